From an optimization exercise on the open Yosys and OpenROAD flow, aimed at small area; shortcuts taken in it are not production practice. In this exercise RTL edits were held to simulation tests only and were not proved equivalent to the original. Order is by start time. A run may have started before the one above it ended, and the first run may already hold edits. Not every run is shown, and edits may drop behaviour that the tests do not exercise. Power is estimated from default activity; no workload was simulated. No driver is modelled on the clock port, so clocking that relies on it looks cheaper here than on a real chip.

==> design/flow/design.v <==
package tlbrr_pkg;
	localparam int ENTRIES    = 32;
	localparam int PAGE_BITS  = 11;
	localparam int FRAME_BITS = 10;
	localparam int STAMP_BITS = 32;
	localparam int SLOT_W     = $clog2(ENTRIES);
	localparam int LFSR_W     = 16;
	localparam logic [LFSR_W-1:0] LFSR_TAPS = 16'hB400;
	localparam logic [LFSR_W-1:0] LFSR_SEED = 16'hACE1;
	localparam logic [1:0] ACT_LOOKUP = 2'd0;
	localparam logic [1:0] ACT_FILL   = 2'd1;
	localparam logic [1:0] ACT_FLUSH  = 2'd2;
	typedef struct packed {
		logic [1:0]            action;
		logic [PAGE_BITS-1:0]  page_number;
		logic [FRAME_BITS-1:0] frame_number;
	} in_item_t;
	typedef struct packed {
		logic                  hit;
		logic [FRAME_BITS-1:0] found_frame;
		logic [SLOT_W-1:0]     slot;
		logic                  evicted;
	} out_item_t;
	typedef struct packed {
		logic latch_in;
		logic scan_start;
		logic scan_step;
		logic commit;
	} dp_cmd_t;
	typedef struct packed {
		logic need_scan;
		logic scan_last;
		logic out_free;
	} dp_stat_t;
	function automatic logic [SLOT_W:0] first_set(input logic [ENTRIES-1:0] vec);
		logic              found;
		logic [SLOT_W-1:0] idx;
		found = 1'b0;
		idx   = '0;
		for (int i = ENTRIES - 1; i >= 0; i--) begin
			if (vec[i]) begin
				found = 1'b1;
				idx   = SLOT_W'(i);
			end
		end
		first_set = {found, idx};
	endfunction
	function automatic logic [LFSR_W-1:0] lfsr_step(input logic [LFSR_W-1:0] cur);
		logic [LFSR_W-1:0] nxt;
		nxt = cur >> 1;
		if (cur[0]) begin
			nxt = nxt ^ LFSR_TAPS;
		end
		lfsr_step = nxt;
	endfunction
endpackage
module tlbrr_ctrl(
	input  logic               clk,
	input  logic               arst_n,
	input  logic               in_valid,
	output logic               in_stall,
	input  tlbrr_pkg::dp_stat_t stat,
	output tlbrr_pkg::dp_cmd_t  cmd
);
	localparam logic [1:0] ST_IDLE   = 2'd0;
	localparam logic [1:0] ST_EXEC   = 2'd1;
	localparam logic [1:0] ST_SCAN   = 2'd2;
	localparam logic [1:0] ST_FINISH = 2'd3;
	logic [1:0] state_q;
	logic [1:0] state_d;
	assign in_stall = (state_q != ST_IDLE);
	always_comb begin
		state_d = state_q;
		cmd     = '0;
		case (state_q)
			ST_IDLE: begin
				if (in_valid) begin
					cmd.latch_in = 1'b1;
					state_d      = ST_EXEC;
				end
			end
			ST_EXEC: begin
				if (stat.need_scan) begin
					cmd.scan_start = 1'b1;
					state_d        = ST_SCAN;
				end else if (stat.out_free) begin
					cmd.commit = 1'b1;
					state_d    = ST_IDLE;
				end
			end
			ST_SCAN: begin
				cmd.scan_step = 1'b1;
				if (stat.scan_last) begin
					state_d = ST_FINISH;
				end
			end
			ST_FINISH: begin
				if (stat.out_free) begin
					cmd.commit = 1'b1;
					state_d    = ST_IDLE;
				end
			end
			default: begin
				state_d = ST_IDLE;
			end
		endcase
	end
	always_ff @(posedge clk or negedge arst_n) begin
		if (!arst_n) begin
			state_q <= ST_IDLE;
		end else begin
			state_q <= state_d;
		end
	end
endmodule
module tlbrr_datapath(
	input  logic                 clk,
	input  logic                 arst_n,
	input  logic                 cfg_we,
	input  logic                 cfg_data,
	input  tlbrr_pkg::in_item_t  in_data,
	output logic                 out_valid,
	input  logic                 out_stall,
	output tlbrr_pkg::out_item_t out_data,
	input  tlbrr_pkg::dp_cmd_t   cmd,
	output tlbrr_pkg::dp_stat_t  stat
);
	tlbrr_pkg::in_item_t              item_q;
	logic                  mode_q;
	logic [tlbrr_pkg::ENTRIES-1:0]    valid_q;
	logic [tlbrr_pkg::PAGE_BITS-1:0]  page_q  [tlbrr_pkg::ENTRIES];
	logic [tlbrr_pkg::FRAME_BITS-1:0] frame_q [tlbrr_pkg::ENTRIES];
	logic [tlbrr_pkg::STAMP_BITS-1:0] stamp_q [tlbrr_pkg::ENTRIES];
	logic [tlbrr_pkg::STAMP_BITS-1:0] counter_q;
	logic [tlbrr_pkg::LFSR_W-1:0]     lfsr_q;
	logic [tlbrr_pkg::SLOT_W-1:0]     scan_idx_q;
	logic [tlbrr_pkg::SLOT_W-1:0]     best_q;
	logic [tlbrr_pkg::STAMP_BITS-1:0] least_q;
	logic                  out_valid_q;
	tlbrr_pkg::out_item_t             out_q;
	logic [tlbrr_pkg::ENTRIES-1:0]    match_vec;
	logic [tlbrr_pkg::SLOT_W:0]       hit_enc;
	logic [tlbrr_pkg::SLOT_W:0]       free_enc;
	logic                  hit_any;
	logic [tlbrr_pkg::SLOT_W-1:0]     hit_idx;
	logic                  free_any;
	logic [tlbrr_pkg::SLOT_W-1:0]     free_idx;
	logic [tlbrr_pkg::LFSR_W-1:0]     lfsr_next;
	logic [tlbrr_pkg::SLOT_W-1:0]     fill_idx;
	logic [tlbrr_pkg::STAMP_BITS-1:0] scan_rd;
	tlbrr_pkg::out_item_t             out_next;
	always_comb begin
		for (int i = 0; i < tlbrr_pkg::ENTRIES; i++) begin
			match_vec[i] = valid_q[i] && (page_q[i] == item_q.page_number);
		end
	end
	assign hit_enc   = tlbrr_pkg::first_set(match_vec);
	assign free_enc  = tlbrr_pkg::first_set(~valid_q);
	assign hit_any   = hit_enc[tlbrr_pkg::SLOT_W];
	assign hit_idx   = hit_enc[tlbrr_pkg::SLOT_W-1:0];
	assign free_any  = free_enc[tlbrr_pkg::SLOT_W];
	assign free_idx  = free_enc[tlbrr_pkg::SLOT_W-1:0];
	assign lfsr_next = tlbrr_pkg::lfsr_step(lfsr_q);
	assign scan_rd   = stamp_q[scan_idx_q];
	always_comb begin
		if (free_any) begin
			fill_idx = free_idx;
		end else if (mode_q) begin
			fill_idx = lfsr_next[tlbrr_pkg::SLOT_W-1:0];
		end else begin
			fill_idx = best_q;
		end
	end
	always_comb begin
		out_next = '0;
		case (item_q.action)
			tlbrr_pkg::ACT_LOOKUP: begin
				if (hit_any) begin
					out_next.hit         = 1'b1;
					out_next.found_frame = frame_q[hit_idx];
					out_next.slot        = hit_idx;
				end
			end
			tlbrr_pkg::ACT_FILL: begin
				out_next.slot    = fill_idx;
				out_next.evicted = !free_any;
			end
			default: begin
				out_next = '0;
			end
		endcase
	end
	assign stat.need_scan = (item_q.action == tlbrr_pkg::ACT_FILL) && (&valid_q) && !mode_q;
	assign stat.scan_last = (scan_idx_q == tlbrr_pkg::SLOT_W'(tlbrr_pkg::ENTRIES - 1));
	assign stat.out_free  = !out_valid_q || !out_stall;
	assign out_valid = out_valid_q;
	assign out_data  = out_q;
	always_ff @(posedge clk or negedge arst_n) begin
		if (!arst_n) begin
			mode_q      <= 1'b0;
			valid_q     <= '0;
			for (int i = 0; i < tlbrr_pkg::ENTRIES; i++) begin
				stamp_q[i] <= '0;
			end
			counter_q   <= '0;
			lfsr_q      <= tlbrr_pkg::LFSR_SEED;
			out_valid_q <= 1'b0;
		end else begin
			if (cfg_we) begin
				mode_q <= cfg_data;
			end
			if (cmd.commit) begin
				out_valid_q <= 1'b1;
			end else if (!out_stall) begin
				out_valid_q <= 1'b0;
			end
			if (cmd.commit) begin
				case (item_q.action)
					tlbrr_pkg::ACT_LOOKUP: begin
						if (hit_any && !mode_q) begin
							stamp_q[hit_idx] <= counter_q;
							counter_q        <= counter_q + 1'b1;
						end
					end
					tlbrr_pkg::ACT_FILL: begin
						valid_q[fill_idx] <= 1'b1;
						if (!mode_q) begin
							stamp_q[fill_idx] <= counter_q;
							counter_q         <= counter_q + 1'b1;
						end else if (!free_any) begin
							lfsr_q <= lfsr_next;
						end
					end
					tlbrr_pkg::ACT_FLUSH: begin
						valid_q <= '0;
					end
					default: begin
						valid_q <= valid_q;
					end
				endcase
			end
		end
	end
	always_ff @(posedge clk) begin
		if (cmd.latch_in) begin
			item_q <= in_data;
		end
		if (cmd.commit) begin
			out_q <= out_next;
			if (item_q.action == tlbrr_pkg::ACT_FILL) begin
				page_q[fill_idx]  <= item_q.page_number;
				frame_q[fill_idx] <= item_q.frame_number;
			end
		end
		if (cmd.scan_start) begin
			scan_idx_q <= tlbrr_pkg::SLOT_W'(1);
			best_q     <= '0;
			least_q    <= stamp_q[0];
		end else if (cmd.scan_step) begin
			scan_idx_q <= scan_idx_q + 1'b1;
			if (scan_rd < least_q) begin
				least_q <= scan_rd;
				best_q  <= scan_idx_q;
			end
		end
	end
endmodule
module tlb_lru_random_replace_top(
	input  logic                 clk,
	input  logic                 arst_n,
	input  logic                 cfg_we,
	input  logic                 cfg_data,
	input  logic                 in_valid,
	output logic                 in_stall,
	input  tlbrr_pkg::in_item_t  in_data,
	output logic                 out_valid,
	input  logic                 out_stall,
	output tlbrr_pkg::out_item_t out_data
);
	tlbrr_pkg::dp_cmd_t  cmd;
	tlbrr_pkg::dp_stat_t stat;
	tlbrr_ctrl u_ctrl (
		.clk      (clk),
		.arst_n   (arst_n),
		.in_valid (in_valid),
		.in_stall (in_stall),
		.stat     (stat),
		.cmd      (cmd)
	);
	tlbrr_datapath u_dp (
		.clk       (clk),
		.arst_n    (arst_n),
		.cfg_we    (cfg_we),
		.cfg_data  (cfg_data),
		.in_data   (in_data),
		.out_valid (out_valid),
		.out_stall (out_stall),
		.out_data  (out_data),
		.cmd       (cmd),
		.stat      (stat)
	);
endmodule
==> design/flow/run.sh <==
#!/bin/bash
# synth_recipe.tcl (not shown) runs the flow's synth.tcl, then flattens the netlist and writes it again
# the make line also repeats each setting of config.mk as NAME=value (left out here)
make -C /OpenROAD-flow-scripts/flow DESIGN_CONFIG=/design/flow/config.mk WORK_HOME=/design/flow/orfs CLKGATE_MAP_FILE= SYNTH_SCRIPT=/design/flow/synth_recipe.tcl finish
==> design/flow/config.mk <==
export PLATFORM = sky130hd
export DESIGN_NAME = tlb_lru_random_replace_top
export DESIGN_NICKNAME = tlb_lru_random_replace_top
export VERILOG_FILES = /design/flow/design.v
export SDC_FILE = /design/flow/constraint.sdc
export NUM_CORES = 4
export LEC_CHECK = 0
export CAP_MARGIN = 20
export CORE_MARGIN = 2
export CORE_UTILIZATION = 40
export SLEW_MARGIN = 20
==> design/flow/constraint.sdc <==
create_clock -name core_clock -period 7.5 [get_ports {clk}]
set_input_delay 1.5000 -clock core_clock [delete_from_list [all_inputs] [get_ports {clk}]]
set_output_delay 1.5000 -clock core_clock [all_outputs]
set_load 0.01 [all_outputs]
==> notes.md, run 1 <==
pins over their slew limit 0; CP Depth 18; CTS root buf clkbuf_16; post-route ant nets 0; area of the core 204000 um^2; worst hold start u_dp.lfsr_q[10]$_DFFE_PN1P_; number of antenna violations at the first check in global routing 3; clk buf depth 3; diodes inserted 0; Critical Path Start Type register; Slew HR 23.3%; Most common cell on crit path a21oi_1; mux contribution to synthesized area 16.6%; largest family of logic cells by synthesized area multiplexers; Final Hold Viols 0; crit path max fanout 32; first-pass GRT wire length 376 mm; largest net degree at the start of global routing 173; Arr. time, crit path 7000 ps; Worst R2R Path Depth 18; Ports 48; CP Class reg2reg; initial DRC count 5681; final RePlAce weighted congestion 0.892; clk_skew 98.4 ps; required time worst endpoint 7980 ps; P per Cell Area 258 nW/um^2; CP Capture Type register; Mapped Nets 5841; Synth-to-Final Area Change 13.2%; number of synthesized register bits 1862; Post-synth ARST share 59.5%; vias in the first global route 51483; synthesized area per cell 14.2 um^2; RSZ-0062 raised after global routing false; drt via density 6.02; CTS Sinks 1862; post-layout util 45.4%; status no timing/DRC/antenna violations; crit path buf inv count 1; Leakage 39.1 nW; CTS tree done; Hold Path Class reg2reg; initial core utilization 40.1%; register area share after synthesis 61.4%; Die H 456 um; final cycle utilization of the critical path 87.0%; WL/cell 30.0 um; worst reg2reg path startpoint u_dp.scan_idx_q[2]$_SDFFE_PP0P_; Final TNS setup 0 ps; Distinct cells, synth 100; Top FF cell, synth dfrtp_1; Post-DP HPWL 163 mm; Reg2Reg Setup Slack 970 ps; FP Rows 166; H-tree depth 4; area occupied by multi-input gates 29500 um^2; Detailed Route WL 261 mm; worst setup path endpoint u_dp.least_q[5]$_DFFE_PP_; Cell Chain, Critical Path nand2b_1 -> nor2_4 -> buf_4 -> a22o_1 -> a221oi_1 -> nand4_1 -> nor3_1 -> a21oi_1 -> ha_1 -> a21o_1 -> a21oi_1 -> nor2b_1 -> o21ai_0 -> nand2b_1 -> a211oi_1 -> a21oi_1 -> nor3_2 -> or2_2; DIE AREA 208000 um^2; Mapped Area 81900 um^2; max_cap viols 0; post-synthesis cell count 5765; Tot GR Track Use 24.6%; Layout Cells excl Fill 8676; Nets 5900; post-synth top area share 33.6%; Vias 52238; die width 456 um; worst ir drop on vdd 0.294 mV; Post-synth EDFFs 744; adder-cell share of the synthesized area 0.718%; Ys Warns 3; XOR/XNOR share of the synthesized area 4.21%; Compound-Gate Fraction of Synth Area 7.87%; crit path launch u_dp.scan_idx_q[2]$_SDFFE_PP0P_; Max stage delay cell, worst path or2_2; slowest stage delay, CP 840 ps; Worst-Margin Slew 1150 ps; Top Family by Delay on Critical Path simple AND/OR/NAND/NOR gates; Placed Cells 8305; Post-CTS Hold Buffers 0; leading area contributor after synthesis dfrtp_1; post-synthesis simple-gate area fraction 6.10%; Final setup viols 0; GR Overflow Total 0; CTS buffer count 197; FF+latch area 50300 um^2; Skew-Pair Late Insertion Delay 890 ps; fin crit period 6530 ps; share of post-route cells with drive strength above 1 27.2%; ranking of synthesized cells by area dfrtp_1, edfxtp_1, mux2_2, xnor2_1, mux2_1; Achievable Freq 153 MHz; post-CTS setup buffer count 0; Gates resized, CTS repair 0; clk slew on worst S/H paths 60 ps; port bufs 47; Fillers 17988; drt first pass iters 6; DRC viols 0; R2R Path End u_dp.least_q[5]$_DFFE_PP_
-- placed cells by master, fill, tap and decap left out, drive strengths merged, types with 11 or more instances in the layout --
master,instances
clkinv,59
a211oi,21
and3,13
mux2,1073
nor2,196
o22ai,22
nand2,170
o21ai,86
mux2i,117
nand2b,23
a31oi,11
a22oi,203
nor4,15
inv,72
clkbuf,286
a221oi,141
a22o,150
edfxtp,744
dfrtp,1100
xnor2,374
a32o,25
a21oi,71
ha,47
nand4,251
or3,15
clkdlybuf4s50,46
nand3,94
xor2,19
nor3,116
buf,242
a222oi,32
nor2b,16
-- per-layer routing --
metal	global-route usage (%)	share of wire, %	up-vias
met5	0	0.0058	-
met4	7.48	3.1	4
met3	4.75	7.8	452
met2	38.6	46	2332
met1	34.5	43	27578
li1	-	-	21872
-- synthesized netlist by cell type (35+ instances only) --
| cell type | n |
|---|---|
| xnor2_1 | 373 |
| buf_2 | 96 |
| ha_1 | 47 |
| a21oi_1 | 67 |
| nand4_1 | 250 |
| mux2_4 | 91 |
| nor2_1 | 192 |
| dfrtp_1 | 1100 |
| mux2i_1 | 117 |
| nand2_1 | 155 |
| inv_1 | 59 |
| nand3_1 | 93 |
| buf_6 | 35 |
| a22oi_1 | 200 |
| mux2_1 | 161 |
| clkbuf_1 | 237 |
| a221oi_1 | 137 |
| edfxtp_1 | 744 |
| nor3_1 | 107 |
| a22o_1 | 149 |
| o21ai_0 | 83 |
| mux2_2 | 821 |
-- through the flow --
stage	setup slack, ps	hold slack, ps	total power [W]	instance area (um^2)
final	972	474	0.0239	92700
after floorplan	2690	446	0.0132	81900
after global placement	1120	459	0.0142	86000
after CTS	1060	479	0.0240	92600
after detailed placement	1100	470	0.0143	86000
after global routing	618	500	0.0247	92700
-- cell type report --
| class | instances | share of cell area (%) |
|---|---|---|
| clock buffers | 286 | 6.10 |
| clock inverters | 77 | 0.960 |
| inverters | 67 | 0.271 |
| multi-input cells | 3408 | 31.8 |
| flip-flops and latches | 1862 | 54.3 |
| well taps | 2688 | 3.63 |
| repair buffers | 288 | 2.96 |
-- worst register-to-register path: stages, from the launching register on --
cell      delay [ps]
dfxtp_1          590
nand2b_1         740
nor2_4           300
buf_4            360
a22o_1           300
a221oi_1         240
nand4_1          140
nor3_1           380
a21oi_1          160
ha_1             310
a21o_1           160
a21oi_1          150
nor2b_1           70
o21ai_0          150
nand2b_1          80
a211oi_1         420
a21oi_1          170
nor3_2           560
or2_2            840
-- power breakdown --
group          switching (W)  internal (W)
Sequential          0.000392        0.0112
Clock                0.00427       0.00556
Combinational        0.00161      0.000912
-- logic make-up (layout without fill, tap and decap cells) --
family | Yosys count | in the layout
DFF | 1862 | 1862
buffers and inverters | 495 | 718
AOI/OAI and AO/OA | 824 | 824
adders and majority gates | 47 | 47
muxes | 1190 | 1190
and+or+nand+nor | 954 | 954
xor gates and xnor gates | 393 | 393
-- sequential cells by signal, indices dropped and copies added, names as in the netlist --
register	flops
u_dp.stamp_q	1024
u_dp.page_q	352
u_dp.frame_q	320
u_dp.counter_q	32
u_dp.least_q	32
u_dp.valid_q	32
u_dp.item_q	23
u_dp.out_q	17
u_dp.lfsr_q	16
u_dp.best_q	5
u_dp.scan_idx_q	5
u_ctrl.state_q	2
u_dp.mode_q	1
u_dp.out_valid_q	1
-- how the worst min path moves through the flow --
stage                                           endpoint  slack [ps]  cells past startpoint
after global placement       u_dp.lfsr_q[12]$_DFFE_PN0P_         460                      2
after global routing      u_dp.stamp_q[5][3]$_DFFE_PN0P_         500                      1
after CTS                    u_dp.lfsr_q[10]$_DFFE_PN1P_         480                      2
after floorplan              u_dp.lfsr_q[12]$_DFFE_PN0P_         450                      2
final                        u_dp.lfsr_q[10]$_DFFE_PN1P_         470                      2
after detailed placement     u_dp.lfsr_q[10]$_DFFE_PN1P_         470                      2
==> run 2: changes to the inputs <==
==> design/flow/design.v (replaced) <==
package tlbrr_pkg;
	localparam int ENTRIES    = 32;
	localparam int PAGE_BITS  = 11;
	localparam int FRAME_BITS = 10;
	localparam int STAMP_BITS = 32;
	localparam int SLOT_W     = $clog2(ENTRIES);
	localparam int LFSR_W     = 16;
	localparam logic [LFSR_W-1:0] LFSR_TAPS = 16'hB400;
	localparam logic [LFSR_W-1:0] LFSR_SEED = 16'hACE1;
	localparam logic [1:0] ACT_LOOKUP = 2'd0;
	localparam logic [1:0] ACT_FILL   = 2'd1;
	localparam logic [1:0] ACT_FLUSH  = 2'd2;
	typedef struct packed {
		logic [1:0]            action;
		logic [PAGE_BITS-1:0]  page_number;
		logic [FRAME_BITS-1:0] frame_number;
	} in_item_t;
	typedef struct packed {
		logic                  hit;
		logic [FRAME_BITS-1:0] found_frame;
		logic [SLOT_W-1:0]     slot;
		logic                  evicted;
	} out_item_t;
	typedef struct packed {
		logic latch_in;
		logic scan_start;
		logic scan_step;
		logic commit;
	} dp_cmd_t;
	typedef struct packed {
		logic need_scan;
		logic scan_last;
		logic out_free;
	} dp_stat_t;
	function automatic logic [SLOT_W:0] first_set(input logic [ENTRIES-1:0] vec);
		logic              found;
		logic [SLOT_W-1:0] idx;
		found = 1'b0;
		idx   = '0;
		for (int i = ENTRIES - 1; i >= 0; i--) begin
			if (vec[i]) begin
				found = 1'b1;
				idx   = SLOT_W'(i);
			end
		end
		first_set = {found, idx};
	endfunction
	function automatic logic [LFSR_W-1:0] lfsr_step(input logic [LFSR_W-1:0] cur);
		logic [LFSR_W-1:0] nxt;
		nxt = cur >> 1;
		if (cur[0]) begin
			nxt = nxt ^ LFSR_TAPS;
		end
		lfsr_step = nxt;
	endfunction
endpackage
module tlb_lru_random_replace_top(
	input  logic                 clk,
	input  logic                 arst_n,
	input  logic                 cfg_we,
	input  logic                 cfg_data,
	input  logic                 in_valid,
	output logic                 in_stall,
	input  tlbrr_pkg::in_item_t  in_data,
	output logic                 out_valid,
	input  logic                 out_stall,
	output tlbrr_pkg::out_item_t out_data
);
	localparam int N  = tlbrr_pkg::ENTRIES;
	localparam int PB = tlbrr_pkg::PAGE_BITS;
	localparam int FB = tlbrr_pkg::FRAME_BITS;
	localparam int SW = tlbrr_pkg::SLOT_W;
	localparam int W  = 1 + PB + FB + SW;    
	localparam logic [1:0] ST_INIT = 2'd0;
	localparam logic [1:0] ST_IDLE = 2'd1;
	localparam logic [1:0] ST_P1   = 2'd2;
	localparam logic [1:0] ST_P2   = 2'd3;
	logic [N*W-1:0]            ring_q;
	logic [1:0]                state_q;
	logic [SW-1:0]             ptr_q;
	logic                      mode_q;
	logic                      used_q;
	logic [tlbrr_pkg::LFSR_W-1:0] lfsr_q;
	logic                      out_valid_q;
	tlbrr_pkg::out_item_t      out_q;
	logic [SW-1:0]             rank_q;
	logic          h_valid;
	logic [PB-1:0] h_page;
	logic [FB-1:0] h_frame;
	logic [SW-1:0] h_rank;
	assign {h_valid, h_page, h_frame, h_rank} = ring_q[W-1:0];
	logic [1:0] act;
	assign act = in_data.action;
	logic is_lookup, is_fill, is_flush;
	assign is_lookup = (act == tlbrr_pkg::ACT_LOOKUP);
	assign is_fill   = (act == tlbrr_pkg::ACT_FILL);
	assign is_flush  = (act == tlbrr_pkg::ACT_FLUSH);
	logic in_init, in_idle, in_p1, in_p2, last;
	assign in_init = (state_q == ST_INIT);
	assign in_idle = (state_q == ST_IDLE);
	assign in_p1   = (state_q == ST_P1);
	assign in_p2   = (state_q == ST_P2);
	assign last    = (ptr_q == SW'(N - 1));
	logic [tlbrr_pkg::LFSR_W-1:0] lfsr_next;
	assign lfsr_next = tlbrr_pkg::lfsr_step(lfsr_q);
	logic upd;
	assign upd = !mode_q && used_q;
	logic cap_l, cap_f, hit_now;
	assign cap_l   = in_p1 && is_lookup && !out_q.hit && h_valid && (h_page == in_data.page_number);
	assign cap_f   = in_p1 && is_fill && out_q.evicted &&
	                 (!h_valid || (mode_q ? (ptr_q == lfsr_next[SW-1:0]) : (h_rank == '0)));
	assign hit_now = out_q.hit || cap_l;
	logic start, accept;
	assign start  = in_idle && last && in_valid && !out_valid_q;
	assign accept = last && (in_p2 || (in_p1 && !(is_fill || (hit_now && upd))));
	assign in_stall = !accept;
	logic          tgt, wr;
	logic          n_valid;
	logic [PB-1:0] n_page;
	logic [FB-1:0] n_frame;
	logic [SW-1:0] n_rank;
	assign tgt = (ptr_q == out_q.slot);
	assign wr  = in_p2 && tgt && is_fill;
	always_comb begin
		n_valid = h_valid;
		n_page  = h_page;
		n_frame = h_frame;
		n_rank  = h_rank;
		if (in_init || (in_p1 && is_flush)) begin
			n_valid = 1'b0;
		end
		if (wr) begin
			n_valid = 1'b1;
			n_page  = in_data.page_number;
			n_frame = in_data.frame_number;
		end
		if (in_init) begin
			n_rank = ptr_q;
		end else if (in_p2 && upd) begin
			if (tgt) begin
				n_rank = SW'(N - 1);
			end else if (h_rank > rank_q) begin
				n_rank = h_rank - 1'b1;
			end
		end
	end
	always_ff @(posedge clk) begin
		ring_q <= {n_valid, n_page, n_frame, n_rank, ring_q[N*W-1:W]};
		if (start) begin
			out_q         <= '0;
			out_q.evicted <= is_fill;
		end else if (cap_l) begin
			out_q.hit         <= 1'b1;
			out_q.found_frame <= h_frame;
			out_q.slot        <= ptr_q;
			rank_q            <= h_rank;
		end else if (cap_f) begin
			out_q.slot    <= ptr_q;
			out_q.evicted <= h_valid;
			rank_q        <= h_rank;
		end
	end
	always_ff @(posedge clk or negedge arst_n) begin
		if (!arst_n) begin
			state_q     <= ST_INIT;
			ptr_q       <= '0;
			mode_q      <= 1'b0;
			used_q      <= 1'b0;
			lfsr_q      <= tlbrr_pkg::LFSR_SEED;
			out_valid_q <= 1'b0;
		end else begin
			ptr_q <= ptr_q + 1'b1;
			if (cfg_we) begin
				mode_q <= cfg_data;
			end
			case (state_q)
				ST_INIT: if (last) state_q <= ST_IDLE;
				ST_IDLE: if (start) state_q <= ST_P1;
				ST_P1:   if (last) state_q <= accept ? ST_IDLE : ST_P2;
				default: if (last) state_q <= ST_IDLE;
			endcase
			if (accept) begin
				out_valid_q <= 1'b1;
				if (!mode_q && (is_fill || hit_now)) begin
					used_q <= 1'b1;
				end
				if (mode_q && is_fill && out_q.evicted) begin
					lfsr_q <= lfsr_next;
				end
			end else if (!out_stall) begin
				out_valid_q <= 1'b0;
			end
		end
	end
	assign out_valid = out_valid_q;
	assign out_data  = out_q;
endmodule
==> run 2 against run 1 <==
- first-iteration DRC count shrank 95%
- global-route usage fell by 15 points
- still clean
- clock-buffer cell count is 170 lower
- sequential share of layout area up 22 points
- largest cell class unchanged
- setup slack better by 670 ps
- core utilization is 3.1 points higher
- final area fell by 74%
- final cell count shrank 77%
==> notes.md, run 2 <==
status no timing/DRC/antenna violations; Worst R2R Path Depth 9; clk buf depth 3; Cell Chain, Critical Path clkdlybuf4s50_1 -> nor4b_2 -> nand4_1 -> nor4_4 -> buf_4 -> o311ai_1 -> and2_1 -> inv_1 -> clkdlybuf4s50_1; required time worst endpoint 6000 ps; number of antenna violations at the first check in global routing 0; die width 228 um; Top FF cell, synth dfxtp_1; Skew-Pair Late Insertion Delay 610 ps; CTS root buf clkbuf_16; area of the core 49900 um^2; WL/cell 12.3 um; DRC viols 0; Ys Warns 1; count leader, synth dfxtp_1; met2 Use GR 13.1%; Mapped Nets 1167; port bufs 47; synthesized area per cell 17.9 um^2; Max stage delay cell, worst path clkdlybuf4s50_1; R2R Path End rank_q[3]$_DFFE_PP_; H-tree depth 3; global route hottest layer met1; Nets 1294; CTS Sinks 912; largest net degree at the start of global routing 27; Slew HR 39.4%; Critical Path Start Type input pin; Reg2Reg Setup Slack 4360 ps; crit path launch in_data[21]; post-route ant nets 0; Final Hold Viols 0; share of post-route cells with drive strength above 1 13.9%; Achievable Freq 171 MHz; Detailed Route WL 24.3 mm; area occupied by multi-input gates 1540 um^2; diodes inserted 0; post-synthesis cell count 1124; clk_skew 30.6 ps; Die H 228 um; CP Class in2out; list of most frequent post-synthesis cells dfxtp_1, mux2_2, nor2_1, dfrtp_1, xnor2_1; leading area contributor after synthesis dfxtp_1; met1 usage 13.7%; Most common cell on crit path clkdlybuf4s50_1; initial DRC count 271; Post-CTS Hold Buffers 0; CTS buffer count 83; vias in the first global route 7954; met3 global-route usage 3.25%; GR Overflow Total 0; first-pass GRT wire length 40.6 mm; crit path max fanout 13; CP Capture Type output port; RSZ-0062 raised after global routing false; Arr. time, crit path 4360 ps; number of synthesized register bits 912; pins over their slew limit 0; Largest regs ring_q x864, out_q x17, lfsr_q x16; post-synth top area share 87.7%; Post-DP HPWL 12.9 mm; clk slew on worst S/H paths 60 ps; worst reg2reg path startpoint state_q[0]$_DFFE_PN0P_; slowest stage delay, CP 530 ps; Post-synth ARST share 2.85%; Fillers 4204; CTS tree done; Ports 48; Post-synth EDFFs 6; Worst-Margin Slew 909 ps; Final setup viols 0; Mapped Area 20100 um^2; Gates resized, CTS repair 0; drt first pass iters 6; post-CTS setup buffer count 0; register area share after synthesis 91.9%; FF+latch area 18500 um^2; Largest register FFs 864; initial core utilization 40.3%; Tot GR Track Use 9.84%; Hold Path Class reg2reg; drt via density 3.82; Final TNS setup 0 ps; Top reg by flops ring_q; max_cap viols 0; Distinct cells, synth 43; commonest non-fill, non-tap cell in the layout dfxtp_1; final cycle utilization of the critical path 78.1%; DIE AREA 52000 um^2; fin crit period 5860 ps; worst setup path endpoint in_stall; Vias 7579; final RePlAce weighted congestion 0.732; Synth-to-Final Area Change 20.5%; FP Rows 82; ranking of synthesized cells by area dfxtp_1, dfrtp_1, mux2_2, dfstp_2, edfxtp_1; most frequent cells in the layout dfxtp_1, clkbuf_16, clkdlybuf4s50_1
[run 2: cell types whose count changed after synthesis, moves of 199 or more]
| cell | previous run | this run |
|---|---|---|
| dfrtp_1 | 1100 | 18 |
| nand4_1 | 250 | 2 |
| edfxtp_1 | 744 | 6 |
| xnor2_1 | 373 | 18 |
| mux2_2 | 821 | 35 |
| a22oi_1 | 200 | 1 |
| dfxtp_1 | 10 | 880 |
| clkbuf_1 | 237 | 2 |
[run 2: cell type report]
type | instances | area share (%)
inverters | 15 | 0.233
clock inverters | 31 | 1.76
clock buffers | 116 | 9.89
well taps | 672 | 3.47
multi-input cells | 189 | 6.35
repair buffers | 50 | 2.04
flip-flops and latches | 912 | 76.2
[run 2: logic make-up after synthesis]
family,count (synthesis),synth area share [%]
buf+inv,23,0.480
flops,912,91.9
xor+xnor,29,1.26
simple gates,63,1.65
mux,52,2.82
fa+ha+maj,14,0.872
compound gates,31,1.03
[run 2: worst max-delay path: cells and delay by family]
family | cells | cell delay (ps)
AO/OA/AOI/OAI | 1 | 170
buffers and inverters | 4 | 1450
AND/OR/NAND/NOR | 4 | 1230
[run 2: layer usage]
metal	wire length [um]	vias to the layer above
met5	0	-
met4	905	0
met3	1270	60
met2	9410	124
met1	12700	3571
li1	-	3824
[run 2: worst min path at each step]
stage	from	to	slack (ps)	cells past startpoint
final	ring_q[389]$_DFF_P_	ring_q[362]$_DFF_P_	290	0
after global routing	ring_q[389]$_DFF_P_	ring_q[362]$_DFF_P_	310	0
after CTS	ring_q[389]$_DFF_P_	ring_q[362]$_DFF_P_	300	0
after detailed placement	ring_q[37]$_DFF_P_	ring_q[10]$_DFF_P_	310	0
after global placement	ring_q[507]$_DFF_P_	ring_q[480]$_DFF_P_	310	0
after floorplan	ring_q[27]$_DFF_P_	ring_q[0]$_DFF_P_	310	0
[run 2: metrics by stage]
step	hold slack, ps	setup slack [ps]	cell area (um^2)	utilization (%)	std cells
final	292	1640	24200	48.5	1985
after global routing	310	1580	24200	48.5	1985
after CTS	296	1620	24200	48.5	1985
after detailed placement	312	1640	21400	42.9	1838
after global placement	310	1630	21400	42.9	1838
after floorplan	310	3370	20100	-	1124
Power of run 2 is not shown: the default activity estimate is doubtful for this run.
==> run 3: changes to the inputs <==
--- a/design/flow/config.mk
+++ b/design/flow/config.mk
@@ -5,7 +5,10 @@
 export SDC_FILE = /design/flow/constraint.sdc
 export NUM_CORES = 4
 export LEC_CHECK = 0
+export ABC_AREA = 1
 export CAP_MARGIN = 20
 export CORE_MARGIN = 2
-export CORE_UTILIZATION = 40
+export CORE_UTILIZATION = 60
+export CTS_BUF_LIST = sky130_fd_sc_hd__clkbuf_4
+export CTS_CLUSTER_SIZE = 20
 export SLEW_MARGIN = 20
==> run 3 against run 2 <==
- still clean
- fmax shrank 4.2%
- clock skew shrank 2.3 ps
- flip-flop and latch count is the same
- hold slack gained 8.4 ps
- final area shrank 1.4%
- critical endpoint unchanged
- largest cell class unchanged
==> notes.md, run 3 <==
status no timing/DRC/antenna violations; Nets 1554; Tot GR Track Use 15.2%; leading area contributor after synthesis dfxtp_1; first-pass GRT wire length 42.1 mm; RSZ-0062 raised after global routing false; final RePlAce weighted congestion 0.834; Post-synth EDFFs 6; die width 188 um; CP Class in2out; post-synthesis cell count 1271; largest family of logic cells by synthesized area simple AND/OR/NAND/NOR gates; largest net degree at the start of global routing 33; worst hold start ring_q[587]$_DFF_P_; Mapped Area 20300 um^2; mux contribution to synthesized area 0.776%; CTS Sinks 912; number of antenna violations at the first check in global routing 1; Largest register FFs 864; Skew-Pair Late Insertion Delay 820 ps; clk slew on worst S/H paths 70 ps; Gates resized, CTS repair 0; Worst R2R Path Depth 16; vias in the first global route 9049; Final setup viols 0; Post-CTS Hold Buffers 0; Top FF cell, synth dfxtp_1; pins over their slew limit 0; CP Capture Type output port; FP Rows 67; Ys Warns 1; R2R Path End lfsr_q[6]$_DFFE_PN1P_; clk_skew 28.3 ps; post-synthesis simple-gate area fraction 4.40%; initial DRC count 294; CTS buffer count 200; Top reg by flops ring_q; Layout Cells excl Fill 2106; post-route ant nets 0; final cycle utilization of the critical path 81.6%; clk buf depth 3; share of post-route cells with drive strength above 1 21.2%; DRC viols 0; WL/cell 11.9 um; drt via density 4.18; Vias 8810; worst reg2reg path startpoint state_q[0]$_DFFE_PN0P_; Slew HR 40.7%; hold slack 301 ps; Detailed Route WL 25.0 mm; Die H 188 um; slowest stage delay, CP 660 ps; Arr. time, crit path 4620 ps; GR Overflow Total 0; CTS root buf clkbuf_4; max_cap viols 0; H-tree depth 4; Post-DP HPWL 13.7 mm; Synth-to-Final Area Change 17.5%; Largest regs ring_q x864, out_q x17, lfsr_q x16; register area share after synthesis 90.8%; adder-cell share of the synthesized area 0.862%; Distinct cells, synth 36; Ports 48; Final TNS setup 0 ps; DIE AREA 35400 um^2; Final Hold Viols 0; synthesized area per cell 16.0 um^2; Reg2Reg Setup Slack 4290 ps; ranking of synthesized cells by area dfxtp_1, dfrtp_1, nand2_1, dfstp_2, inv_1; worst hold stages 0; Min-Delay Endpoint ring_q[560]$_DFF_P_; Mapped Nets 1314; Max stage delay cell, worst path nor2_1; CTS tree done; Worst-Margin Slew 887 ps; Hold Path Class reg2reg; initial core utilization 60.7%; Placed Cells 1757; Critical Path Start Type input pin; area of the core 33400 um^2; drt first pass iters 5; post-synth top area share 86.7%; number of synthesized register bits 912; commonest non-fill, non-tap cell in the layout dfxtp_1; count leader, synth dfxtp_1; port bufs 47; most frequent cells in the layout dfxtp_1, clkbuf_4, nand2_1; post-CTS setup buffer count 0; list of most frequent post-synthesis cells dfxtp_1, nand2_1, inv_1, nor2_1, nand3_1; required time worst endpoint 6000 ps; Cell Chain, Critical Path clkdlybuf4s50_1 -> inv_1 -> nand2_1 -> nand2_1 -> nor2_1 -> nand2_1 -> nor2_1 -> nand2_1 -> nand2_1 -> nand2_1 -> nand2_1 -> nand2_2 -> nand2_4 -> clkdlybuf4s50_1; Post-synth ARST share 2.85%; XOR/XNOR share of the synthesized area 0.517%; Achievable Freq 163 MHz; Most common cell on crit path nand2_1; fin crit period 6120 ps; Compound-Gate Fraction of Synth Area 1.29%; crit path max fanout 12
[run 3: cell types whose count changed in the layout (fill, tap and decap cells not counted), sizes merged, moves of 13 or more]
cell | before | now
nor3 | 0 | 15
clkinv | 16 | 31
inv | 17 | 53
nand2 | 8 | 118
xnor2 | 18 | 2
mux2i | 15 | 0
a21oi | 10 | 23
mux2 | 37 | 11
clkbuf | 116 | 310
nand3 | 6 | 32
[run 3: area by class of cell]
cell class / instances / area (um^2)
clock buffer: 310 / 2330
sequential: 912 / 18500
multi-input combinational: 295 / 1590
tap: 448 / 561
fill: 2287 / 9580
inverter: 52 / 198
antenna: 1 / 2.50
clock inverter: 38 / 236
timing repair buffer: 50 / 493
[run 3: kinds of logic after synthesis]
group	after synthesis
adders and majority gates	14
and+or+nand+nor	210
AOI/OAI and AO/OA	48
DFF	912
xor gates and xnor gates	12
buffers and inverters	64
muxes	11
[run 3: worst max-delay path by stage]
stage,start,end,cells past startpoint
2_1_floorplan,in_data[21],in_stall,11
3_3_place_gp,in_data[14],in_stall,14
3_5_place_dp,in_data[17],in_stall,14
4_1_cts,in_data[17],in_stall,14
5_1_grt,in_data[14],in_stall,14
6_report,in_data[14],in_stall,14
[run 3: critical path: cells and delay by family]
kind	cells	cell delay [ps]
and+or+nand+nor	11	1980
buffers and inverters	3	1120
[run 3: metal layers]
| metal | part of all wire, % | GRT usage, % | vias up |
|---|---|---|---|
| met5 | 0 | 0 | - |
| met4 | 1.8 | 8.45 | 0 |
| met3 | 4.5 | 5.93 | 30 |
| met2 | 42 | 20.8 | 127 |
| met1 | 52 | 20.6 | 4062 |
| li1 | - | - | 4591 |
[run 3: metrics by stage]
stage	util [%]	area (um^2)	setup WS, ps
floorplan	-	20300	3700
finish	71.4	23900	1380
global placement	63.7	21300	1440
detailed placement	63.7	21300	1360
global route	71.4	23900	1120
CTS	71.4	23900	1350
Power of run 3 is not shown: the default activity estimate is doubtful for this run.
==> run 4: changes to the inputs <==
--- a/design/flow/config.mk
+++ b/design/flow/config.mk
@@ -9,6 +9,6 @@
 export CAP_MARGIN = 20
 export CORE_MARGIN = 2
 export CORE_UTILIZATION = 60
-export CTS_BUF_LIST = sky130_fd_sc_hd__clkbuf_4
-export CTS_CLUSTER_SIZE = 20
+export CTS_BUF_LIST = sky130_fd_sc_hd__clkbuf_8
+export CTS_CLUSTER_SIZE = 30
 export SLEW_MARGIN = 20
==> run 4 against run 3 <==
- highest routed layer unchanged
- first-iteration DRC count increased by 5.4%
- still clean on timing, DRC and antenna
- via count down 4.3%
- synthesized cell count unchanged
- flip-flop and latch count stayed put
==> notes.md, run 4 <==
status no timing/DRC/antenna violations; Fillers 2208; Vias 8431; Slew HR 40.2%; H-tree depth 4; max_cap viols 0; Placed Area 21300 um^2; met1 usage 20.9%; first-pass GRT wire length 41.1 mm; Ports 48; post-layout util 71.0%; worst reg2reg path startpoint state_q[0]$_DFFE_PN0P_; CP Capture Type output port; Ys Warns 1; fin crit period 6130 ps; CTS tree done; drt via density 4.28; post-route ant nets 0; leading area contributor after synthesis dfxtp_1; clk_skew 21.6 ps; Detailed Route WL 24.7 mm; crit path max fanout 12; pins over their slew limit 0; Max stage delay cell, worst path nor2_1; clk buf depth 3; Tot GR Track Use 14.9%; Cell Chain, Critical Path clkdlybuf4s50_1 -> inv_1 -> nand2_1 -> nand2_1 -> nor2_1 -> nand2_1 -> nor2_1 -> nand2_1 -> nand2_1 -> nand2_1 -> nand2_1 -> nand2_2 -> nand2_4 -> clkdlybuf4s50_1; area occupied by multi-input gates 1590 um^2; DIE AREA 35400 um^2; crit path buf inv count 3; GR Overflow Total 0; Top Family by Delay on Critical Path simple AND/OR/NAND/NOR gates; Distinct cells, synth 36; list of most frequent post-synthesis cells dfxtp_1, nand2_1, inv_1, nor2_1, nand3_1; hold slack 308 ps; Post-CTS Hold Buffers 0; Final Hold Viols 0; post-CTS setup buffer count 0; Final TNS setup 0 ps; global route hottest layer met1; initial core utilization 60.7%; ranking of synthesized cells by area dfxtp_1, dfrtp_1, nand2_1, dfstp_2, inv_1; final RePlAce weighted congestion 0.834; diodes inserted 0; Final setup viols 0; Die H 188 um; Worst-Margin Slew 894 ps; slowest stage delay, CP 670 ps; Top FF cell, synth dfxtp_1; Mapped Area 20300 um^2; Achievable Freq 163 MHz; Post-synth ARST share 2.85%; drt first pass iters 4; largest net degree at the start of global routing 33; register area share after synthesis 90.8%; synthesized area per cell 16.0 um^2; Nets 1484; Arr. time, crit path 4630 ps; Post-synth EDFFs 6; DRC viols 0; Largest regs ring_q x864, out_q x17, lfsr_q x16; commonest non-fill, non-tap cell in the layout dfxtp_1; RSZ-0062 raised after global routing false; crit path launch in_data[14]; post-route cell area 23800 um^2; Gates resized, CTS repair 0; Skew-Pair Late Insertion Delay 650 ps; number of antenna violations at the first check in global routing 0; CTS root buf clkbuf_8; clk slew on worst S/H paths 60 ps; Mapped Nets 1314; initial DRC count 310; Top reg by flops ring_q; FP Rows 67; port bufs 47; share of post-route cells with drive strength above 1 13.4%; CP Class in2out; final cycle utilization of the critical path 81.8%; count leader, synth dfxtp_1; post-synth top area share 86.7%; Critical Path Start Type input pin; vias in the first global route 8500; Post-DP HPWL 13.7 mm; Synth-to-Final Area Change 16.9%; FF+latch area 18500 um^2; die width 188 um; met3 global-route usage 4.66%; Most common cell on crit path nand2_1; CTS buffer count 130; most frequent cells in the layout dfxtp_1, clkbuf_8, nand2_1; Largest register FFs 864; number of synthesized register bits 912; required time worst endpoint 6000 ps; met2 Use GR 20.2%; Hold Path Class reg2reg; area of the core 33400 um^2; post-synthesis cell count 1271; WL/cell 12.5 um; worst hold start ring_q[289]$_DFF_P_; CTS Sinks 912
[run 4: stage by stage]
stage | setup WS (ps) | cells
after floorplan | 3700 | 1271
after global placement | 1440 | 1757
after detailed placement | 1360 | 1757
after CTS | 1350 | 1970
after global routing | 1120 | 1970
final | 1370 | 1970
[run 4: cell type report]
type                            instances  share of cell area, %
Clock buffer                          157                   9.10
Timing Repair Buffer                   50                   2.08
Inverter                               52                  0.832
Tap cell                              448                   2.36
Sequential cell                       912                   77.7
Clock inverter                         56                   1.24
Multi-Input combinational cell        295                   6.70
[run 4: path summary, 6_finish.rpt]
check,cells past startpoint,slack (ps),end
min reg2reg,0,310,ring_q[262]$_DFF_P_
max reg2reg,16,4280,lfsr_q[6]$_DFFE_PN1P_
min in group asynchronous,2,1230,mode_q$_DFFE_PN0P_
min,0,310,ring_q[262]$_DFF_P_
max in group asynchronous,2,5960,lfsr_q[5]$_DFFE_PN1P_
max,14,1370,in_stall
[run 4: worst register-to-register path, stage by stage, from the launching register on]
cell and delay [ps]:
dfrtp_1 430, inv_1 100, ha_1 250, nand2_1 90, nor2_2 100, nand3_1 80
nor2_1 660, nand2_1 480, nand2_1 210, nand2_1 70, nand2_1 80, nand2_2 60
nand2_4 120, inv_4 110, nand2_4 170, nand2_1 80, nand2_1 60
[run 4: metal layers]
metal,part of all wire (%),up-vias
li1,-,4331
met1,52,3886
met2,40,154
met3,4.6,60
met4,3.0,0
met5,0,-
[run 4: logic make-up after synthesis]
logic type                 synth area share (%)
AOI/OAI and AO/OA                          1.29
xor gates and xnor gates                  0.517
adders and majority gates                 0.862
buffers and inverters                      1.32
DFF                                        90.8
muxes                                     0.776
and+or+nand+nor                            4.40
Power of run 4 is not shown: the default activity estimate is doubtful for this run.
==> run 5: changes to the inputs <==
==> design/flow/flow/run.sh (new file) <==
#!/bin/bash
# Standard ORFS layout, with the clock tree built from the options in flow/cts_args.txt.
set -euo pipefail
export CTS_ARGS="$(cat flow/cts_args.txt)"
bash standard.sh > standard.log 2>&1
==> design/flow/flow/cts_args.txt (new file) <==
-sink_clustering_enable -repair_clock_nets -dont_use_dummy_load -sink_clustering_size 35 -sink_clustering_max_diameter 70
==> design/flow/standard.sh (new file) <==
#!/bin/bash
# synth_recipe.tcl (not shown) runs the flow's synth.tcl, then flattens the netlist and writes it again
# the make line also repeats each setting of config.mk as NAME=value (left out here)
make -C /OpenROAD-flow-scripts/flow DESIGN_CONFIG=/design/flow/config.mk WORK_HOME=/design/flow/orfs CLKGATE_MAP_FILE= SYNTH_SCRIPT=/design/flow/synth_recipe.tcl "${@:-finish}"
==> design/flow/config.mk (replaced) <==
export PLATFORM = sky130hd
export DESIGN_NAME = tlb_lru_random_replace_top
export DESIGN_NICKNAME = tlb_lru_random_replace_top
export VERILOG_FILES = /design/flow/design.v
export SDC_FILE = /design/flow/constraint.sdc
export NUM_CORES = 4
export LEC_CHECK = 0
export CAP_MARGIN = 20
export CORE_MARGIN = 2
export CORE_UTILIZATION = 70
export SLEW_MARGIN = 20
removed: design/flow/run.sh
==> run 5 against run 4 <==
- clock skew grew 56 ps
- hold slack lost 27 ps
- critical path type unchanged
- register-to-register slack gained 270 ps
- global-route usage grew 1.2 points
- fmax grew 9.0%
- final area shrank 8.2%
- final cell count shrank 20%
- synthesized cell count shrank 12%
- setup slack gained 500 ps
==> notes.md, run 5 <==
status no timing/DRC/antenna violations; synthesized area per cell 17.9 um^2; adder-cell share of the synthesized area 0.872%; commonest non-fill, non-tap cell in the layout dfxtp_1; WL met3 665 um; crit path max fanout 13; clk buf depth 3; Nets 1242; drt via density 4.47; Final WS setup 1870 ps; Layout Cells excl Fill 1581; register area share after synthesis 91.9%; diodes inserted 0; largest family of logic cells by synthesized area multiplexers; RSZ-0062 raised after global routing false; Worst-Margin Slew 877 ps; Reg2Reg Setup Slack 4550 ps; Largest regs ring_q x864, out_q x17, lfsr_q x16; count leader, synth dfxtp_1; share of post-route cells with drive strength above 1 7.02%; area of the core 28500 um^2; fin crit period 5630 ps; DP Worst Slack 1890 ps; Largest register FFs 864; CTS buffer count 31; Ys Warns 1; pins over their slew limit 0; Tot GR Track Use 16.1%; crit path launch in_data[21]; first-pass GRT wire length 38.5 mm; mux contribution to synthesized area 2.82%; Post-synth EDFFs 6; Worst R2R Path Depth 9; worst setup path endpoint in_stall; post-synthesis simple-gate area fraction 1.65%; required time worst endpoint 6000 ps; Critical Path Start Type input pin; Final TNS setup 0 ps; max_cap viols 0; CP Class in2out; DRC viols 0; Post-synth ARST share 2.85%; worst reg2reg path startpoint state_q[0]$_DFFE_PN0P_; Post-DP HPWL 13.2 mm; post-synthesis cell count 1124; post-CTS setup buffer count 0; Die H 173 um; Vias 7065; Final Hold Viols 0; initial DRC count 377; Top reg by flops ring_q; most frequent cells in the layout dfxtp_1, clkdlybuf4s50_1, mux2_2; Final setup viols 0; Achievable Freq 178 MHz; highest metal used met4; FP Rows 62; die width 173 um; Placed Cells 1550; Skew-Pair Late Insertion Delay 610 ps; Post-CTS Hold Buffers 0; Ports 48; number of synthesized register bits 912; final RePlAce weighted congestion 0.762; Hold Path Class reg2reg; number of antenna violations at the first check in global routing 0; XOR/XNOR share of the synthesized area 1.26%; leading area contributor after synthesis dfxtp_1; CTS Sinks 912; met2 WL post-DR 9.54 mm; CTS tree done; Arr. time, crit path 4130 ps; list of most frequent post-synthesis cells dfxtp_1, mux2_2, nor2_1, dfrtp_1, xnor2_1; vias in the first global route 7414; Distinct cells, synth 43; post-synth top area share 87.7%; Compound-Gate Fraction of Synth Area 1.03%; clk slew on worst S/H paths 110 ps; post-route ant nets 0; initial core utilization 70.6%; ranking of synthesized cells by area dfxtp_1, dfrtp_1, mux2_2, dfstp_2, edfxtp_1; CTS root buf clkbuf_16; GR Overflow Total 0; WL/cell 14.7 um; Top FF cell, synth dfxtp_1; Gates resized, CTS repair 0; R2R Path End rank_q[1]$_DFFE_PP_; CP Capture Type output port; largest net degree at the start of global routing 36; Detailed Route WL 23.2 mm; port bufs 47; final cycle utilization of the critical path 75.0%; Mapped Area 20100 um^2; Mapped Nets 1167; clk_skew 77.3 ps; H-tree depth 1; drt first pass iters 4; DIE AREA 30100 um^2; wire length on met1 12.2 mm; Synth-to-Final Area Change 8.52%; Slew HR 41.5%
## run 5: cell types whose count changed after synthesis, moves of 14 or more
cell,change
nand2_1,-106
inv_1,-35
mux2_2,+33
nand3_1,-26
xnor2_1,+16
mux2i_1,+15
nor3_1,-14
## run 5: layout make-up
type                            count  area, um^2
Sequential cell                   912       18500
Fill cell                        1614        6670
Multi-Input combinational cell    189        1540
Clock buffer                       31         776
Timing Repair Buffer               50         493
Tap cell                          384         480
Inverter                           15        56.3
## run 5: how the worst min path moves through the flow
stage                                    from  slack [ps]  depth (start not counted)             endpoint
final                     ring_q[856]$_DFF_P_         280                          0  ring_q[829]$_DFF_P_
after global routing      ring_q[785]$_DFF_P_         280                          0  ring_q[758]$_DFF_P_
after CTS                 ring_q[860]$_DFF_P_         280                          0  ring_q[833]$_DFF_P_
after detailed placement  ring_q[327]$_DFF_P_         310                          0  ring_q[300]$_DFF_P_
after global placement    ring_q[841]$_DFF_P_         310                          0  ring_q[814]$_DFF_P_
after floorplan            ring_q[27]$_DFF_P_         310                          0    ring_q[0]$_DFF_P_
## run 5: critical path: stages
cell and delay [ps]:
clkdlybuf4s50_1 480, nor4b_2 280, nand4_1 180, nor4_4 380
buf_4 310, o311ai_1 140, and2_1 260, inv_1 80
clkdlybuf4s50_1 530
## run 5: cells by family after synthesis
group | count (synthesis)
compound gates | 31
buf+inv | 23
simple gates | 63
fa+ha+maj | 14
flops | 912
xor+xnor | 29
mux | 52
## run 5: routing by layer
| metal | vias to the layer above | GRT usage (%) |
|---|---|---|
| met3 | 47 | 2.74 |
| met5 | - | 0 |
| met2 | 64 | 24.2 |
| li1 | 3660 | - |
| met1 | 3294 | 24.4 |
| met4 | 0 | 5.26 |
## run 5: metrics by stage
stage | instance area, um^2 | hold WS, ps | util (%)
after floorplan | 20100 | 310 | -
after global placement | 21000 | 310 | 73.9
after detailed placement | 21000 | 312 | 73.9
after CTS | 21800 | 280 | 76.6
after global routing | 21800 | 279 | 76.6
final | 21800 | 281 | 76.6
Power of run 5 is not shown: the default activity estimate is doubtful for this run.
==> run 6: changes to the inputs <==
==> design/flow/flow/cts_args.txt (replaced) <==
-sink_clustering_enable -repair_clock_nets -dont_use_dummy_load -sink_clustering_size 30 -sink_clustering_max_diameter 90
--- a/design/flow/config.mk
+++ b/design/flow/config.mk
@@ -7,5 +7,5 @@
 export LEC_CHECK = 0
 export CAP_MARGIN = 20
 export CORE_MARGIN = 2
-export CORE_UTILIZATION = 70
+export CORE_UTILIZATION = 60
 export SLEW_MARGIN = 20
==> run 6 against run 5 <==
- clock-buffer cell count increased by 5
- final area grew 0.94%
- flip-flop and latch count did not move
==> notes.md, run 6 <==
status no timing/DRC/antenna violations; Final Hold Viols 0; pins over their slew limit 0; Vias 7121; register area share after synthesis 91.9%; RSZ-0062 raised after global routing false; Skew-Pair Late Insertion Delay 540 ps; Fillers 2371; Top FF cell, synth dfxtp_1; list of most frequent post-synthesis cells dfxtp_1, mux2_2, nor2_1, dfrtp_1, xnor2_1; Post-CTS Hold Buffers 0; share of post-route cells with drive strength above 1 7.40%; Post-DP HPWL 12.7 mm; count leader, synth dfxtp_1; Synth-to-Final Area Change 9.54%; post-synth top area share 87.7%; vias in the first global route 7021; Achievable Freq 181 MHz; synthesized area per cell 17.9 um^2; clk slew on worst S/H paths 100 ps; port bufs 47; Cell Chain, Critical Path clkdlybuf4s50_1 -> nor4b_2 -> nand4_1 -> nor4_4 -> buf_4 -> o311ai_1 -> and2_1 -> inv_1 -> clkdlybuf4s50_1; die width 187 um; Distinct cells, synth 43; initial DRC count 284; CP Class in2out; post-synthesis cell count 1124; post-layout util 66.1%; post-CTS setup buffer count 0; Ports 48; CTS Sinks 912; Critical Path Start Type input pin; Tot GR Track Use 12.7%; Largest regs ring_q x864, out_q x17, lfsr_q x16; Max stage delay cell, worst path clkdlybuf4s50_1; final cycle utilization of the critical path 73.6%; first-pass GRT wire length 35.5 mm; largest net degree at the start of global routing 31; CP Capture Type output port; FP Rows 67; clk_skew 37.9 ps; crit path max fanout 13; Hold Path Class reg2reg; slowest stage delay, CP 530 ps; area of the core 33300 um^2; Mapped Area 20100 um^2; fin crit period 5520 ps; Final TNS setup 0 ps; number of synthesized register bits 912; initial core utilization 60.4%; Slew HR 42.6%; commonest non-fill, non-tap cell in the layout dfxtp_1; Mapped Nets 1167; number of antenna violations at the first check in global routing 0; Most common cell on crit path clkdlybuf4s50_1; post-route ant nets 0; Top reg by flops ring_q; drt via density 4.32; Arr. time, crit path 4020 ps; leading area contributor after synthesis dfxtp_1; final RePlAce weighted congestion 0.733; GR Overflow Total 0; H-tree depth 2; CTS root buf clkbuf_16; Nets 1247; Final setup viols 0; post-route cell area 22000 um^2; CTS tree done; CTS buffer count 36; Gates resized, CTS repair 0; Largest register FFs 864; Worst-Margin Slew 860 ps; drt first pass iters 4; Ys Warns 1; Die H 187 um; most frequent cells in the layout dfxtp_1, clkdlybuf4s50_1, clkbuf_16; DIE AREA 35000 um^2; Post-synth ARST share 2.85%; WL/cell 13.1 um; required time worst endpoint 6000 ps; Detailed Route WL 21.6 mm; DRC viols 0; Placed Area 21100 um^2; clk buf depth 3; diodes inserted 0; ranking of synthesized cells by area dfxtp_1, dfrtp_1, mux2_2, dfstp_2, edfxtp_1; Post-synth EDFFs 6; max_cap viols 0
==> run 6: changes by cell type in the layout (fill, tap and decap cells not counted) <==
cell / previous run / this run
clkbuf_16: 31 / 36
==> run 6: routing by layer <==
layer / up-vias / wire [um] / global-route usage (%)
met5: - / 0 / 0
met4: 0 / 468 / 4.09
met3: 37 / 829 / 2.83
met2: 70 / 8500 / 17.7
met1: 3349 / 11800 / 19.6
li1: 3665 / - / -
==> run 6: worst paths after layout <==
path                                         end              startpoint  depth (start not counted)  slack, ps
setup / recovery                        in_stall             in_data[21]                          9       1980
hold / removal               ring_q[726]$_DFF_P_     ring_q[753]$_DFF_P_                          0        280
setup reg to reg             rank_q[1]$_DFFE_PP_  state_q[0]$_DFFE_PN0P_                          9       4610
hold reg to reg              ring_q[726]$_DFF_P_     ring_q[753]$_DFF_P_                          0        280
max in group asynchronous  lfsr_q[6]$_DFFE_PN1P_                  arst_n                          2       5810
min in group asynchronous     mode_q$_DFFE_PN0P_                  arst_n                          2       1360
==> run 6: cell families (layout without fill, tap and decap cells) <==
group                      count (synthesis)  in the layout  share of synthesized area [%]
buffers and inverters                     23            101                          0.480
xor gates and xnor gates                  29             29                           1.26
and+or+nand+nor                           63             63                           1.65
AOI/OAI and AO/OA                         31             31                           1.03
adders and majority gates                 14             14                          0.872
DFF                                      912            912                           91.9
muxes                                     52             52                           2.82
==> run 6: layout make-up <==
cell class	instances	area [um^2]	share of cell area (%)
Sequential cell	912	18500	83.9
Multi-Input combinational cell	189	1540	6.99
Clock buffer	36	901	4.09
Tap cell	448	561	2.55
Timing Repair Buffer	50	493	2.24
Inverter	15	56.3	0.256
==> run 6: metrics by stage <==
| stage | worst slack (ps) | cells | hold slack (ps) |
|---|---|---|---|
| finish | 1980 | 1650 | 283 |
| global route | 1810 | 1650 | 282 |
| CTS | 1960 | 1650 | 285 |
| detailed placement | 1960 | 1614 | 312 |
| global placement | 1980 | 1614 | 310 |
| floorplan | 3370 | 1124 | 310 |
==> run 6: critical path: cells and delay by family <==
family	cells	cell delay [ps]
compound gates	1	140
simple gates	4	1010
buf+inv	4	1360
Power of run 6 is not shown: the default activity estimate is doubtful for this run.
==> run 7: changes to the inputs <==
==> design/flow/flow/run.sh (replaced) <==
#!/bin/bash
# The standard ORFS layout (bash standard.sh), with two changes:
#  - port buffers are the smallest buffer (buf_1) instead of the resizer's default pick;
#  - the clock tree uses larger sink clusters and no dummy loads (options in flow/cts_args.txt).
# All tool output goes to standard.log here and to ORFS's own logs under orfs/logs/.
set -euo pipefail
export CTS_ARGS="$(cat flow/cts_args.txt)"
export BUFFER_PORTS_ARGS="-inputs -outputs -buffer_cell sky130_fd_sc_hd__buf_1"
bash standard.sh > standard.log 2>&1
==> design/flow/flow/cts_args.txt (replaced) <==
-sink_clustering_enable -repair_clock_nets -dont_use_dummy_load -sink_clustering_size 35 -sink_clustering_max_diameter 75
==> run 7 against run 6 <==
- final cell count fell by 0.30%
- final area is 1.9% lower
- first-iteration DRC count is 13% higher
- global-route usage barely moved
- via count fell by 0.51%
- largest cell class unchanged
- clock skew is 5.2 ps higher
- area after synthesis did not move
- register-to-register slack is essentially flat
- setup slack better by 680 ps
- clock-buffer cell count shrank 5
==> notes.md, run 7 <==
Ports 48; most frequent cells in the layout dfxtp_1, buf_1, mux2_2; clk_skew 43.1 ps; Max stage delay cell, worst path nor4_4; largest net degree at the start of global routing 36; number of antenna violations at the first check in global routing 0; Most common cell on crit path buf_1; Final setup viols 0; crit path max fanout 13; crit path buf inv count 4; port bufs 47; first-pass GRT wire length 35.6 mm; Final Hold Viols 0; Largest regs ring_q x864, out_q x17, lfsr_q x16; status no timing/DRC/antenna violations; diodes inserted 0; Nets 1242; vias in the first global route 6936; Largest register FFs 864; share of post-route cells with drive strength above 1 7.02%; Slew HR 39.9%; fin crit period 4830 ps; list of most frequent post-synthesis cells dfxtp_1, mux2_2, nor2_1, dfrtp_1, xnor2_1; register area share after synthesis 91.9%; pins over their slew limit 0; DP Worst Slack 2620 ps; CTS buffer count 31; Mapped Area 20100 um^2; post-synthesis cell count 1124; mux contribution to synthesized area 2.82%; largest family of logic cells by synthesized area multiplexers; H-tree depth 1; CTS root buf clkbuf_16; Gates resized, CTS repair 0; Post-DP HPWL 12.5 mm; final cycle utilization of the critical path 64.5%; initial core utilization 60.4%; synthesized area per cell 17.9 um^2; commonest non-fill, non-tap cell in the layout dfxtp_1; drt first pass iters 4; initial DRC count 321; max_cap viols 0; Hold Path Class reg2reg; CTS Sinks 912; Cell Chain, Critical Path buf_1 -> nor4b_2 -> nand4_1 -> nor4_4 -> buf_4 -> o311ai_1 -> and2_1 -> inv_1 -> buf_1; Top reg by flops ring_q; number of synthesized register bits 912; Distinct cells, synth 43; clk slew on worst S/H paths 90 ps; die width 187 um; Synth-to-Final Area Change 7.46%; post-route ant nets 0; GR Overflow Total 0; clk buf depth 3; ranking of synthesized cells by area dfxtp_1, dfrtp_1, mux2_2, dfstp_2, edfxtp_1; Compound-Gate Fraction of Synth Area 1.03%; Post-synth ARST share 2.85%; Ys Warns 1; final RePlAce weighted congestion 0.726; Top FF cell, synth dfxtp_1; slowest stage delay, CP 370 ps; Final WS setup 2670 ps; Worst-Margin Slew 901 ps; Vias 7085; Arr. time, crit path 3330 ps; area of the core 33300 um^2; Layout Cells excl Fill 1645; count leader, synth dfxtp_1; Post-CTS Hold Buffers 0; FP Rows 67; hold slack 298 ps; adder-cell share of the synthesized area 0.872%; Critical Path Start Type input pin; Post-synth EDFFs 6; Final TNS setup 0 ps; CP Class in2out; Placed Cells 1614; DRC viols 0; RSZ-0062 raised after global routing false; Achievable Freq 207 MHz; XOR/XNOR share of the synthesized area 1.26%; Top Family by Delay on Critical Path simple AND/OR/NAND/NOR gates; CTS tree done; Detailed Route WL 21.5 mm; drt via density 4.31; leading area contributor after synthesis dfxtp_1; required time worst endpoint 6000 ps; post-synthesis simple-gate area fraction 1.65%; post-synth top area share 87.7%; post-CTS setup buffer count 0; Skew-Pair Late Insertion Delay 590 ps; CP Capture Type output port; WL/cell 13.1 um; Tot GR Track Use 12.6%; Die H 187 um; Mapped Nets 1167; DIE AREA 35000 um^2
## run 7: final timing paths
kind                                        start                endpoint  slack (ps)  depth (start not counted)
setup / recovery                      in_data[21]                in_stall        2670                          9
hold / removal                ring_q[625]$_DFF_P_     ring_q[598]$_DFF_P_         300                          0
setup reg to reg           state_q[0]$_DFFE_PN0P_     rank_q[0]$_DFFE_PP_        4600                          9
hold reg to reg               ring_q[625]$_DFF_P_     ring_q[598]$_DFF_P_         300                          0
max in group asynchronous                  arst_n  lfsr_q[15]$_DFFE_PN1P_        6200                          2
min in group asynchronous                  arst_n      mode_q$_DFFE_PN0P_         910                          2
## run 7: logic make-up after synthesis
logic type,count (synthesis)
buffers and inverters,23
AO/OA/AOI/OAI,31
AND/OR/NAND/NOR,63
adder cells (fa/ha/maj),14
flip-flops,912
XOR/XNOR,29
multiplexers,52
## run 7: cell type report
cell class,instances,area [um^2]
Fill cell,2395,11700
Clock buffer,31,776
Multi-Input combinational cell,189,1540
Inverter,15,56.3
Tap cell,448,561
Timing Repair Buffer,50,199
Sequential cell,912,18500
## run 7: metal layers
| layer | wire length [um] | GRT usage, % | vias up |
|---|---|---|---|
| met4 | 390 | 3.36 | 0 |
| met3 | 790 | 2.53 | 33 |
| met2 | 8310 | 17.8 | 58 |
| li1 | - | - | 3655 |
| met5 | 0 | 0 | - |
| met1 | 12000 | 20.0 | 3339 |
## run 7: per-stage QoR
stage,cell area [um^2],util (%)
final,21600,64.9
after global routing,21600,64.9
after CTS,21600,64.9
after detailed placement,20800,62.5
after global placement,20800,62.5
after floorplan,20100,-
## run 7: worst register-to-register path: cells and delay by family, from the launching register on
| kind | cells | cell delay [ps] |
|---|---|---|
| AO/OA/AOI/OAI | 1 | 240 |
| adder cells (fa/ha/maj) | 1 | 280 |
| buffers and inverters | 3 | 450 |
| flip-flops | 1 | 450 |
| AND/OR/NAND/NOR | 4 | 1150 |
Power of run 7 is not shown: the default activity estimate is doubtful for this run.
==> run 8: changes to the inputs <==
--- a/design/flow/config.mk
+++ b/design/flow/config.mk
@@ -8,4 +8,5 @@
 export CAP_MARGIN = 20
 export CORE_MARGIN = 2
 export CORE_UTILIZATION = 60
+export PLACE_DENSITY = 0.85
 export SLEW_MARGIN = 20
==> run 8 against run 7 <==
- die area stayed put
- critical path depth did not move
- first-iteration DRC count shrank 8.7%
- synthesized cell count unchanged
==> notes.md, run 8 <==
status no timing/DRC/antenna violations; fin crit period 4730 ps; Critical Path Start Type input pin; Worst-Margin Slew 882 ps; Detailed Route WL 25.1 mm; Placed Cells 1614; Mapped Nets 1167; CTS Sinks 912; list of most frequent post-synthesis cells dfxtp_1, mux2_2, nor2_1, dfrtp_1, xnor2_1; required time worst endpoint 6000 ps; DIE AREA 35000 um^2; Skew-Pair Late Insertion Delay 600 ps; Top FF cell, synth dfxtp_1; initial core utilization 60.4%; number of antenna violations at the first check in global routing 0; Layout Cells excl Fill 1645; share of post-route cells with drive strength above 1 6.94%; count leader, synth dfxtp_1; drt via density 4.41; Largest register FFs 864; most frequent cells in the layout dfxtp_1, buf_1, mux2_2; drt first pass iters 4; pins over their slew limit 0; Top Family by Delay on Critical Path simple AND/OR/NAND/NOR gates; CP Class in2out; Distinct cells, synth 43; post-CTS setup buffer count 0; Final setup viols 0; final RePlAce weighted congestion 0.796; RSZ-0062 raised after global routing false; clk_skew 52.8 ps; commonest non-fill, non-tap cell in the layout dfxtp_1; final cycle utilization of the critical path 63.1%; synthesized area per cell 17.9 um^2; Reg2Reg Setup Slack 4580 ps; slowest stage delay, CP 320 ps; post-route ant nets 0; Ys Warns 1; DRC viols 0; register area share after synthesis 91.9%; Tot GR Track Use 14.6%; CTS buffer count 30; Synth-to-Final Area Change 7.34%; number of synthesized register bits 912; first-pass GRT wire length 40.1 mm; vias in the first global route 7497; Post-DP HPWL 15.2 mm; WL/cell 15.3 um; post-synth top area share 87.7%; Post-CTS Hold Buffers 0; met1 usage 19.4%; area of the core 33300 um^2; CP Capture Type output port; met3 global-route usage 2.93%; initial DRC count 293; Gates resized, CTS repair 0; CTS tree done; Slew HR 41.2%; Largest regs ring_q x864, out_q x17, lfsr_q x16; port bufs 47; crit path max fanout 13; ranking of synthesized cells by area dfxtp_1, dfrtp_1, mux2_2, dfstp_2, edfxtp_1; hold slack 310 ps; Cell Chain, Critical Path buf_1 -> nor4b_2 -> nand4_1 -> nor4_4 -> buf_4 -> o311ai_1 -> and2_1 -> inv_1 -> buf_1; clk slew on worst S/H paths 110 ps; global route hottest layer met2; Hold Path Class reg2reg; leading area contributor after synthesis dfxtp_1; Nets 1241; Post-synth ARST share 2.85%; Most common cell on crit path buf_1; CTS root buf clkbuf_16; largest net degree at the start of global routing 36; die width 187 um; H-tree depth 1; met2 Use GR 24.5%; Die H 187 um; Placed Area 20800 um^2; clk buf depth 3; Arr. time, crit path 3230 ps; Max stage delay cell, worst path buf_4; Vias 7248; Top reg by flops ring_q; Ports 48; Achievable Freq 211 MHz; Final TNS setup 0 ps; post-synthesis cell count 1124; crit path buf inv count 4; FP Rows 67; Post-synth EDFFs 6; Final Hold Viols 0; GR Overflow Total 0; Mapped Area 20100 um^2; post-route cell area 21600 um^2; max_cap viols 0
run 8: cell counts after synthesis:
Identical to the previous run, type by type.
run 8: layout make-up:
type                    instances  area, um^2
multi-input cells             189        1540
flip-flops and latches        912       18500
repair buffers                 50         199
diodes                          1        2.50
clock buffers                  30         751
inverters                      15        56.3
well taps                     448         561
fillers                      2137       11700
run 8: logic make-up (layout without fill, tap and decap cells):
logic type / Yosys count / count (layout) / synth area share [%]
AO/OA/AOI/OAI: 31 / 31 / 1.03
XOR/XNOR: 29 / 29 / 1.26
adder cells (fa/ha/maj): 14 / 14 / 0.872
buffers and inverters: 23 / 95 / 0.480
flip-flops: 912 / 912 / 91.9
multiplexers: 52 / 52 / 2.82
other: 0 / 1 / 0
AND/OR/NAND/NOR: 63 / 63 / 1.65
run 8: worst paths after layout:
| kind | from | end | cells after the start |
|---|---|---|---|
| hold / removal | ring_q[597]$_DFF_P_ | ring_q[570]$_DFF_P_ | 0 |
| hold reg to reg | ring_q[597]$_DFF_P_ | ring_q[570]$_DFF_P_ | 0 |
| setup / recovery | in_data[21] | in_stall | 9 |
| max in group asynchronous | arst_n | lfsr_q[13]$_DFFE_PN1P_ | 2 |
| min in group asynchronous | arst_n | lfsr_q[14]$_DFFE_PN0P_ | 2 |
| setup reg to reg | state_q[0]$_DFFE_PN0P_ | rank_q[3]$_DFFE_PP_ | 9 |
run 8: worst reg2reg max path: stages (launching register included):
cell,delay (ps)
dfrtp_1,450
inv_1,100
ha_1,270
nor4b_2,240
nand4_1,170
nor4_4,290
buf_4,320
o21bai_4,250
inv_2,40
nor2_1,410
run 8: metrics by stage:
step,setup slack (ps),utilization [%]
5_1_grt,2680,64.8
3_5_place_dp,2780,62.5
4_1_cts,2770,64.8
2_1_floorplan,3370,-
6_report,2770,64.8
3_3_place_gp,2810,62.5
run 8: metal layers:
metal	up-vias	wire (um)	part of all wire [%]
li1	3661	-	-
met1	3444	11800	47
met2	98	11800	47
met3	45	911	3.6
met4	0	639	2.5
met5	-	0	0
Power of run 8 is not shown: the default activity estimate is doubtful for this run.
==> run 9: changes to the inputs <==
--- a/design/flow/design.v
+++ b/design/flow/design.v
@@ -108,7 +108,7 @@
 	logic cap_l, cap_f, hit_now;
 	assign cap_l   = in_p1 && is_lookup && !out_q.hit && h_valid && (h_page == in_data.page_number);
 	assign cap_f   = in_p1 && is_fill && out_q.evicted &&
-	                 (!h_valid || (mode_q ? (ptr_q == lfsr_next[SW-1:0]) : (h_rank == '0)));
+	                 (!h_valid || (!mode_q && (h_rank == '0)));
 	assign hit_now = out_q.hit || cap_l;
 	logic start, accept;
 	assign start  = in_idle && last && in_valid && !out_valid_q;
@@ -149,6 +149,9 @@
 		if (start) begin
 			out_q         <= '0;
 			out_q.evicted <= is_fill;
+			if (is_fill && mode_q) begin
+				out_q.slot <= lfsr_next[SW-1:0];
+			end
 		end else if (cap_l) begin
 			out_q.hit         <= 1'b1;
 			out_q.found_frame <= h_frame;
==> design/flow/flow/run.sh (replaced) <==
#!/bin/bash
# The standard ORFS layout (bash standard.sh), with two changes:
#  - port buffers are the smallest buffer (buf_1) instead of the resizer's default pick;
#  - the clock tree uses large sink clusters and no dummy loads. Large clusters
#    save clock buffers but raise the clock slew at the flip-flops, so the flow
#    tries the cluster settings in flow/cts_tries.txt in turn, from largest to
#    smallest, and keeps the first whose routed layout has a flip-flop clock-pin
#    slew (measured by flow/clkslew.tcl on ORFS's extracted parasitics) of at
#    most SLEW_OK_PS.
# Each attempt's output goes to standard_N.log and its ORFS logs to attempt_N_logs/.
set -euo pipefail
SLEW_OK_PS=122
PLAT=$FLOW_HOME/platforms/sky130hd
RES=orfs/results/sky130hd/tlb_lru_random_replace_top/base
export BUFFER_PORTS_ARGS="-inputs -outputs -buffer_cell sky130_fd_sc_hd__buf_1"
BASE="-sink_clustering_enable -repair_clock_nets -dont_use_dummy_load"
n=0
while read -r size diam; do
  [[ -z "$size" ]] && continue
  n=$((n + 1))
  export CTS_ARGS="$BASE -sink_clustering_size $size -sink_clustering_max_diameter $diam"
  echo "attempt $n: $CTS_ARGS" >> attempts.log
  if [[ $n -gt 1 ]]; then
    bash standard.sh clean_cts clean_route clean_finish > clean_$n.log 2>&1
  fi
  bash standard.sh > standard_$n.log 2>&1
  cp -r orfs/logs attempt_${n}_logs
  LIBFILE=$PLAT/lib/sky130_fd_sc_hd__tt_025C_1v80.lib ODB=$RES/6_final.odb SDCF=$RES/6_final.sdc \
    SPEFF=$RES/6_final.spef PLATFORM_DIR_=$PLAT \
    openroad -no_init -exit flow/clkslew.tcl > clkslew_$n.log 2>&1
  slew=$(awk '/^CLKSLEW_PS/ {print $2}' clkslew_$n.log)
  echo "attempt $n: clock-pin slew $slew ps" >> attempts.log
  if [[ -n "$slew" ]] && awk -v s="$slew" -v l="$SLEW_OK_PS" 'BEGIN {exit !(s <= l)}'; then
    break
  fi
done < flow/cts_tries.txt
==> design/flow/flow/clkslew.tcl (new file) <==
# Prints the largest slew at a flip-flop clock pin of the final layout, in ps.
read_liberty $::env(LIBFILE)
read_db $::env(ODB)
read_sdc $::env(SDCF)
source $::env(PLATFORM_DIR_)/setRC.tcl
read_spef $::env(SPEFF)
set_propagated_clock [all_clocks]
set mx 0
foreach pin [all_registers -clock_pins -edge_triggered] {
  foreach edge {rise fall} {
    foreach analysis {min max} {
      set s [sta::time_ui_sta [get_property $pin slew_${analysis}_$edge]]
      set mx [expr {max($mx, $s * 1e12)}]
    }
  }
}
puts "CLKSLEW_PS $mx"
==> design/flow/flow/cts_tries.txt (new file) <==
40 80
36 80
33 75
30 75
25 60
removed: design/flow/flow/cts_args.txt
==> run 9 against run 8 <==
- register-to-register slack better by 60 ps
- non-clock buffer count down 1
- sequential share of layout area up 0.15 points
- clock skew up 22 ps
- synthesized cell count down 0.89%
- die area down 0.34%
- hold slack worse by 56 ps
- global-route usage up 0.51 points
- highest routed layer unchanged
==> notes.md, run 9 <==
CTS tree done; final RePlAce weighted congestion 0.837; mux contribution to synthesized area 2.52%; Hold Path Class reg2reg; final cycle utilization of the critical path 70.5%; vias in the first global route 7735; Ys Warns 1; H-tree depth 2; count leader, synth dfxtp_1; Mapped Nets 1157; Final TNS setup 0 ps; GR Overflow Total 0; Ports 48; register area share after synthesis 92.4%; Distinct cells, synth 39; Final setup viols 0; FP Rows 66; post-synthesis cell count 1114; ranking of synthesized cells by area dfxtp_1, dfrtp_1, mux2_2, edfxtp_1, dfstp_2; required time worst endpoint 6000 ps; clk buf depth 3; Tot GR Track Use 15.1%; drt first pass iters 4; Arr. time, crit path 3790 ps; XOR/XNOR share of the synthesized area 1.05%; number of antenna violations at the first check in global routing 1; Top FF cell, synth dfxtp_1; Synth-to-Final Area Change 7.81%; DRC viols 0; area of the core 32700 um^2; leading area contributor after synthesis dfxtp_1; post-route ant nets 0; list of most frequent post-synthesis cells dfxtp_1, mux2_2, nor2_1, dfrtp_1, xnor2_1; Slew HR 43.9%; CTS root buf clkbuf_16; Vias 7226; Critical Path Start Type input pin; Post-DP HPWL 15.6 mm; Skew-Pair Late Insertion Delay 550 ps; initial core utilization 61.2%; largest family of logic cells by synthesized area multiplexers; port bufs 47; DIE AREA 34800 um^2; crit path max fanout 13; CTS buffer count 34; CP Class in2out; drt via density 4.43; post-CTS setup buffer count 0; clk slew on worst S/H paths 110 ps; pins over their slew limit 0; post-layout util 66.0%; Gates resized, CTS repair 0; Worst-Margin Slew 841 ps; Fillers 2126; post-synthesis simple-gate area fraction 1.56%; most frequent cells in the layout dfxtp_1, buf_1, clkbuf_16; RSZ-0062 raised after global routing false; Post-synth EDFFs 11; first-pass GRT wire length 41.0 mm; Detailed Route WL 26.1 mm; synthesized area per cell 18.0 um^2; post-synth top area share 87.5%; Compound-Gate Fraction of Synth Area 1.12%; max_cap viols 0; Largest register FFs 864; CP Capture Type output port; Post-CTS Hold Buffers 0; adder-cell share of the synthesized area 0.875%; die width 187 um; WL/cell 16.0 um; Post-synth ARST share 2.85%; Final Hold Viols 0; Layout Cells excl Fill 1631; Die H 187 um; number of synthesized register bits 912; Achievable Freq 189 MHz; clk_skew 75.1 ps; Top reg by flops ring_q; share of post-route cells with drive strength above 1 6.48%; CTS Sinks 912; fin crit period 5290 ps; Nets 1234; diodes inserted 0; Mapped Area 20000 um^2; Largest regs ring_q x864, out_q x17, lfsr_q x16; initial DRC count 334; status no timing/DRC/antenna violations; largest net degree at the start of global routing 34; commonest non-fill, non-tap cell in the layout dfxtp_1; Placed Cells 1597
run 9: cell count changes after synthesis, moves of 2 or more:
cell	change
nor2_1	-6
dfxtp_1	-5
edfxtp_1	+5
mux2_2	-5
mux2i_1	-5
mux2_1	+4
xor2_1	-4
a22o_1	+3
nand2_1	+3
o21ai_0	+3
buf_1	+2
buf_2	-2
run 9: critical path, cell delays in order:
cell and delay [ps]:
buf_1 110, nor4b_1 290, nand4_1 110, or4_1 940, nor2b_4 290, a41o_1 310, inv_1 80, buf_1 150
run 9: path summary, 6_finish.rpt:
path / startpoint / end / slack [ps] / cells after the start
max in group asynchronous: arst_n / lfsr_q[6]$_DFFE_PN1P_ / 6270 / 2
min in group asynchronous: arst_n / ptr_q[3]$_DFF_PN0_ / 920 / 2
hold reg to reg: ring_q[625]$_DFF_P_ / ring_q[598]$_DFF_P_ / 250 / 0
hold / removal: ring_q[625]$_DFF_P_ / ring_q[598]$_DFF_P_ / 250 / 0
setup / recovery: in_data[21] / in_stall / 2210 / 8
setup reg to reg: state_q[0]$_DFFE_PN0P_ / rank_q[1]$_DFFE_PP_ / 4640 / 5
run 9: cells by family (layout without fill, tap and decap cells):
group	after synthesis	after routing
AND/OR/NAND/NOR	61	61
flip-flops	912	912
multiplexers	46	46
buffers and inverters	22	97
AO/OA/AOI/OAI	35	35
adder cells (fa/ha/maj)	14	14
XOR/XNOR	24	24
run 9: cell type report:
| class | count | area (um^2) | share of cell area (%) |
|---|---|---|---|
| flip-flops and latches | 912 | 18500 | 85.7 |
| well taps | 442 | 553 | 2.56 |
| multi-input cells | 180 | 1430 | 6.62 |
| inverters | 14 | 52.6 | 0.243 |
| clock buffers | 34 | 851 | 3.94 |
| repair buffers | 49 | 191 | 0.887 |
run 9: through the flow:
| step | cell area [um^2] | hold WS [ps] | worst slack [ps] |
|---|---|---|---|
| floorplan | 20000 | 310 | 2990 |
| global placement | 20700 | 310 | 2220 |
| detailed placement | 20700 | 312 | 2210 |
| CTS | 21600 | 257 | 2210 |
| global route | 21600 | 261 | 2110 |
| finish | 21600 | 254 | 2210 |
run 9: routing by layer:
metal | GRT usage, % | routed length, um | up-vias
li1 | - | - | 3641
met1 | 19.1 | 12000 | 3456
met2 | 25.9 | 12400 | 85
met3 | 3.39 | 1020 | 44
met4 | 4.88 | 640 | 0
met5 | 0 | 0 | -
Power of run 9 is not shown: the default activity estimate is doubtful for this run.
==> run 10: changes to the inputs <==
==> design/flow/flow/cts_tries.txt (replaced) <==
37 120
35 90
33 75
30 75
25 60
==> run 10 against run 9 <==
- setup slack is the same
- via count did not move
- synthesized cell count unchanged
- still clean
- fmax is the same
- first-iteration DRC count is the same
- register-to-register slack is essentially flat
- highest routed layer unchanged
- clock-buffer cell count stayed put
==> notes.md, run 10 <==
status no timing/DRC/antenna violations; clk buf depth 3; Top FF cell, synth dfxtp_1; Min-Delay Endpoint ring_q[598]$_DFF_P_; drt first pass iters 4; Top reg by flops ring_q; drt via density 4.43; Cell Chain, Critical Path buf_1 -> nor4b_1 -> nand4_1 -> or4_1 -> nor2b_4 -> a41o_1 -> inv_1 -> buf_1; H-tree depth 2; Mapped Area 20000 um^2; Distinct cells, synth 39; CP Class in2out; Hold Path Class reg2reg; Largest register FFs 864; initial DRC count 334; Tot GR Track Use 15.1%; clk slew on worst S/H paths 110 ps; most frequent cells in the layout dfxtp_1, buf_1, clkbuf_16; Reg2Reg Setup Slack 4640 ps; Post-CTS Hold Buffers 0; Fillers 2126; Top Family by Delay on Critical Path simple AND/OR/NAND/NOR gates; area of the core 32700 um^2; DP Worst Slack 2210 ps; final cycle utilization of the critical path 70.5%; Slew HR 43.9%; Mapped Nets 1157; CTS Sinks 912; Vias 7226; worst reg2reg path startpoint state_q[0]$_DFFE_PN0P_; Final TNS setup 0 ps; post-CTS setup buffer count 0; Compound-Gate Fraction of Synth Area 1.12%; CTS tree done; adder-cell share of the synthesized area 0.875%; first-pass GRT wire length 41.0 mm; final RePlAce weighted congestion 0.837; Ports 48; Ys Warns 1; Largest regs ring_q x864, out_q x17, lfsr_q x16; post-synth top area share 87.5%; post-route ant nets 0; diodes inserted 0; Post-synth ARST share 2.85%; crit path launch in_data[21]; largest net degree at the start of global routing 34; Placed Cells 1597; die width 187 um; area occupied by multi-input gates 1430 um^2; Most common cell on crit path buf_1; number of synthesized register bits 912; pins over their slew limit 0; Synth-to-Final Area Change 7.81%; fin crit period 5290 ps; GR Overflow Total 0; Arr. time, crit path 3790 ps; Critical Path Start Type input pin; Final WS setup 2210 ps; register area share after synthesis 92.4%; Post-synth EDFFs 11; FP Rows 66; crit path max fanout 13; Skew-Pair Late Insertion Delay 550 ps; CTS buffer count 34; post-synthesis cell count 1114; RSZ-0062 raised after global routing false; commonest non-fill, non-tap cell in the layout dfxtp_1; share of post-route cells with drive strength above 1 6.48%; worst hold start ring_q[625]$_DFF_P_; DIE AREA 34800 um^2; required time worst endpoint 6000 ps; Final Hold Viols 0; slowest stage delay, CP 940 ps; CTS root buf clkbuf_16; R2R Path End rank_q[1]$_DFFE_PP_; max_cap viols 0; Die H 187 um; clk_skew 75.1 ps; Layout Cells excl Fill 1631; Max stage delay cell, worst path or4_1; FF+latch area 18500 um^2; Final setup viols 0; Achievable Freq 189 MHz; count leader, synth dfxtp_1; Nets 1234; Worst-Margin Slew 841 ps; post-synthesis simple-gate area fraction 1.56%; mux contribution to synthesized area 2.52%; ranking of synthesized cells by area dfxtp_1, dfrtp_1, mux2_2, edfxtp_1, dfstp_2; Worst R2R Path Depth 5; list of most frequent post-synthesis cells dfxtp_1, mux2_2, nor2_1, dfrtp_1, xnor2_1; DRC viols 0; Post-DP HPWL 15.6 mm; Gates resized, CTS repair 0; Detailed Route WL 26.1 mm; worst hold stages 0; leading area contributor after synthesis dfxtp_1; CP Capture Type output port; crit path buf inv count 3; number of antenna violations at the first check in global routing 1; port bufs 47; XOR/XNOR share of the synthesized area 1.05%; initial core utilization 61.2%; synthesized area per cell 18.0 um^2; WL/cell 16.0 um; largest family of logic cells by synthesized area multiplexers; vias in the first global route 7735
run 10: worst register-to-register path, cell delays in order (launching register included):
cell and delay, ps:
dfrtp_1 450, inv_1 110, ha_1 280, nand4_1 100, or4_1 940, a21oi_1 620
run 10: layout make-up:
type | instances | area share [%]
well taps | 442 | 2.56
inverters | 14 | 0.243
repair buffers | 49 | 0.887
multi-input cells | 180 | 6.62
clock buffers | 34 | 3.94
flip-flops and latches | 912 | 85.7
run 10: kinds of logic after synthesis:
kind of cell | count (synthesis)
mux | 46
xor+xnor | 24
fa+ha+maj | 14
compound gates | 35
buf+inv | 22
simple gates | 61
flops | 912
run 10: worst max-delay path by stage:
stage                     endpoint  slack [ps]  cells after the start
after floorplan           in_stall        2990                      7
after global placement    in_stall        2220                      8
after detailed placement  in_stall        2210                      8
after CTS                 in_stall        2210                      8
after global routing      in_stall        2110                      8
final                     in_stall        2210                      8
run 10: stage by stage:
stage	hold slack (ps)	util [%]	cell area, um^2
after detailed placement	312	63.4	20700
after CTS	257	66.0	21600
final	254	66.0	21600
after floorplan	310	-	20000
after global routing	261	66.0	21600
after global placement	310	63.4	20700
run 10: per-layer routing:
| layer | vias up | wire (um) | GRT usage [%] |
|---|---|---|---|
| met2 | 85 | 12400 | 25.9 |
| li1 | 3641 | - | - |
| met4 | 0 | 640 | 4.88 |
| met3 | 44 | 1020 | 3.39 |
| met1 | 3456 | 12000 | 19.1 |
| met5 | - | 0 | 0 |
Power of run 10 is not shown: the default activity estimate is doubtful for this run.
==> run 11: changes to the inputs <==
--- a/design/flow/design.v
+++ b/design/flow/design.v
@@ -70,7 +70,7 @@
 	localparam int PB = tlbrr_pkg::PAGE_BITS;
 	localparam int FB = tlbrr_pkg::FRAME_BITS;
 	localparam int SW = tlbrr_pkg::SLOT_W;
-	localparam int W  = 1 + PB + FB + SW;    
+	localparam int W  = PB + FB + SW;    
 	localparam logic [1:0] ST_INIT = 2'd0;
 	localparam logic [1:0] ST_IDLE = 2'd1;
 	localparam logic [1:0] ST_P1   = 2'd2;
@@ -78,59 +78,57 @@
 	logic [N*W-1:0]            ring_q;
 	logic [1:0]                state_q;
 	logic [SW-1:0]             ptr_q;
+	logic [SW:0]               nvalid_q;
 	logic                      mode_q;
 	logic                      used_q;
 	logic [tlbrr_pkg::LFSR_W-1:0] lfsr_q;
 	logic                      out_valid_q;
 	tlbrr_pkg::out_item_t      out_q;
 	logic [SW-1:0]             rank_q;
-	logic          h_valid;
 	logic [PB-1:0] h_page;
 	logic [FB-1:0] h_frame;
 	logic [SW-1:0] h_rank;
-	assign {h_valid, h_page, h_frame, h_rank} = ring_q[W-1:0];
+	logic          h_valid;
+	assign {h_page, h_frame, h_rank} = ring_q[W-1:0];
+	logic full;
+	assign full    = nvalid_q[SW];
+	assign h_valid = full || (ptr_q < nvalid_q[SW-1:0]);
 	logic [1:0] act;
 	assign act = in_data.action;
 	logic is_lookup, is_fill, is_flush;
 	assign is_lookup = (act == tlbrr_pkg::ACT_LOOKUP);
 	assign is_fill   = (act == tlbrr_pkg::ACT_FILL);
 	assign is_flush  = (act == tlbrr_pkg::ACT_FLUSH);
-	logic in_init, in_idle, in_p1, in_p2, last;
+	logic in_init, in_idle, in_p1, in_p2, last, tgt;
 	assign in_init = (state_q == ST_INIT);
 	assign in_idle = (state_q == ST_IDLE);
 	assign in_p1   = (state_q == ST_P1);
 	assign in_p2   = (state_q == ST_P2);
 	assign last    = (ptr_q == SW'(N - 1));
+	assign tgt     = (ptr_q == out_q.slot);
 	logic [tlbrr_pkg::LFSR_W-1:0] lfsr_next;
 	assign lfsr_next = tlbrr_pkg::lfsr_step(lfsr_q);
 	logic upd;
 	assign upd = !mode_q && used_q;
-	logic cap_l, cap_f, hit_now;
+	logic cap_l, cap_v, cap_r, hit_now;
 	assign cap_l   = in_p1 && is_lookup && !out_q.hit && h_valid && (h_page == in_data.page_number);
-	assign cap_f   = in_p1 && is_fill && out_q.evicted &&
-	                 (!h_valid || (!mode_q && (h_rank == '0)));
+	assign cap_v   = in_p1 && is_fill && full && !mode_q && (h_rank == '0);
+	assign cap_r   = in_p1 && is_fill && tgt;
 	assign hit_now = out_q.hit || cap_l;
 	logic start, accept;
 	assign start  = in_idle && last && in_valid && !out_valid_q;
 	assign accept = last && (in_p2 || (in_p1 && !(is_fill || (hit_now && upd))));
 	assign in_stall = !accept;
-	logic          tgt, wr;
-	logic          n_valid;
+	logic          wr;
 	logic [PB-1:0] n_page;
 	logic [FB-1:0] n_frame;
 	logic [SW-1:0] n_rank;
-	assign tgt = (ptr_q == out_q.slot);
-	assign wr  = in_p2 && tgt && is_fill;
+	assign wr = in_p2 && tgt && is_fill;
 	always_comb begin
-		n_valid = h_valid;
 		n_page  = h_page;
 		n_frame = h_frame;
 		n_rank  = h_rank;
-		if (in_init || (in_p1 && is_flush)) begin
-			n_valid = 1'b0;
-		end
 		if (wr) begin
-			n_valid = 1'b1;
 			n_page  = in_data.page_number;
 			n_frame = in_data.frame_number;
 		end
@@ -145,28 +143,30 @@
 		end
 	end
 	always_ff @(posedge clk) begin
-		ring_q <= {n_valid, n_page, n_frame, n_rank, ring_q[N*W-1:W]};
+		ring_q <= {n_page, n_frame, n_rank, ring_q[N*W-1:W]};
 		if (start) begin
 			out_q         <= '0;
-			out_q.evicted <= is_fill;
-			if (is_fill && mode_q) begin
-				out_q.slot <= lfsr_next[SW-1:0];
+			out_q.evicted <= is_fill && full;
+			if (is_fill) begin
+				out_q.slot <= !full ? nvalid_q[SW-1:0] :
+				              mode_q ? lfsr_next[SW-1:0] : '0;
 			end
 		end else if (cap_l) begin
 			out_q.hit         <= 1'b1;
 			out_q.found_frame <= h_frame;
 			out_q.slot        <= ptr_q;
-			rank_q            <= h_rank;
-		end else if (cap_f) begin
-			out_q.slot    <= ptr_q;
-			out_q.evicted <= h_valid;
-			rank_q        <= h_rank;
+		end else if (cap_v) begin
+			out_q.slot <= ptr_q;
+		end
+		if (cap_l || cap_v || cap_r) begin
+			rank_q <= h_rank;
 		end
 	end
 	always_ff @(posedge clk or negedge arst_n) begin
 		if (!arst_n) begin
 			state_q     <= ST_INIT;
 			ptr_q       <= '0;
+			nvalid_q    <= '0;
 			mode_q      <= 1'b0;
 			used_q      <= 1'b0;
 			lfsr_q      <= tlbrr_pkg::LFSR_SEED;
@@ -184,10 +184,15 @@
 			endcase
 			if (accept) begin
 				out_valid_q <= 1'b1;
+				if (is_flush) begin
+					nvalid_q <= '0;
+				end else if (is_fill && !full) begin
+					nvalid_q <= nvalid_q + 1'b1;
+				end
 				if (!mode_q && (is_fill || hit_now)) begin
 					used_q <= 1'b1;
 				end
-				if (mode_q && is_fill && out_q.evicted) begin
+				if (mode_q && is_fill && full) begin
 					lfsr_q <= lfsr_next;
 				end
 			end else if (!out_stall) begin
==> run 11 against run 10 <==
- still clean on timing, DRC and antenna
- sequential share of layout area decreased by 1.4 points
- final area fell by 1.1%
- flip-flop and latch count down 26
- area after synthesis is 0.35% lower
- first-iteration DRC count rose by 37%
- fmax grew 16%
- via count rose by 3.7%
- register-to-register slack improved by 170 ps
- routed wire length is 1.7% lower
- critical endpoint unchanged
==> notes.md, run 11 <==
Final TNS setup 0 ps; H-tree depth 1; fin crit period 4560 ps; Largest register FFs 832; final cycle utilization of the critical path 60.9%; leading area contributor after synthesis dfxtp_1; Post-synth EDFFs 11; CP Class in2out; Tot GR Track Use 14.9%; first-pass GRT wire length 41.2 mm; Arr. time, crit path 3060 ps; post-route cell area 21400 um^2; worst reg2reg path startpoint state_q[0]$_DFFE_PN0P_; Post-synth ARST share 3.61%; register area share after synthesis 90.3%; CTS root buf clkbuf_16; number of synthesized register bits 886; Top FF cell, synth dfxtp_1; DRC viols 0; list of most frequent post-synthesis cells dfxtp_1, nor2_1, dfrtp_1, mux2_2; synthesized area per cell 17.5 um^2; Post-CTS Hold Buffers 0; CP Capture Type output port; WL/cell 15.5 um; Mapped Nets 1187; worst hold stages 0; status no timing/DRC/antenna violations; post-CTS setup buffer count 0; most frequent cells in the layout dfxtp_1, buf_1, nor2_1; Final Hold Viols 0; Distinct cells, synth 57; Post-DP HPWL 15.6 mm; Placed Area 20600 um^2; drt via density 4.54; final RePlAce weighted congestion 0.893; Detailed Route WL 25.6 mm; clk slew on worst S/H paths 110 ps; R2R Path End rank_q[0]$_DFFE_PP_; ranking of synthesized cells by area dfxtp_1, dfrtp_1, edfxtp_1, mux2_2, ha_1; share of post-route cells with drive strength above 1 6.53%; Slew HR 44.2%; hold slack 295 ps; drt first pass iters 5; Achievable Freq 219 MHz; Worst R2R Path Depth 6; worst hold start ring_q[241]$_DFF_P_; Largest regs ring_q x832, out_q x17, lfsr_q x16; pins over their slew limit 0; count leader, synth dfxtp_1; area of the core 32600 um^2; Final setup viols 0; Ys Warns 1; CTS tree done; Critical Path Start Type input pin; Skew-Pair Late Insertion Delay 600 ps; Vias 7496; number of antenna violations at the first check in global routing 1; Min-Delay Endpoint ring_q[215]$_DFF_P_; CTS buffer count 29; vias in the first global route 7818; CTS Sinks 886; Die H 186 um; largest net degree at the start of global routing 36; Mapped Area 20000 um^2; port bufs 47; commonest non-fill, non-tap cell in the layout dfxtp_1; initial core utilization 61.2%; die width 186 um; Top reg by flops ring_q; max_cap viols 0; Nets 1259; post-synthesis cell count 1139; required time worst endpoint 6000 ps; clk buf depth 3; Worst-Margin Slew 837 ps; Synth-to-Final Area Change 7.04%; crit path max fanout 11; GR Overflow Total 0; post-synth top area share 84.6%; FP Rows 66; Hold Path Class reg2reg; RSZ-0062 raised after global routing false; clk_skew 87.9 ps; Gates resized, CTS repair 0; DIE AREA 34700 um^2; post-route ant nets 0; Ports 48; Reg2Reg Setup Slack 4810 ps; initial DRC count 457
-- run 11: cell count changes after synthesis, moves of 4 or more --
cell / delta
ha_1: +5
nor2b_1: +4
a221oi_1: +5
dfrtp_1: +6
mux2_4: +4
mux2_2: -6
inv_1: +5
dfxtp_1: -32
nor2_1: +14
-- run 11: cell type report --
class                   count  area, um^2
multi-input cells         226        1790
fillers                  2139       11300
well taps                 442         553
flip-flops and latches    886       18000
inverters                  20        76.3
diodes                      1        2.50
clock buffers              29         726
repair buffers             48         185
-- run 11: critical path, cell delays in order --
cell and delay [ps]:
buf_1 220, nor2_4 170, nand4b_1 160, nor4_4 490
a31oi_4 170, clkinv_2 150, buf_1 190
-- run 11: layer usage --
layer	global-route usage, %	wire length (um)	vias to the layer above	part of all wire (%)
met5	0	0	-	0
li1	-	-	3732	-
met4	5.08	767	0	3.0
met3	2.44	936	54	3.7
met2	23.9	11700	125	46
met1	20.8	12200	3585	48
-- run 11: cell families (layout without fill, tap and decap cells) --
group / after synthesis / in the layout / synth area share [%]
AO/OA/AOI/OAI: 48 / 48 / 1.71
flip-flops: 886 / 886 / 90.3
multiplexers: 46 / 46 / 2.61
buffers and inverters: 27 / 97 / 0.696
adder cells (fa/ha/maj): 19 / 19 / 1.19
AND/OR/NAND/NOR: 88 / 88 / 2.39
XOR/XNOR: 25 / 25 / 1.10
other: 0 / 1 / 0
-- run 11: worst max-delay path by stage --
stage	slack [ps]	startpoint	endpoint
3_5_place_dp	2990	in_data[22]	in_stall
3_3_place_gp	3080	in_data[22]	in_stall
2_1_floorplan	3480	in_data[22]	in_stall
6_report	2940	in_data[22]	in_stall
4_1_cts	3000	in_data[22]	in_stall
5_1_grt	2840	in_data[22]	in_stall
-- run 11: metrics by stage --
| stage | setup slack (ps) | util [%] | std cells |
|---|---|---|---|
| final | 2940 | 65.5 | 1652 |
| after global routing | 2840 | 65.5 | 1652 |
| after CTS | 3000 | 65.5 | 1651 |
| after detailed placement | 2990 | 63.2 | 1622 |
| after global placement | 3080 | 63.2 | 1622 |
| after floorplan | 3480 | - | 1139 |
Power of run 11 is not shown: the default activity estimate is doubtful for this run.
==> run 12: changes to the inputs <==
--- a/design/flow/flow/run.sh
+++ b/design/flow/flow/run.sh
@@ -7,12 +7,18 @@
 #    smallest, and keeps the first whose routed layout has a flip-flop clock-pin
 #    slew (measured by flow/clkslew.tcl on ORFS's extracted parasitics) of at
 #    most SLEW_OK_PS.
+# Before placement, the combinational logic of the standard synthesis is mapped
+# again for area by flow/remap.sh (the flip-flops are kept as synthesized).
 # Each attempt's output goes to standard_N.log and its ORFS logs to attempt_N_logs/.
 set -euo pipefail
 SLEW_OK_PS=122
 PLAT=$FLOW_HOME/platforms/sky130hd
 RES=orfs/results/sky130hd/tlb_lru_random_replace_top/base
 export BUFFER_PORTS_ARGS="-inputs -outputs -buffer_cell sky130_fd_sc_hd__buf_1"
+bash standard.sh synth > standard_synth.log 2>&1
+cp $RES/1_2_yosys.v synth_standard_netlist.v
+bash flow/remap.sh synth_standard_netlist.v $RES/1_2_yosys.v $PLAT/lib/sky130_fd_sc_hd__tt_025C_1v80.lib
+rm -f $RES/1_synth.odb
 BASE="-sink_clustering_enable -repair_clock_nets -dont_use_dummy_load"
 n=0
 while read -r size diam; do
==> design/flow/flow/dont_use.txt (new file) <==
sky130_fd_sc_hd__lpflow_bleeder_1
sky130_fd_sc_hd__lpflow_clkbufkapwr_1
sky130_fd_sc_hd__lpflow_clkbufkapwr_16
sky130_fd_sc_hd__lpflow_clkbufkapwr_2
sky130_fd_sc_hd__lpflow_clkbufkapwr_4
sky130_fd_sc_hd__lpflow_clkbufkapwr_8
sky130_fd_sc_hd__lpflow_clkinvkapwr_1
sky130_fd_sc_hd__lpflow_clkinvkapwr_16
sky130_fd_sc_hd__lpflow_clkinvkapwr_2
sky130_fd_sc_hd__lpflow_clkinvkapwr_4
sky130_fd_sc_hd__lpflow_clkinvkapwr_8
sky130_fd_sc_hd__lpflow_decapkapwr_12
sky130_fd_sc_hd__lpflow_decapkapwr_3
sky130_fd_sc_hd__lpflow_decapkapwr_4
sky130_fd_sc_hd__lpflow_decapkapwr_6
sky130_fd_sc_hd__lpflow_decapkapwr_8
sky130_fd_sc_hd__lpflow_inputiso0n_1
sky130_fd_sc_hd__lpflow_inputiso0p_1
sky130_fd_sc_hd__lpflow_inputiso1n_1
sky130_fd_sc_hd__lpflow_inputiso1p_1
sky130_fd_sc_hd__lpflow_inputisolatch_1
sky130_fd_sc_hd__lpflow_isobufsrc_1
sky130_fd_sc_hd__lpflow_isobufsrc_16
sky130_fd_sc_hd__lpflow_isobufsrc_2
sky130_fd_sc_hd__lpflow_isobufsrc_4
sky130_fd_sc_hd__lpflow_isobufsrc_8
sky130_fd_sc_hd__lpflow_isobufsrckapwr_16
sky130_fd_sc_hd__lpflow_lsbuf_lh_hl_isowell_tap_1
sky130_fd_sc_hd__lpflow_lsbuf_lh_hl_isowell_tap_2
sky130_fd_sc_hd__lpflow_lsbuf_lh_hl_isowell_tap_4
sky130_fd_sc_hd__lpflow_lsbuf_lh_isowell_4
sky130_fd_sc_hd__lpflow_lsbuf_lh_isowell_tap_1
sky130_fd_sc_hd__lpflow_lsbuf_lh_isowell_tap_2
sky130_fd_sc_hd__lpflow_lsbuf_lh_isowell_tap_4
sky130_fd_sc_hd__probe_p_8
sky130_fd_sc_hd__probec_p_8
==> design/flow/flow/remap.abc (new file) <==
strash
&get -n
&deepsyn -J 300 -T 150
&put
dch
amap
topo
dnsize -c
==> design/flow/flow/remap.sh (new file) <==
#!/bin/bash
# Re-maps the combinational logic of the standard synthesis netlist for area.
# The flip-flops (every sequential cell) are kept as they are, with their names;
# the gates between them are flattened to logic and mapped again by ABC with
# an area-oriented script (flow/remap.abc), then tie cells and pass-through
# buffers are added as ORFS's synthesis does.
# usage: remap.sh IN.v OUT.v LIBERTY
set -euo pipefail
IN=$1; OUT=$2; LIB=$3
DU=""
while read -r c; do DU="$DU -dont_use $c"; done < flow/dont_use.txt
cat > remap.ys <<EOY
read_liberty -ignore_miss_func $LIB
read_verilog $IN
hierarchy -top $FLOW_TOP
blackbox sky130_fd_sc_hd__df* sky130_fd_sc_hd__edf* sky130_fd_sc_hd__sdf* sky130_fd_sc_hd__sedf* sky130_fd_sc_hd__dl*
flatten
opt_clean
stat -liberty $LIB
abc -liberty $LIB $DU -script flow/remap.abc
read_liberty -lib -overwrite $LIB
hierarchy -top $FLOW_TOP
opt_clean -purge
splitnets
opt_clean -purge
hilomap -singleton -hicell sky130_fd_sc_hd__conb_1 HI -locell sky130_fd_sc_hd__conb_1 LO
insbuf -buf sky130_fd_sc_hd__buf_4 A X
rename -hide w:*.*
check -assert -mapped
stat -liberty $LIB
write_verilog -noattr -nohex -nodec $OUT
EOY
yosys -s remap.ys > remap.log 2>&1
==> run 12 against run 11 <==
- final cell count fell by 2.4%
- fmax fell by 24%
- first-iteration DRC count fell by 15%
- global-route usage rose by 0.73 points
- die area fell by 2.4%
==> notes.md, run 12 <==
status no timing/DRC/antenna violations; pins over their slew limit 0; Post-DP HPWL 15.9 mm; met1 usage 22.3%; Final setup viols 0; RSZ-0062 raised after global routing false; Hold Path Class reg2reg; Synth-to-Final Area Change 7.02%; CTS buffer count 31; Vias 7517; CP Capture Type output port; commonest non-fill, non-tap cell in the layout dfxtp_1; P per Cell Area 324 nW/um^2; Gates resized, CTS repair 0; WL/cell 16.4 um; number of antenna violations at the first check in global routing 0; Slew HR 32.8%; initial DRC count 389; Achievable Freq 166 MHz; Arr. time, crit path 4510 ps; DP Worst Slack 1570 ps; area of the core 31700 um^2; initial core utilization 61.3%; worst ir drop on vdd 0.228 mV; H-tree depth 1; Largest regs ring_q x832, out_q x17, lfsr_q x16; post-route ant nets 0; CTS root buf clkbuf_16; post-synthesis cell count 1145; die width 184 um; share of post-route cells with drive strength above 1 3.72%; Mapped Nets 1174; DRC viols 0; crit path max fanout 13; Worst-Margin Slew 1000 ps; drt first pass iters 4; first-pass GRT wire length 40.8 mm; Final TNS setup 0 ps; DIE AREA 33900 um^2; max_cap viols 0; Critical Path Start Type input pin; clk slew on worst S/H paths 110 ps; Top reg by flops ring_q; Mapped Area 19500 um^2; largest net degree at the start of global routing 34; synthesized area per cell 17.0 um^2; clk buf depth 3; global route hottest layer met2; Fillers 2094; Final WS setup 1490 ps; CP Class in2out; Die H 184 um; met2 Use GR 23.8%; FP Rows 65; diodes inserted 0; port bufs 47; Largest register FFs 832; Detailed Route WL 26.4 mm; most frequent cells in the layout dfxtp_1, nor2_1, buf_1; Skew-Pair Late Insertion Delay 600 ps; Ports 48; clk_skew 41.8 ps; CTS Sinks 886; final RePlAce weighted congestion 0.872; required time worst endpoint 6000 ps; Leakage 8.19 nW; Tot GR Track Use 15.6%; Ys Warns 1; Post-CTS Hold Buffers 0; fin crit period 6010 ps; CTS tree done; Nets 1241; post-CTS setup buffer count 0; final cycle utilization of the critical path 80.1%; met3 global-route usage 2.52%; FF+latch area 18000 um^2; GR Overflow Total 0; vias in the first global route 7507; area occupied by multi-input gates 1160 um^2; Final Hold Viols 0; drt via density 4.66
-- run 12: cell count changes in the layout (fill, tap and decap cells not counted), sizes merged, moves of 19 or more --
| cell | change |
|---|---|
| ha | -19 |
| clkinv | +42 |
| mux2 | -36 |
| nor2 | +21 |
| o22a | +24 |
| inv | -19 |
-- run 12: report_power, final --
part	switching [W]	total [W]	internal, W
Sequential	0.00000728	0.00475	0.00474
Combinational	0.0000174	0.0000257	0.00000821
Clock	0.00123	0.00197	0.000745
-- run 12: final timing paths --
check	slack [ps]	endpoint	from	cells past startpoint
worst max-delay path	1490	in_stall	in_data[16]	10
worst min-delay path	300	ring_q[783]$_DFF_P_	ring_q[809]$_DFF_P_	0
worst max register to register	3520	lfsr_q[13]$_DFFE_PN1P_	ptr_q[0]$_DFF_PN0_	12
worst min register to register	300	ring_q[783]$_DFF_P_	ring_q[809]$_DFF_P_	0
max in group asynchronous	5940	ptr_q[4]$_DFF_PN0_	arst_n	1
min in group asynchronous	990	lfsr_q[14]$_DFFE_PN0P_	arst_n	1
-- run 12: through the flow --
step | util, % | total power [W] | cells | hold slack (ps) | cell area [um^2]
6_report | 65.6 | 0.00674 | 1612 | 297 | 20800
5_1_grt | 65.6 | 0.00694 | 1612 | 304 | 20800
4_1_cts | 65.6 | 0.00678 | 1612 | 300 | 20800
3_5_place_dp | 63.2 | 0.00488 | 1581 | 312 | 20000
3_3_place_gp | 63.2 | 0.00488 | 1581 | 310 | 20000
2_1_floorplan | - | 0.00486 | 1145 | 310 | 19500
-- run 12: per-layer routing --
layer | wire length (um) | vias up
met5 | 0 | -
li1 | - | 3762
met4 | 1180 | 0
met3 | 896 | 59
met2 | 11400 | 138
met1 | 12900 | 3558
-- run 12: worst max-delay path, stage by stage --
cell	delay [ps]
buf_1	100
a22oi_1	180
o221ai_1	330
or4_1	480
or4_1	430
nor3_2	170
buf_4	240
clkinv_1	360
o21ai_0	500
buf_1	200
-- run 12: final cells by class --
cell class | count | area share (%)
clock buffer | 31 | 3.73
multi-input combinational | 200 | 5.59
sequential | 886 | 86.5
tap | 402 | 2.42
timing repair buffer | 50 | 0.961
inverter | 43 | 0.775
==> run 13: changes to the inputs <==
--- a/design/flow/design.v
+++ b/design/flow/design.v
@@ -151,15 +151,12 @@
 				out_q.slot <= !full ? nvalid_q[SW-1:0] :
 				              mode_q ? lfsr_next[SW-1:0] : '0;
 			end
-		end else if (cap_l) begin
-			out_q.hit         <= 1'b1;
-			out_q.found_frame <= h_frame;
-			out_q.slot        <= ptr_q;
-		end else if (cap_v) begin
-			out_q.slot <= ptr_q;
-		end
-		if (cap_l || cap_v || cap_r) begin
-			rank_q <= h_rank;
+			rank_q <= '0;
+		end else begin
+			out_q.hit         <= out_q.hit | cap_l;
+			out_q.found_frame <= out_q.found_frame | (h_frame & {FB{cap_l}});
+			out_q.slot        <= out_q.slot | (ptr_q & {SW{cap_l | cap_v}});
+			rank_q            <= rank_q | (h_rank & {SW{cap_l | (cap_r && !full)}});
 		end
 	end
 	always_ff @(posedge clk or negedge arst_n) begin
--- a/design/flow/flow/run.sh
+++ b/design/flow/flow/run.sh
@@ -11,7 +11,7 @@
 # again for area by flow/remap.sh (the flip-flops are kept as synthesized).
 # Each attempt's output goes to standard_N.log and its ORFS logs to attempt_N_logs/.
 set -euo pipefail
-SLEW_OK_PS=122
+SLEW_OK_PS=124
 PLAT=$FLOW_HOME/platforms/sky130hd
 RES=orfs/results/sky130hd/tlb_lru_random_replace_top/base
 export BUFFER_PORTS_ARGS="-inputs -outputs -buffer_cell sky130_fd_sc_hd__buf_1"
==> design/flow/flow/cts_tries.txt (replaced) <==
38 120
36 90
35 90
33 75
30 75
25 60
==> run 13 against run 12 <==
- area after synthesis shrank 0.13%
- sequential power barely moved
- non-clock buffer count increased by 1
- register-to-register slack improved by 790 ps
- final area down 0.40%
- final cell count up 1.8%
- hold slack worse by 2.0 ps
- largest power group unchanged
- first-iteration DRC count is 54% higher
- clock-buffer cell count decreased by 3
- die area down 0.13%
- still clean on timing, DRC and antenna
==> notes.md, run 13 <==
H-tree depth 1; post-synthesis cell count 1175; clk_skew 40.1 ps; Largest register FFs 832; CP Capture Type output port; Post-DP HPWL 15.3 mm; CTS root buf clkbuf_16; drt via density 4.67; number of antenna violations at the first check in global routing 1; die width 184 um; Post-CTS Hold Buffers 0; slowest stage delay, CP 560 ps; required time worst endpoint 6000 ps; hold slack 295 ps; P per Cell Area 321 nW/um^2; Die H 184 um; GR Overflow Total 0; Leakage 8.12 nW; fin crit period 5340 ps; DIE AREA 33800 um^2; Final TNS setup 0 ps; Worst-Margin Slew 788 ps; Slew HR 47.5%; clk slew on worst S/H paths 120 ps; Gates resized, CTS repair 0; most frequent cells in the layout dfxtp_1, clkinv_1, nor2_1; Most common cell on crit path buf_1; Arr. time, crit path 3840 ps; initial DRC count 600; Synth-to-Final Area Change 6.74%; clk buf depth 3; CTS tree done; Layout Cells excl Fill 1641; Final Hold Viols 0; largest net degree at the start of global routing 37; FP Rows 65; Final WS setup 2160 ps; post-route ant nets 0; max_cap viols 0; final RePlAce weighted congestion 0.873; commonest non-fill, non-tap cell in the layout dfxtp_1; Fillers 2102; Skew-Pair Late Insertion Delay 590 ps; Achievable Freq 187 MHz; Detailed Route WL 25.1 mm; WL/cell 15.3 um; CTS Sinks 886; Ys Warns 1; Hold Path Class reg2reg; final cycle utilization of the critical path 71.2%; Top reg by flops ring_q; Placed Area 20000 um^2; synthesized area per cell 16.5 um^2; Mapped Nets 1204; Tot GR Track Use 15.3%; Vias 7668; RSZ-0062 raised after global routing false; DP Worst Slack 2160 ps; Cell Chain, Critical Path buf_1 -> or3_1 -> or4_1 -> nor3_2 -> buf_4 -> clkinv_1 -> o21ai_0 -> buf_1; pins over their slew limit 0; worst hold stages 0; status no timing/DRC/antenna violations; first-pass GRT wire length 40.6 mm; post-CTS setup buffer count 0; CP Class in2out; Critical Path Start Type input pin; post-route cell area 20700 um^2; DRC viols 0; Placed Cells 1612; share of post-route cells with drive strength above 1 3.55%; Mapped Area 19400 um^2; Max stage delay cell, worst path or4_1; Nets 1269; initial core utilization 61.3%; Worst R2R Path Depth 7; crit path max fanout 14; drt first pass iters 6; vias in the first global route 7626; Final setup viols 0; Largest regs ring_q x832, out_q x17, lfsr_q x16; area of the core 31700 um^2; worst ir drop on vdd 0.227 mV; Ports 48; port bufs 47; CTS buffer count 28
## run 13: changes by cell type in the layout (fill, tap and decap cells not counted), moves of 10 or more
cell	delta
a22o_1	+10
a32o_1	-10
clkinv_1	+18
dfxtp_1	+10
edfxtp_1	-10
nand2_1	+13
o22a_1	-17
## run 13: stage by stage
| stage | total power [W] | util [%] |
|---|---|---|
| global route | 0.00687 | 65.4 |
| detailed placement | 0.00487 | 63.2 |
| CTS | 0.00670 | 65.4 |
| global placement | 0.00487 | 63.2 |
| finish | 0.00665 | 65.4 |
| floorplan | 0.00486 | - |
## run 13: final cells by class
cell class	instances	area, um^2	area share [%]
flip-flops and latches	886	17900	86.4
multi-input cells	212	1180	5.68
clock buffers	28	701	3.38
well taps	402	503	2.43
inverters	61	229	1.10
repair buffers	51	208	1.00
diodes	1	2.50	0.0121
## run 13: final timing paths
check | slack, ps | to | startpoint
worst max-delay path | 2160 | in_stall | in_data[21]
worst min-delay path | 300 | ring_q[411]$_DFF_P_ | ring_q[437]$_DFF_P_
worst max register to register | 4310 | ring_q[827]$_DFF_P_ | ptr_q[4]$_DFF_PN0_
worst min register to register | 300 | ring_q[411]$_DFF_P_ | ring_q[437]$_DFF_P_
max in group asynchronous | 6010 | lfsr_q[12]$_DFFE_PN0P_ | arst_n
min in group asynchronous | 960 | lfsr_q[3]$_DFFE_PN0P_ | arst_n
## run 13: worst max-delay path: cells and delay by family
| kind | cells | cell delay, ps |
|---|---|---|
| AND/OR/NAND/NOR | 3 | 1120 |
| AO/OA/AOI/OAI | 1 | 530 |
| buffers and inverters | 4 | 670 |
## run 13: report_power, final
group	switching [W]	total (W)	internal (W)	leakage, nW
Sequential	0.00000809	0.00474	0.00473	7.25
Combinational	0.0000178	0.0000269	0.00000917	0.521
Clock	0.00121	0.00189	0.000679	0.345
Total	0.00123	0.00665	0.00542	8.12
## run 13: routing by layer
layer  GRT usage, %  vias to the layer above  wire length (um)
li1               -                     3837                 -
met1           22.5                     3589             12400
met2           23.4                      179             10800
met3           3.09                       63              1300
met4           4.22                        0               690
met5              0                        -                 0

==> afterwards: timing with drivers on the ports <==
The results above use ideal ports. As a check the final layouts listed here were re-extracted and re-timed, cells and wires unchanged.
Step 1 (the two cells are an assumption about what drives the block):
set clk [get_ports {clk}]
set_driving_cell -lib_cell sky130_fd_sc_hd__clkbuf_16 $clk
set_driving_cell -lib_cell sky130_fd_sc_hd__buf_2 [delete_from_list [all_inputs] $clk]
Step 2 moves the port delays by t, midway between the first and last clock arrival at a register: inputs arrive t later, outputs are due t later. That takes back most of the time a late clock gives input paths.
Slacks: ideal ports / drivers / drivers and shift; pairs: ideal ports / drivers.
| run | t (ns) | setup slack, ns | hold slack, ns | worst slew at a driven data input, ns | cell pins on the clock port's net |
|---|---|---|---|---|---|
| run 1 | 0.930 | 0.972 / 0.972 / 0.972 | 0.474 / 0.474 / 0.474 | 0.05 | 1 |
| run 2 | 0.649 | 1.640 / 1.569 / 1.569 | 0.292 / 0.292 / 0.292 | 0.10 | 1 |
| run 3 | 0.849 | 1.383 / 1.358 / 1.358 | 0.301 / 0.301 / 0.301 | 0.05 | 1 |
| run 4 | 0.700 | 1.366 / 1.342 / 1.342 | 0.308 / 0.308 / 0.308 | 0.05 | 1 |
| run 5 | 0.621 | 1.871 / 1.840 / 1.840 | 0.281 / 0.281 / 0.281 | 0.05 | 1 |
| run 6 | 0.571 | 1.984 / 1.950 / 1.950 | 0.283 / 0.283 / 0.283 | 0.04 | 1 |
| run 7 | 0.625 | 2.666 / 2.634 / 2.634 | 0.298 / 0.298 / 0.298 | 0.04 | 1 |
| run 8 | 0.619 | 2.769 / 2.740 / 2.740 | 0.310 / 0.310 / 0.310 | 0.05 | 1 |
| run 9 | 0.568 | 2.213 / 2.179 / 2.179 | 0.254 / 0.254 / 0.254 | 0.04 | 1 |
| run 10 | 0.568 | 2.213 / 2.179 / 2.179 | 0.254 / 0.254 / 0.254 | 0.04 | 1 |
| run 11 | 0.606 | 2.936 / 2.900 / 2.900 | 0.295 / 0.295 / 0.295 | 0.10 | 1 |
| run 12 | 0.625 | 1.492 / 1.473 / 1.473 | 0.297 / 0.297 / 0.297 | 0.07 | 1 |
| run 13 | 0.623 | 2.160 / 2.098 / 2.098 | 0.295 / 0.295 / 0.295 | 0.09 | 1 |
After both steps setup and hold are still met in every run listed. The setup slack of run 2, which loses most, moves by -0.071 ns with the drivers and by -0.071 ns with both steps.
